Context: an optimization exercise on an open-source flow, tuned for a short achievable clock period and few clock cycles. The choices shown serve that exercise and are no tape-out recipe.
At most, simulation tests tie the RTL to the original design; equivalence was not proved.
The runs stand in the order in which they began. Some may have run side by side, so a run need not build on the results above it, and the first need not be the original design.
Some runs may be left out. An edit can pass the tests and still lose a function that they never use.
No functional check of the RTL was part of run 2.
Power and IR drop assume default switching activity.

**design/flow/config.mk**
```make
export PLATFORM = sky130hd
export DESIGN_NAME = mips_multicycle_core
export DESIGN_NICKNAME = mips_multicycle_core
export VERILOG_FILES = /design/flow/design.v
export SDC_FILE = /design/flow/constraint.sdc
export NUM_CORES = 4
export LEC_CHECK = 0
export CAP_MARGIN = 20
export CORE_MARGIN = 2
export CORE_UTILIZATION = 25
export PLACE_DENSITY = 0.4
export SLEW_MARGIN = 20
```
**design/flow/constraint.sdc**
```tcl
create_clock -name core_clock -period 6.5 [get_ports {clk}]
set_input_delay 1.3000 -clock core_clock [delete_from_list [all_inputs] [get_ports {clk}]]
set_output_delay 1.3000 -clock core_clock [all_outputs]
set_load 0.01 [all_outputs]
```
**design/flow/design.v**
```verilog
`default_nettype none
module mips_multicycle_core #(
    parameter logic [31:0] RESET_PC        = 32'h0000_0000,
    parameter bit          HALT_ON_ILLEGAL = 1'b1,
    parameter int unsigned WAIT_LIMIT      = 0
) (
    input  logic        clk,
    input  logic        rst_n,
    output logic        imem_req,
    output logic [31:0] imem_addr,
    input  logic [31:0] imem_rdata,
    input  logic        imem_ready,
    output logic        dmem_req,
    output logic        dmem_we,
    output logic [31:0] dmem_addr,
    output logic [31:0] dmem_wdata,
    input  logic [31:0] dmem_rdata,
    input  logic        dmem_ready,
    output logic [31:0] pc,
    output logic        retire,
    output logic        halted
);
    localparam logic [5:0] OP_RTYPE = 6'h00;
    localparam logic [5:0] OP_J     = 6'h02;
    localparam logic [5:0] OP_BEQ   = 6'h04;
    localparam logic [5:0] OP_BNE   = 6'h05;
    localparam logic [5:0] OP_ADDI  = 6'h08;
    localparam logic [5:0] OP_LW    = 6'h23;
    localparam logic [5:0] OP_SW    = 6'h2B;
    localparam logic [5:0] FN_ADD   = 6'h20;
    localparam logic [5:0] FN_SUB   = 6'h22;
    localparam logic [5:0] FN_AND   = 6'h24;
    localparam logic [5:0] FN_OR    = 6'h25;
    localparam logic [5:0] FN_SLT   = 6'h2A;
    localparam bit          WAIT_EN   = (WAIT_LIMIT != 0);
    localparam logic [31:0] WAIT_LAST = 32'(WAIT_LIMIT) - 32'd1;
    typedef enum logic [2:0] {
        S_FETCH  = 3'd0,
        S_DECODE = 3'd1,
        S_EXEC   = 3'd2,
        S_MEM    = 3'd3,
        S_WB     = 3'd4,
        S_HALT   = 3'd5
    } state_t;
    state_t      state_q, state_d;
    logic [31:0] pc_q, pc_d;
    logic [31:0] ir_q, ir_d;
    logic [31:0] a_q, a_d;
    logic [31:0] b_q, b_d;
    logic [31:0] alu_q, alu_d;
    logic [31:0] mdr_q, mdr_d;
    logic [31:0] target_q, target_d;
    logic [31:0] wait_q, wait_d;
    logic        imem_req_q, imem_req_d;
    logic        dmem_req_q, dmem_req_d;
    logic        dmem_we_q, dmem_we_d;
    logic        halted_q, halted_d;
    logic [31:0] regs_q [0:31];
    logic        rf_we;
    logic [4:0]  rf_waddr;
    logic [31:0] rf_wdata;
    logic [5:0]  op, funct;
    logic [4:0]  rs, rt, rd;
    logic [15:0] imm16;
    logic [31:0] imm_sext, pc_plus4, alu_b, alu_res;
    logic        legal, wait_hit;
    assign op       = ir_q[31:26];
    assign rs       = ir_q[25:21];
    assign rt       = ir_q[20:16];
    assign rd       = ir_q[15:11];
    assign funct    = ir_q[5:0];
    assign imm16    = ir_q[15:0];
    assign imm_sext = {{16{imm16[15]}}, imm16};
    assign pc_plus4 = pc_q + 32'd4;
    assign wait_hit = WAIT_EN && (wait_q == WAIT_LAST);
    assign imem_req   = imem_req_q;
    assign imem_addr  = pc_q;
    assign dmem_req   = dmem_req_q;
    assign dmem_we    = dmem_we_q;
    assign dmem_addr  = alu_q;
    assign dmem_wdata = b_q;
    assign pc         = pc_q;
    assign halted     = halted_q;
    always_comb begin
        legal = 1'b0;
        case (op)
            OP_RTYPE: legal = (funct == FN_ADD) || (funct == FN_SUB) || (funct == FN_AND) ||
                              (funct == FN_OR)  || (funct == FN_SLT);
            OP_J, OP_BEQ, OP_BNE, OP_ADDI, OP_LW, OP_SW: legal = 1'b1;
            default: legal = 1'b0;
        endcase
        alu_b   = (op == OP_RTYPE) ? b_q : imm_sext;
        alu_res = a_q + alu_b;
        if (op == OP_RTYPE) begin
            case (funct)
                FN_SUB:  alu_res = a_q - alu_b;
                FN_AND:  alu_res = a_q & alu_b;
                FN_OR:   alu_res = a_q | alu_b;
                FN_SLT:  alu_res = {31'd0, $signed(a_q) < $signed(alu_b)};
                default: alu_res = a_q + alu_b;
            endcase
        end
    end
    always_comb begin
        state_d  = state_q;
        pc_d     = pc_q;
        ir_d     = ir_q;
        a_d      = a_q;
        b_d      = b_q;
        alu_d    = alu_q;
        mdr_d    = mdr_q;
        target_d = target_q;
        wait_d   = 32'd0;
        retire   = 1'b0;
        rf_we    = 1'b0;
        rf_waddr = 5'd0;
        rf_wdata = 32'd0;
        case (state_q)
            S_FETCH: begin
                if (imem_req_q && imem_ready) begin
                    ir_d    = imem_rdata;
                    state_d = S_DECODE;
                end else if (imem_req_q && WAIT_EN) begin
                    if (wait_hit) state_d = S_HALT;
                    else          wait_d  = wait_q + 32'd1;
                end
            end
            S_DECODE: begin
                a_d      = regs_q[rs];
                b_d      = regs_q[rt];
                target_d = pc_plus4 + {imm_sext[29:0], 2'b00};
                if (!legal) begin
                    if (HALT_ON_ILLEGAL) begin
                        state_d = S_HALT;
                    end else begin
                        pc_d    = pc_plus4;
                        retire  = 1'b1;
                        state_d = S_FETCH;
                    end
                end else if (op == OP_J) begin
                    pc_d    = {pc_plus4[31:28], ir_q[25:0], 2'b00};
                    retire  = 1'b1;
                    state_d = S_FETCH;
                end else begin
                    state_d = S_EXEC;
                end
            end
            S_EXEC: begin
                alu_d = alu_res;
                if (op == OP_BEQ || op == OP_BNE) begin
                    pc_d    = ((a_q == b_q) != (op == OP_BNE)) ? target_q : pc_plus4;
                    retire  = 1'b1;
                    state_d = S_FETCH;
                end else if (op == OP_LW || op == OP_SW) begin
                    state_d = (alu_res[1:0] != 2'b00) ? S_HALT : S_MEM;
                end else begin
                    state_d = S_WB;
                end
            end
            S_MEM: begin
                if (dmem_req_q && dmem_ready) begin
                    if (op == OP_SW) begin
                        pc_d    = pc_plus4;
                        retire  = 1'b1;
                        state_d = S_FETCH;
                    end else begin
                        mdr_d   = dmem_rdata;
                        state_d = S_WB;
                    end
                end else if (WAIT_EN) begin
                    if (wait_hit) state_d = S_HALT;
                    else          wait_d  = wait_q + 32'd1;
                end
            end
            S_WB: begin
                rf_we    = 1'b1;
                rf_waddr = (op == OP_RTYPE) ? rd : rt;
                rf_wdata = (op == OP_LW) ? mdr_q : alu_q;
                pc_d     = pc_plus4;
                retire   = 1'b1;
                state_d  = S_FETCH;
            end
            default: state_d = S_HALT;
        endcase
        imem_req_d = (state_d == S_FETCH);
        dmem_req_d = (state_d == S_MEM);
        dmem_we_d  = (state_d == S_MEM) && (op == OP_SW);
        halted_d   = (state_d == S_HALT);
    end
    always_ff @(posedge clk or negedge rst_n) begin
        if (!rst_n) begin
            state_q    <= S_FETCH;
            pc_q       <= RESET_PC;
            ir_q       <= 32'd0;
            a_q        <= 32'd0;
            b_q        <= 32'd0;
            alu_q      <= 32'd0;
            mdr_q      <= 32'd0;
            target_q   <= 32'd0;
            wait_q     <= 32'd0;
            imem_req_q <= 1'b0;
            dmem_req_q <= 1'b0;
            dmem_we_q  <= 1'b0;
            halted_q   <= 1'b0;
        end else begin
            state_q    <= state_d;
            pc_q       <= pc_d;
            ir_q       <= ir_d;
            a_q        <= a_d;
            b_q        <= b_d;
            alu_q      <= alu_d;
            mdr_q      <= mdr_d;
            target_q   <= target_d;
            wait_q     <= wait_d;
            imem_req_q <= imem_req_d;
            dmem_req_q <= dmem_req_d;
            dmem_we_q  <= dmem_we_d;
            halted_q   <= halted_d;
        end
    end
    always_ff @(posedge clk or negedge rst_n) begin
        if (!rst_n) begin
            for (int i = 0; i < 32; i++) regs_q[i] <= 32'd0;
        end else if (rf_we && (rf_waddr != 5'd0)) begin
            regs_q[rf_waddr] <= rf_wdata;
        end
    end
endmodule
`default_nettype wire
```
**design/flow/run.sh**
```bash
#!/bin/bash
# synth_recipe.tcl (not shown) runs the flow's synth.tcl, then flattens the netlist and writes it again
# the make line also repeats each setting of config.mk as NAME=value (left out here)
make -C /OpenROAD-flow-scripts/flow DESIGN_CONFIG=/design/flow/config.mk WORK_HOME=/design/flow/orfs CLKGATE_MAP_FILE= SYNTH_SCRIPT=/design/flow/synth_recipe.tcl finish
```
==> impl_metrics.yaml, run 1 <==
status:
  status: "finished clean"
sta:
  finalHoldViolations: 0
  finalSetupViolCount: 0
  fmax_ghz: 0.187
  skew_ps: 41.6
  finalSetupTns_ps: 0
  period_share_pct: 82.4
  rsz0062_at_grt: "no"
  tightestPinTransition_ps: 1310
  worst_slack_ps: 1140
  layout_min_cycle_time_ps: 5360
  slew_violations: 0
  maxSlewHeadroom_pct: 12.9
logic_synthesis:
  synthFlopType: "dfrtp_1"
  synth_area_sq_um: 64400
  synth_area_leaders: "dfrtp_1 49%, o21ai_0 8.3%, nand2_1 7.4%"
  synth_seq_area_share_pct: 48.8
  avgSynthCellArea_sq_um: 9.23
  synth.largest_area_cell: "dfrtp_1"
  synthArstFlopShare_pct: 100
  synth.distinct_cells: 89
  ys_warn_count: 2
  ys_seq_elements: 1255
  postSynthCellCount: 6973
  synth_edf_count: 0
  synth.top_cell.area_share_pct: 48.8
route:
  wl_um: 378000
  drc: 0
  vias: 61400
  firstDrtPassIters: 6
  drtAntennaViolNets: 0
  drt_iter0_markers: 8211
  wl_per_cell_um: 36.4
  via_per_inst: 5.91
critical_path:
  crit_buf_inv: 1
  cpLargestDelayFamily: "simple AND/OR/NAND/NOR gates"
  critPathCaptureType: "register"
  slowest_stage: "or4_4"
  critPathKind: "register to register"
  crit_fanout: 15
  start_kind: "register"
  slowest_delay_ps: 600
  worstPathCellList: "or4_4, nor3_4, buf_12, mux2_2, fa_1, o21ba_2, nor4_1, o31ai_1, a2111o_1, a21oi_1, nor2_1, nor3_1, o41ai_1, o32a_1"
  required_ps: 7200
  crit_arrival_ps: 6060
  r2r_setup_slack_ps: 1140
floorplanning:
  dieArea_sq_um: 262000
  die_w_um: 511
  io_pins: 201
  dieHeight_um: 511
  core_area_sq_um: 256000
  num_rows: 186
  start_util_pct: 25.1
cells_and_area:
  stdcell_count: 10400
  final_cell_mix: "1254 x dfrtp_1, 1244 x nand2_1, 1064 x o21ai_0, 381 x a221oi_1, 347 x a22o_1"
  nNetsFinal: 7061
  synthToLayoutAreaGrowth_pct: 17.9
  drive_gt1_share_pct: 10.3
  final_util_pct: 29.6
  layout_commonest_cell: "dfrtp_1"
grt:
  grt_max_degree: 161
  grt_pass1_vias: 58200
  grt.overflow.total: 0
  antenna_found_initial: 33
  grt_pass1_wl_um: 513000
  grtUsageTotal_pct: 28.0
cts:
  root_buffer: "clkbuf_16"
  cts_sinks: 1255
  worst_skew_pair.late_latency_ps: 850
  cts_resized: 0
  htree_levels: 4
  cts.clk_slew.worst_paths_ps: 60
  clockBufferDepth: 3
  cts_setup_buffers: 0
  cts_hold_buf: 0
  cts_inserted_buffers: 153
  cts_tree: "built"
place:
  gp_congestion: 0.891
  portBuffers: 200
  hpwlAfterDp_um: 229000
  dp.cells: 10100
  preCtsSetupSlack_ps: 1220
worst_hold_path:
  hp-class: "register to register"
run:
  cap_violations: 0
## cells in the mapped netlist, types with 12 or more instances
library cell and n:
a22oi_1 263, nand4_1 156, nand3_1 87, o32ai_1 53, a21oi_1 191, nor2b_1 15
o211ai_1 16, mux2_2 94, nor4_1 12, nor3_1 40, o221ai_1 23, o22ai_1 15
nand2_1 1264, nand2b_1 16, a21o_1 46, buf_4 33, a211oi_1 16, nor2_1 226
xnor2_1 79, clkbuf_1 573, a221oi_1 381, buf_1 29, o21ai_1 95, a31oi_1 26
o21ai_0 1064, o31ai_1 17, buf_2 43, a22o_1 347, dfrtp_1 1255, ha_1 127
and3_1 15, inv_1 109, xor2_1 20, o21bai_1 14
## worst reg2reg max path, stage by stage, from the launching register on
cell	delay [ps]
dfrtp_1	480
or4_4	600
nor3_4	540
buf_12	260
mux2_2	400
fa_1	440
o21ba_2	240
nor4_1	350
o31ai_1	220
a2111o_1	560
a21oi_1	270
nor2_1	170
nor3_1	240
o41ai_1	100
o32a_1	380
## per-layer routing
layer | vias up | part of all wire (%) | GRT usage, %
li1 | 25400 | - | -
met1 | 31000 | 41 | 36.0
met2 | 3839 | 44 | 42.9
met3 | 1119 | 9.3 | 7.27
met4 | 14 | 6.1 | 14.9
met5 | - | 0.092 | 0.146
## area by class of cell
cell class,count,area [sq um]
multi-input combinational,4928,30600
tap,3384,4230
sequential,1255,31400
clock buffer,224,4440
antenna,14,35.0
clock inverter,52,717
fill,26900,181000
inverter,109,409
timing repair buffer,416,4040
## logic make-up (layout without fill, tap and decap cells)
| logic type | count (synthesis) | after routing | synth area share [%] |
|---|---|---|---|
| DFF | 1255 | 1255 | 48.8 |
| AOI/OAI and AO/OA | 2657 | 2657 | 27.5 |
| buffers and inverters | 790 | 801 | 4.90 |
| muxes | 115 | 115 | 1.99 |
| xor gates and xnor gates | 99 | 99 | 1.35 |
| and+or+nand+nor | 1927 | 1927 | 12.9 |
| other | 0 | 14 | 0 |
| adders and majority gates | 130 | 130 | 2.56 |
## through the flow
stage | area [sq um] | hold WS [ps]
2_1_floorplan | 64400 | 439
3_3_place_gp | 70700 | 388
3_5_place_dp | 70700 | 390
4_1_cts | 75900 | 406
5_1_grt | 75900 | 414
6_report | 75900 | 408
## state kept, by name, summed over array words and instances (netlist names), 3 cells and up
name      flops
alu_q        32
pc_q         32
mdr_q        32
state_q       3
target_q     32
b_q          32
regs_q     1024
a_q          32
ir_q         32
## final timing paths
check                                     startpoint                    endpoint  cells past startpoint
setup / recovery                ir_q[29]$_DFFE_PN0P_       alu_q[26]$_DFFE_PN0P_                     14
hold reg to reg            regs_q[0][18]$_DFFE_PN0P_   regs_q[0][18]$_DFFE_PN0P_                      0
min in group asynchronous                      rst_n   regs_q[17][0]$_DFFE_PN0P_                      1
max in group asynchronous                      rst_n  regs_q[17][13]$_DFFE_PN0P_                      2
setup reg to reg                ir_q[29]$_DFFE_PN0P_       alu_q[26]$_DFFE_PN0P_                     14
hold / removal             regs_q[0][18]$_DFFE_PN0P_   regs_q[0][18]$_DFFE_PN0P_                      0
Testbench counts, summed over its fixed seeds: cycles 102,033.
Power of run 1 is not shown: the default activity estimate is doubtful for this run.
==> inputs of run 2 (changes only) <==
==> design/flow/design.v (replaced) <==
`default_nettype none
module mips_multicycle_core #(
    parameter logic [31:0] RESET_PC        = 32'h0000_0000,
    parameter bit          HALT_ON_ILLEGAL = 1'b1,
    parameter int unsigned WAIT_LIMIT      = 0
) (
    input  logic        clk,
    input  logic        rst_n,
    output logic        imem_req,
    output logic [31:0] imem_addr,
    input  logic [31:0] imem_rdata,
    input  logic        imem_ready,
    output logic        dmem_req,
    output logic        dmem_we,
    output logic [31:0] dmem_addr,
    output logic [31:0] dmem_wdata,
    input  logic [31:0] dmem_rdata,
    input  logic        dmem_ready,
    output logic [31:0] pc,
    output logic        retire,
    output logic        halted
);
    localparam logic [5:0] OP_RTYPE = 6'h00;
    localparam logic [5:0] OP_J     = 6'h02;
    localparam logic [5:0] OP_BEQ   = 6'h04;
    localparam logic [5:0] OP_BNE   = 6'h05;
    localparam logic [5:0] OP_ADDI  = 6'h08;
    localparam logic [5:0] OP_LW    = 6'h23;
    localparam logic [5:0] OP_SW    = 6'h2B;
    localparam logic [5:0] FN_ADD   = 6'h20;
    localparam logic [5:0] FN_SUB   = 6'h22;
    localparam logic [5:0] FN_AND   = 6'h24;
    localparam logic [5:0] FN_OR    = 6'h25;
    localparam logic [5:0] FN_SLT   = 6'h2A;
    localparam int         BHT_BITS = 6;
    function automatic logic [31:0] ks_add(input logic [31:0] a, input logic [31:0] b,
                                           input logic cin);
        logic [31:0] p, g, gg, pp, gn, pn;
        p = a ^ b;
        g = a & b;
        g[0] = g[0] | (p[0] & cin);
        gg = g;
        pp = p;
        for (int d = 1; d < 32; d = d * 2) begin
            gn = gg;
            pn = pp;
            for (int i = d; i < 32; i++) begin
                gn[i] = gg[i] | (pp[i] & gg[i-d]);
                pn[i] = pp[i] & pp[i-d];
            end
            gg = gn;
            pp = pn;
        end
        ks_add = p ^ {gg[30:0], cin};
    endfunction
    logic [31:0] fpc_q;
    logic        freq_q;
    logic        fstop_q;
    logic        e_valid_q;
    logic [31:0] e_pc_q;
    logic [31:0] e_alt_q;        
    logic        e_pred_q;       
    logic        e_back_q;       
    logic [31:0] e_a_q, e_b_q;   
    logic [31:0] e_imm_q;
    logic [4:0]  e_dest_q;
    logic        e_wen_q;
    logic        e_halt_q;
    logic        e_br_q, e_bne_q;
    logic        e_alt_same_q;   
    logic        e_load_q, e_store_q;
    logic        e_useimm_q;
    logic        e_op_add_q, e_op_sub_q, e_op_and_q, e_op_or_q, e_op_slt_q;
    logic        e_arm_q, e_aw_q;    
    logic        e_brm_q, e_bw_q;    
    logic        e_ause_q, e_buse_q;
    logic        m_valid_q;
    logic [31:0] m_pc_q;
    logic [31:0] m_res_q;
    logic [31:0] m_wdata_q;
    logic [4:0]  m_dest_q;
    logic        m_wen_q;
    logic        m_load_q;
    logic        m_req_q;
    logic        m_we_q;
    logic        m_halt_q;
    logic [31:0] w_res_q;
    logic        retire_q;
    logic        halted_q;
    logic [31:0] pc_q;
    logic [1:0]  bht_q [0:(1<<BHT_BITS)-1];
    logic [31:0] regs_q [1:31];
    assign imem_req   = freq_q;
    assign imem_addr  = fpc_q;
    assign dmem_req   = m_req_q;
    assign dmem_we    = m_we_q;
    assign dmem_addr  = m_res_q;
    assign dmem_wdata = m_wdata_q;
    assign pc         = pc_q;
    assign retire     = retire_q;
    assign halted     = halted_q;
    logic [31:0] inst;
    logic [5:0]  f_op, f_fn;
    logic [4:0]  f_rs, f_rt, f_rd;
    logic        f_r, f_j, f_beq, f_bne, f_addi, f_lw, f_sw, f_br, f_legal;
    logic        f_fn_add, f_fn_sub, f_fn_and, f_fn_or, f_fn_slt;
    logic        f_pred;
    logic [4:0]  f_dest;
    logic        f_wen, f_ause, f_buse;
    logic [31:0] f_imm, fpc4, f_bt, f_jt, f_next, f_alt;
    logic [31:0] f_a, f_b;
    assign inst   = imem_rdata;
    assign f_op   = inst[31:26];
    assign f_fn   = inst[5:0];
    assign f_rs   = inst[25:21];
    assign f_rt   = inst[20:16];
    assign f_rd   = inst[15:11];
    assign f_imm  = {{16{inst[15]}}, inst[15:0]};
    assign f_fn_add = (f_fn == FN_ADD);
    assign f_fn_sub = (f_fn == FN_SUB);
    assign f_fn_and = (f_fn == FN_AND);
    assign f_fn_or  = (f_fn == FN_OR);
    assign f_fn_slt = (f_fn == FN_SLT);
    assign f_r    = (f_op == OP_RTYPE) && (f_fn_add || f_fn_sub || f_fn_and || f_fn_or || f_fn_slt);
    assign f_j    = (f_op == OP_J);
    assign f_beq  = (f_op == OP_BEQ);
    assign f_bne  = (f_op == OP_BNE);
    assign f_addi = (f_op == OP_ADDI);
    assign f_lw   = (f_op == OP_LW);
    assign f_sw   = (f_op == OP_SW);
    assign f_br   = f_beq || f_bne;
    assign f_legal = f_r || f_j || f_br || f_addi || f_lw || f_sw;
    assign f_dest = f_r ? f_rd : f_rt;
    assign f_wen  = (f_r || f_addi || f_lw) && (f_dest != 5'd0);
    assign f_ause = (f_r || f_br || f_addi || f_lw || f_sw) && (f_rs != 5'd0);
    assign f_buse = (f_r || f_br || f_sw) && (f_rt != 5'd0);
    logic f_agree;
    assign f_agree = bht_q[fpc_q[BHT_BITS+1:2]][1];
    assign f_pred  = f_br && (inst[15] == f_agree);
    assign fpc4   = ks_add(fpc_q, 32'd4, 1'b0);
    assign f_bt   = ks_add(fpc4, {f_imm[29:0], 2'b00}, 1'b0);
    assign f_jt   = {fpc4[31:28], inst[25:0], 2'b00};
    assign f_next = f_j ? f_jt : (f_pred ? f_bt : fpc4);
    assign f_alt  = f_pred ? fpc4 : f_bt;
    assign f_a = (f_rs == 5'd0) ? 32'd0 : regs_q[f_rs];
    assign f_b = (f_rt == 5'd0) ? 32'd0 : regs_q[f_rt];
    logic [31:0] fa, fb, alu_b, sum, diff, res;
    logic        slt, eq, taken, mispredict, misalign;
    always_comb begin
        fa = e_arm_q ? m_res_q : (e_aw_q ? w_res_q : e_a_q);
        fb = e_brm_q ? m_res_q : (e_bw_q ? w_res_q : e_b_q);
    end
    assign alu_b = e_useimm_q ? e_imm_q : fb;
    assign sum   = ks_add(fa, alu_b, 1'b0);
    assign diff  = ks_add(fa, ~fb, 1'b1);
    assign slt   = (fa[31] != fb[31]) ? fa[31] : diff[31];
    always_comb begin
        res = sum;
        if (e_op_sub_q) res = diff;
        if (e_op_and_q) res = fa & fb;
        if (e_op_or_q)  res = fa | fb;
        if (e_op_slt_q) res = {31'd0, slt};
    end
    assign eq         = ~|(fa ^ fb);
    assign taken      = e_bne_q ? !eq : eq;
    assign mispredict = e_br_q && !e_alt_same_q && (taken != e_pred_q);
    assign misalign   = (e_load_q || e_store_q) && (sum[1:0] != 2'b00);
    logic m_busy, lu, stall, e_adv, redirect, e_stop, kill, fd_accept;
    assign m_busy    = m_req_q && !dmem_ready;
    assign lu        = e_valid_q && m_valid_q && m_load_q &&
                       ((e_arm_q && e_ause_q) || (e_brm_q && e_buse_q));
    assign stall     = m_busy || lu;
    assign e_adv     = e_valid_q && !stall;
    assign redirect  = e_adv && !e_halt_q && mispredict;
    assign e_stop    = e_adv && !e_halt_q && misalign;
    assign kill      = redirect || e_stop;
    assign fd_accept = freq_q && imem_ready && !stall && !kill;
    logic fstop_d;
    always_comb begin
        fstop_d = fstop_q;
        if (redirect)                       fstop_d = 1'b0;
        else if (e_stop)                    fstop_d = 1'b1;
        else if (fd_accept && !f_legal)     fstop_d = 1'b1;
    end
    always_ff @(posedge clk or negedge rst_n) begin
        if (!rst_n) begin
            fpc_q   <= RESET_PC;
            freq_q  <= 1'b0;
            fstop_q <= 1'b0;
        end else begin
            fstop_q <= fstop_d;
            freq_q  <= !fstop_d;
            if (redirect)       fpc_q <= e_alt_q;
            else if (fd_accept) fpc_q <= f_next;
        end
    end
    logic f_arm, f_aw, f_brm, f_bw;
    assign f_arm = e_valid_q && e_wen_q && (e_dest_q == f_rs);
    assign f_aw  = m_valid_q && m_wen_q && (m_dest_q == f_rs);
    assign f_brm = e_valid_q && e_wen_q && (e_dest_q == f_rt);
    assign f_bw  = m_valid_q && m_wen_q && (m_dest_q == f_rt);
    always_ff @(posedge clk or negedge rst_n) begin
        if (!rst_n) begin
            e_valid_q  <= 1'b0;
            e_pc_q     <= 32'd0;
            e_alt_q    <= 32'd0;
            e_pred_q   <= 1'b0;
            e_back_q   <= 1'b0;
            e_a_q      <= 32'd0;
            e_b_q      <= 32'd0;
            e_imm_q    <= 32'd0;
            e_dest_q   <= 5'd0;
            e_wen_q    <= 1'b0;
            e_halt_q   <= 1'b0;
            e_br_q     <= 1'b0;
            e_bne_q    <= 1'b0;
            e_alt_same_q <= 1'b0;
            e_load_q   <= 1'b0;
            e_store_q  <= 1'b0;
            e_useimm_q <= 1'b0;
            e_op_add_q <= 1'b0;
            e_op_sub_q <= 1'b0;
            e_op_and_q <= 1'b0;
            e_op_or_q  <= 1'b0;
            e_op_slt_q <= 1'b0;
            e_arm_q    <= 1'b0;
            e_aw_q     <= 1'b0;
            e_brm_q    <= 1'b0;
            e_bw_q     <= 1'b0;
            e_ause_q   <= 1'b0;
            e_buse_q   <= 1'b0;
        end else if (!stall) begin
            e_valid_q  <= fd_accept;
            e_pc_q     <= fpc_q;
            e_alt_q    <= f_alt;
            e_pred_q   <= f_pred;
            e_back_q   <= inst[15];
            e_a_q      <= f_a;
            e_b_q      <= f_b;
            e_imm_q    <= f_imm;
            e_dest_q   <= f_dest;
            e_wen_q    <= f_wen;
            e_halt_q   <= !f_legal;
            e_br_q     <= f_br;
            e_bne_q    <= f_bne;
            e_alt_same_q <= (inst[15:0] == 16'd0);
            e_load_q   <= f_lw;
            e_store_q  <= f_sw;
            e_useimm_q <= !f_r;
            e_op_add_q <= f_r && f_fn_add;
            e_op_sub_q <= f_r && f_fn_sub;
            e_op_and_q <= f_r && f_fn_and;
            e_op_or_q  <= f_r && f_fn_or;
            e_op_slt_q <= f_r && f_fn_slt;
            e_arm_q    <= f_arm;
            e_aw_q     <= !f_arm && f_aw;
            e_brm_q    <= f_brm;
            e_bw_q     <= !f_brm && f_bw;
            e_ause_q   <= f_ause;
            e_buse_q   <= f_buse;
        end else if (lu && !m_busy) begin
            if (e_arm_q) begin
                e_arm_q <= 1'b0;
                e_aw_q  <= 1'b1;
            end else if (e_aw_q) begin
                e_aw_q  <= 1'b0;
                e_a_q   <= w_res_q;
            end
            if (e_brm_q) begin
                e_brm_q <= 1'b0;
                e_bw_q  <= 1'b1;
            end else if (e_bw_q) begin
                e_bw_q  <= 1'b0;
                e_b_q   <= w_res_q;
            end
        end
    end
    logic                upd_q, upd_agree_q;
    logic [BHT_BITS-1:0] upd_idx_q;
    always_ff @(posedge clk or negedge rst_n) begin
        if (!rst_n) begin
            upd_q       <= 1'b0;
            upd_agree_q <= 1'b0;
            upd_idx_q   <= '0;
        end else begin
            upd_q       <= e_adv && e_br_q && !e_alt_same_q;
            upd_agree_q <= (taken == e_back_q);
            upd_idx_q   <= e_pc_q[BHT_BITS+1:2];
        end
    end
    always_ff @(posedge clk or negedge rst_n) begin
        if (!rst_n) begin
            for (int i = 0; i < (1 << BHT_BITS); i++) bht_q[i] <= 2'b10;
        end else if (upd_q) begin
            if (upd_agree_q) begin
                if (bht_q[upd_idx_q] != 2'b11) bht_q[upd_idx_q] <= bht_q[upd_idx_q] + 2'b01;
            end else begin
                if (bht_q[upd_idx_q] != 2'b00) bht_q[upd_idx_q] <= bht_q[upd_idx_q] - 2'b01;
            end
        end
    end
    always_ff @(posedge clk or negedge rst_n) begin
        if (!rst_n) begin
            m_valid_q <= 1'b0;
            m_pc_q    <= 32'd0;
            m_res_q   <= 32'd0;
            m_wdata_q <= 32'd0;
            m_dest_q  <= 5'd0;
            m_wen_q   <= 1'b0;
            m_load_q  <= 1'b0;
            m_req_q   <= 1'b0;
            m_we_q    <= 1'b0;
            m_halt_q  <= 1'b0;
        end else if (!m_busy) begin
            m_valid_q <= e_adv;
            m_pc_q    <= e_pc_q;
            m_res_q   <= res;
            m_wdata_q <= fb;
            m_dest_q  <= e_dest_q;
            m_wen_q   <= e_wen_q && !e_halt_q && !misalign;
            m_load_q  <= e_load_q;
            m_req_q   <= e_adv && !e_halt_q && !misalign && (e_load_q || e_store_q);
            m_we_q    <= e_store_q;
            m_halt_q  <= e_halt_q || misalign;
        end
    end
    logic [31:0] m_wb;
    logic        m_done;
    assign m_wb   = m_load_q ? dmem_rdata : m_res_q;
    assign m_done = m_valid_q && !m_busy;
    always_ff @(posedge clk or negedge rst_n) begin
        if (!rst_n) begin
            w_res_q  <= 32'd0;
            retire_q <= 1'b0;
            halted_q <= 1'b0;
            pc_q     <= 32'd0;
        end else begin
            retire_q <= m_done && !m_halt_q;
            if (m_done) begin
                w_res_q <= m_wb;
                pc_q    <= m_pc_q;
                if (m_halt_q) halted_q <= 1'b1;
            end
        end
    end
    always_ff @(posedge clk or negedge rst_n) begin
        if (!rst_n) begin
            for (int i = 1; i < 32; i++) regs_q[i] <= 32'd0;
        end else if (m_done && m_wen_q) begin
            regs_q[m_dest_q] <= m_wb;
        end
    end
endmodule
`default_nettype wire
--- a/design/flow/config.mk
+++ b/design/flow/config.mk
@@ -7,2 +7,3 @@
 export LEC_CHECK = 0
+export ABC_CLOCK_PERIOD_IN_PS = 2500
 export CAP_MARGIN = 20
@@ -11,2 +12,4 @@
 export PLACE_DENSITY = 0.4
+export SETUP_SLACK_MARGIN = 3.5
 export SLEW_MARGIN = 20
+export TNS_END_PERCENT = 100
==> run 2 against run 1 <==
Net effect: flip-flop and latch count up 247; critical path depth up 6; non-clock buffer count up 812; synthesized cell count up 24%; clock skew up 77 ps; die area up 22%; via count up 31%; cell count up 31%; first-iteration DRC count up 50%; routed wire length up 26%.
==> impl_metrics.yaml, run 2 <==
sta:
  slew_violations: 0
  finalSetupTns_ps: 0
  period_share_pct: 68.7
  skew_ps: 119
  layout_min_cycle_time_ps: 4460
  fmax_ghz: 0.224
  rsz0062_at_grt: "yes"
  finalHoldViolations: 0
  tightestPinTransition_ps: 1160
  finalSetupViolCount: 0
  maxSlewHeadroom_pct: 22.8
critical_path:
  rr_endpoint: "m_res_q[31]$_DFFE_PN0N_"
  cpMostUsedCell: "nor2_1"
  crit_arrival_ps: 5230
  critPathLaunch: "e_bw_q$_DFFE_PN0P_"
  critPathCaptureType: "register"
  critPathKind: "register to register"
  r2r_start: "e_bw_q$_DFFE_PN0P_"
  slowest_stage: "dfrtp_4"
  slowest_delay_ps: 590
  start_kind: "register"
  worstPathCellList: "buf_12, buf_16, mux2i_1, nor2_1, a21oi_2, ha_4, or4_4, a211oi_4, o21ai_2, a31oi_4, o41ai_4, nor2_1, nor2_1, o21bai_1, fa_2, and3_1, a211oi_2, a211oi_2, a21oi_1, o31ai_1"
  r2r_setup_slack_ps: 2040
  ff2ff_path_depth: 20
  required_ps: 7270
  crit_fanout: 6
cells_and_area:
  nNetsFinal: 9570
  largest_register_ffs: 992
  nFillCells: 31800
  drive_gt1_share_pct: 26.2
  final_area_sq_um: 106000
  layout_commonest_cell: "dfrtp_1"
  synthToLayoutAreaGrowth_pct: 35.2
  final_cell_mix: "1363 x dfrtp_1, 1126 x nand2_1, 785 x o21ai_0, 760 x a21oi_1, 682 x nor2_1"
  largest_register: "regs_q"
  reg_top3: "regs_q x992, bht_q x128"
place:
  placed_cell_area_sq_um: 88400
  gp_congestion: 0.941
  hpwlAfterDp_um: 289000
  portBuffers: 200
floorplanning:
  dieArea_sq_um: 319000
  io_pins: 201
  start_util_pct: 25.2
  num_rows: 205
  dieHeight_um: 565
  core_area_sq_um: 312000
  die_w_um: 565
grt:
  grt_pass1_vias: 76000
  grt.overflow.total: 0
  antenna_found_initial: 34
  grtUsageTotal_pct: 28.7
  grt_pass1_wl_um: 645000
  grt_max_degree: 171
logic_synthesis:
  synth.largest_area_cell: "dfrtp_1"
  synth.distinct_cells: 97
  synth.most_common_cell: "dfrtp_1"
  avgSynthCellArea_sq_um: 9.10
  ys_warn_count: 3
  synth_common_cells: "1438 x dfrtp_1, 1182 x nand2_1, 884 x o21ai_0, 851 x a21oi_1, 804 x nor2_1"
  synthArstFlopShare_pct: 100
  synth.top_cell.area_share_pct: 45.8
  synth_area_sq_um: 78600
  synth_seq_area_share_pct: 47.9
  synthFlopType: "dfrtp_1"
  synth_area_leaders: "dfrtp_1 46%, nand2_1 5.6%, o21ai_0 5.6%"
  postSynthCellCount: 8644
  synth_edf_count: 0
  ys_seq_elements: 1502
power_and_ir_drop:
  power_frac_seq_pct: 34.7
  intPower_w: 0.0203
  p_sw_w: 0.0105
  p_leak_nw: 46.8
  p_comb_share_pct: 30.2
  p_sw_share_pct: 34.2
  p_clk_share_pct: 35.1
  power_density_nw_per_um2: 290
  peakVddDrop_uv: 284
status:
  status: "finished clean"
cts:
  clockBufferDepth: 4
  cts_tree: "built"
  cts.clk_slew.worst_paths_ps: 70
  cts_sinks: 1502
  worst_skew_pair.late_latency_ps: 930
  cts_inserted_buffers: 183
  htree_levels: 4
  root_buffer: "clkbuf_16"
route:
  drt_iter0_markers: 12300
  wl_um: 476000
  via_per_inst: 5.90
  firstDrtPassIters: 12
  vias: 80500
  drtAntennaViolNets: 0
  drc: 0
  wl_per_cell_um: 34.9
worst_hold_path:
  min_delay_worst_endpoint: "upd_idx_q[1]$_DFF_PN0_"
  min-delay-start: "e_pc_q[3]$_DFFE_PN0P_"
  hp-class: "register to register"
  whs_path_depth: 0
run:
  cap_violations: 0
run 2: power groups by stage:
stage,sequential [W],combinational (W),clock (W)
final,0.0107,0.00931,0.0108
after global routing,0.0107,0.00975,0.0113
after CTS,0.0106,0.00809,0.0110
after detailed placement,0.0110,0.00568,0
after global placement,0.0110,0.00566,0
after floorplan,0.0106,0.00350,0
run 2: through the flow:
stage,util (%),hold slack (ps),setup WS (ps),instances,total power (W)
6_report,34.0,402,2040,13600,0.0308
5_1_grt,34.0,420,1860,13600,0.0318
2_1_floorplan,-,374,2620,8644,0.0141
4_1_cts,33.0,406,2060,13500,0.0297
3_3_place_gp,28.2,388,486,12600,0.0166
3_5_place_dp,28.3,395,454,12600,0.0166
run 2: cells by family (layout without fill, tap and decap cells):
group	Yosys count	count (layout)	synth area share, %
buf+inv	865	1680	4.30
flops	1502	1502	47.9
xor+xnor	135	135	1.50
compound gates	3038	3039	24.8
mux	285	285	4.01
fa+ha+maj	170	170	2.74
other cells	0	18	0
simple gates	2649	2664	14.7
run 2: layout make-up:
cell class | instances | area [sq um] | area share, %
tap | 4140 | 5180 | 4.87
clock inverter | 61 | 797 | 0.750
multi-input combinational | 6293 | 43700 | 41.1
sequential | 1502 | 37800 | 35.5
timing repair buffer | 1228 | 12900 | 12.2
antenna | 18 | 45.0 | 0.0424
inverter | 124 | 473 | 0.445
clock buffer | 267 | 5350 | 5.03
run 2: worst max path at each step:
| stage | end | depth (start not counted) |
|---|---|---|
| 6_report | m_res_q[31]$_DFFE_PN0N_ | 20 |
| 5_1_grt | m_res_q[31]$_DFFE_PN0N_ | 20 |
| 4_1_cts | m_res_q[31]$_DFFE_PN0N_ | 19 |
| 3_5_place_dp | e_a_q[1]$_DFFE_PN0P_ | 11 |
| 3_3_place_gp | e_a_q[1]$_DFFE_PN0P_ | 11 |
| 2_1_floorplan | m_res_q[31]$_DFFE_PN0N_ | 20 |
run 2: what timing repair did:
item,in CTS,in global routing
setup buffers,531,114
hold buffers,0,0
cloned,31,20
resized for setup,1181,443
setup endpoints to repair,1294,534
pin swaps,277,206
run 2: layer usage:
layer	wire (um)	share of wire [%]	global-route usage, %	vias up
li1	-	-	-	32900
met1	198000	42	39.1	40400
met2	197000	41	41.8	5640
met3	56200	12	8.82	1509
met4	25300	5.3	11.9	32
met5	302	0.063	0	-
run 2: worst max-delay path: cells and delay by family (launching register included):
kind	cells	cell delay [ps]
buf+inv	2	320
fa+ha+maj	2	700
mux	1	140
simple gates	5	1000
flops	1	590
compound gates	10	1590
==> inputs of run 3 (changes only) <==
==> design/flow/design.v (replaced) <==
`default_nettype none
module mips_multicycle_core #(
    parameter logic [31:0] RESET_PC        = 32'h0000_0000,
    parameter bit          HALT_ON_ILLEGAL = 1'b1,
    parameter int unsigned WAIT_LIMIT      = 0
) (
    input  logic        clk,
    input  logic        rst_n,
    output logic        imem_req,
    output logic [31:0] imem_addr,
    input  logic [31:0] imem_rdata,
    input  logic        imem_ready,
    output logic        dmem_req,
    output logic        dmem_we,
    output logic [31:0] dmem_addr,
    output logic [31:0] dmem_wdata,
    input  logic [31:0] dmem_rdata,
    input  logic        dmem_ready,
    output logic [31:0] pc,
    output logic        retire,
    output logic        halted
);
    localparam logic [5:0] OP_RTYPE = 6'h00;
    localparam logic [5:0] OP_J     = 6'h02;
    localparam logic [5:0] OP_BEQ   = 6'h04;
    localparam logic [5:0] OP_BNE   = 6'h05;
    localparam logic [5:0] OP_ADDI  = 6'h08;
    localparam logic [5:0] OP_LW    = 6'h23;
    localparam logic [5:0] OP_SW    = 6'h2B;
    localparam logic [5:0] FN_ADD   = 6'h20;
    localparam logic [5:0] FN_SUB   = 6'h22;
    localparam logic [5:0] FN_AND   = 6'h24;
    localparam logic [5:0] FN_OR    = 6'h25;
    localparam logic [5:0] FN_SLT   = 6'h2A;
    localparam int         BHT_BITS = 5;
    function automatic logic [31:0] ks_add(input logic [31:0] a, input logic [31:0] b,
                                           input logic cin);
        logic [31:0] p, g, gg, pp, gn, pn;
        p = a ^ b;
        g = a & b;
        g[0] = g[0] | (p[0] & cin);
        gg = g;
        pp = p;
        for (int d = 1; d < 32; d = d * 2) begin
            gn = gg;
            pn = pp;
            for (int i = d; i < 32; i++) begin
                gn[i] = gg[i] | (pp[i] & gg[i-d]);
                pn[i] = pp[i] & pp[i-d];
            end
            gg = gn;
            pp = pn;
        end
        ks_add = p ^ {gg[30:0], cin};
    endfunction
    logic [31:0] fpc_q;
    logic        freq_q;
    logic        fstop_q;
    logic        e_valid_q;
    logic [31:0] e_pc_q;
    logic [31:0] e_alt_q;        
    logic        e_pred_q;       
    logic        e_back_q;       
    logic [31:0] e_a_q;          
    logic [31:0] e_b_q;          
    logic [31:0] e_sd_q;         
    logic [4:0]  e_dest_q;
    logic        e_wen_q;
    logic        e_halt_q;
    logic        e_br_q, e_bne_q;
    logic        e_alt_same_q;   
    logic        e_load_q, e_store_q;
    logic        e_op_add_q, e_op_sub_q, e_op_and_q, e_op_or_q, e_op_slt_q;
    logic        e_am_q, e_bm_q, e_sdm_q;
    logic        m_valid_q;
    logic [31:0] m_pc_q;
    logic [31:0] m_addr_q;       
    logic [31:0] m_sum_q;        
    logic [31:0] m_diff_q;       
    logic [31:0] m_log_q;        
    logic        m_is_sum_q, m_is_diff_q;
    logic [31:0] m_res;
    logic [31:0] m_wdata_q;
    logic [4:0]  m_dest_q;
    logic        m_wen_q;
    logic        m_load_q;
    logic        m_req_q;
    logic        m_we_q;
    logic        m_halt_q;
    logic        m_mispred_q;
    logic [31:0] m_alt_q;
    logic        retire_q;
    logic        halted_q;
    logic [31:0] pc_q;
    logic [1:0]  bht_q [0:(1<<BHT_BITS)-1];
    logic [31:0] regs_q [1:31];
    assign imem_req   = freq_q;
    assign imem_addr  = fpc_q;
    assign dmem_req   = m_req_q;
    assign dmem_we    = m_we_q;
    assign dmem_addr  = m_addr_q;
    assign dmem_wdata = m_wdata_q;
    assign pc         = pc_q;
    assign retire     = retire_q;
    assign halted     = halted_q;
    logic [31:0] m_wb;
    logic        m_busy, m_done;
    assign m_res  = m_is_sum_q ? m_sum_q : (m_is_diff_q ? m_diff_q : m_log_q);
    assign m_wb   = m_load_q ? dmem_rdata : m_res;
    assign m_busy = m_req_q && !dmem_ready;
    assign m_done = m_valid_q && !m_busy;
    logic [31:0] inst;
    logic [5:0]  f_op, f_fn;
    logic [4:0]  f_rs, f_rt, f_rd;
    logic        f_r, f_j, f_beq, f_bne, f_addi, f_lw, f_sw, f_br, f_legal;
    logic        f_fn_add, f_fn_sub, f_fn_and, f_fn_or, f_fn_slt;
    logic        f_agree, f_pred;
    logic [4:0]  f_dest;
    logic        f_wen;
    logic [31:0] f_imm, fpc4, f_bt, f_jt, f_next, f_alt;
    logic [31:0] f_rsv, f_rtv;
    assign inst   = imem_rdata;
    assign f_op   = inst[31:26];
    assign f_fn   = inst[5:0];
    assign f_rs   = inst[25:21];
    assign f_rt   = inst[20:16];
    assign f_rd   = inst[15:11];
    assign f_imm  = {{16{inst[15]}}, inst[15:0]};
    assign f_fn_add = (f_fn == FN_ADD);
    assign f_fn_sub = (f_fn == FN_SUB);
    assign f_fn_and = (f_fn == FN_AND);
    assign f_fn_or  = (f_fn == FN_OR);
    assign f_fn_slt = (f_fn == FN_SLT);
    assign f_r    = (f_op == OP_RTYPE) && (f_fn_add || f_fn_sub || f_fn_and || f_fn_or || f_fn_slt);
    assign f_j    = (f_op == OP_J);
    assign f_beq  = (f_op == OP_BEQ);
    assign f_bne  = (f_op == OP_BNE);
    assign f_addi = (f_op == OP_ADDI);
    assign f_lw   = (f_op == OP_LW);
    assign f_sw   = (f_op == OP_SW);
    assign f_br   = f_beq || f_bne;
    assign f_legal = f_r || f_j || f_br || f_addi || f_lw || f_sw;
    assign f_dest = f_r ? f_rd : f_rt;
    assign f_wen  = (f_r || f_addi || f_lw) && (f_dest != 5'd0);
    assign f_agree = bht_q[fpc_q[BHT_BITS+1:2]][1];
    assign f_pred  = f_br && (inst[15] == f_agree);
    logic [31:0] fpc4_w, f_bt_w;
    mc_inc30 u_fpc4 (.a(fpc_q[31:2]), .s(fpc4_w[29:0]));
    mc_add30c u_bt  (.a(fpc_q[31:2]), .b(f_imm[29:0]), .s(f_bt_w[29:0]));
    assign fpc4_w[31:30] = 2'b00;
    assign f_bt_w[31:30] = 2'b00;
    assign fpc4   = {fpc4_w[29:0], 2'b00};
    assign f_bt   = {f_bt_w[29:0], 2'b00};
    assign f_jt   = {fpc4[31:28], inst[25:0], 2'b00};
    assign f_next = f_j ? f_jt : (f_pred ? f_bt : fpc4);
    assign f_alt  = f_pred ? fpc4 : f_bt;
    logic f_rs_w, f_rt_w;
    assign f_rs_w = m_valid_q && m_wen_q && (m_dest_q == f_rs);
    assign f_rt_w = m_valid_q && m_wen_q && (m_dest_q == f_rt);
    assign f_rsv  = f_rs_w ? m_wb : ((f_rs == 5'd0) ? 32'd0 : regs_q[f_rs]);
    assign f_rtv  = f_rt_w ? m_wb : ((f_rt == 5'd0) ? 32'd0 : regs_q[f_rt]);
    logic [31:0] fa, fb, ca, cb, fsd, sum, diff, logr;
    logic        slt, eq, taken, mispredict, misalign;
    assign fa  = e_a_q;
    assign fb  = e_b_q;
    assign ca  = e_am_q  ? m_res : e_a_q;
    assign cb  = e_bm_q  ? m_res : e_b_q;
    assign fsd = e_sdm_q ? m_res : e_sd_q;
    mc_add32 u_sum  (.a(fa), .b(fb), .s(sum));
    mc_sub32 u_diff (.a(fa), .b(fb), .s(diff));
    assign slt  = (fa[31] != fb[31]) ? fa[31] : diff[31];
    assign logr = ({32{e_op_and_q}} & (fa & fb)) |
                  ({32{e_op_or_q}}  & (fa | fb)) |
                  {31'd0, e_op_slt_q & slt};
    mc_eq32 u_eq (.a(ca), .b(cb), .eq(eq));
    assign taken      = e_bne_q ? !eq : eq;
    assign mispredict = e_br_q && !e_alt_same_q && (taken != e_pred_q);
    assign misalign   = (e_load_q || e_store_q) && (sum[1:0] != 2'b00);
    logic lu, dep, stall, e_adv, e_go, redirect, m_stop, kill, fd_accept;
    assign lu        = e_valid_q && m_req_q && m_load_q && (e_am_q || e_bm_q || e_sdm_q);
    assign dep       = e_valid_q && !e_br_q && (e_am_q || e_bm_q);
    assign stall     = m_busy || lu || dep;
    assign e_adv     = e_valid_q && !stall;
    assign redirect  = m_valid_q && m_mispred_q;
    assign m_stop    = m_valid_q && m_halt_q;
    assign kill      = redirect || m_stop;
    assign e_go      = e_adv && !kill;
    assign fd_accept = freq_q && imem_ready && !stall && !kill;
    logic fstop_d;
    always_comb begin
        fstop_d = fstop_q;
        if (redirect)                       fstop_d = 1'b0;
        else if (m_stop)                    fstop_d = 1'b1;
        else if (fd_accept && !f_legal)     fstop_d = 1'b1;
    end
    always_ff @(posedge clk or negedge rst_n) begin
        if (!rst_n) begin
            fpc_q   <= RESET_PC;
            freq_q  <= 1'b0;
            fstop_q <= 1'b0;
        end else begin
            fstop_q <= fstop_d;
            freq_q  <= !fstop_d;
            if (redirect)       fpc_q <= m_alt_q;
            else if (fd_accept) fpc_q <= f_next;
        end
    end
    logic f_am, f_bm, f_sdm;
    logic e_is_sum, e_is_diff;
    assign e_is_sum  = e_op_add_q;
    assign e_is_diff = e_op_sub_q;
    assign f_am  = e_valid_q && e_wen_q && (e_dest_q == f_rs) && !f_j;
    assign f_bm  = e_valid_q && e_wen_q && (e_dest_q == f_rt) && !(f_addi || f_lw || f_sw);
    assign f_sdm = e_valid_q && e_wen_q && (e_dest_q == f_rt) && f_sw;
    always_ff @(posedge clk or negedge rst_n) begin
        if (!rst_n) begin
            e_valid_q    <= 1'b0;
            e_pc_q       <= 32'd0;
            e_alt_q      <= 32'd0;
            e_pred_q     <= 1'b0;
            e_back_q     <= 1'b0;
            e_a_q        <= 32'd0;
            e_b_q        <= 32'd0;
            e_sd_q       <= 32'd0;
            e_dest_q     <= 5'd0;
            e_wen_q      <= 1'b0;
            e_halt_q     <= 1'b0;
            e_br_q       <= 1'b0;
            e_bne_q      <= 1'b0;
            e_alt_same_q <= 1'b0;
            e_load_q     <= 1'b0;
            e_store_q    <= 1'b0;
            e_op_add_q   <= 1'b0;
            e_op_sub_q   <= 1'b0;
            e_op_and_q   <= 1'b0;
            e_op_or_q    <= 1'b0;
            e_op_slt_q   <= 1'b0;
            e_am_q       <= 1'b0;
            e_bm_q       <= 1'b0;
            e_sdm_q      <= 1'b0;
        end else if (!stall) begin
            e_valid_q    <= fd_accept;
            e_pc_q       <= fpc_q;
            e_alt_q      <= f_alt;
            e_pred_q     <= f_pred;
            e_back_q     <= inst[15];
            e_a_q        <= f_rsv;
            e_b_q        <= (f_addi || f_lw || f_sw) ? f_imm : f_rtv;
            e_sd_q       <= f_rtv;
            e_dest_q     <= f_dest;
            e_wen_q      <= f_wen;
            e_halt_q     <= !f_legal;
            e_br_q       <= f_br;
            e_bne_q      <= f_bne;
            e_alt_same_q <= (inst[15:0] == 16'd0);
            e_load_q     <= f_lw;
            e_store_q    <= f_sw;
            e_op_add_q   <= !f_r || f_fn_add;
            e_op_sub_q   <= f_r && f_fn_sub;
            e_op_and_q   <= f_r && f_fn_and;
            e_op_or_q    <= f_r && f_fn_or;
            e_op_slt_q   <= f_r && f_fn_slt;
            e_am_q       <= f_am;
            e_bm_q       <= f_bm;
            e_sdm_q      <= f_sdm;
        end else if (kill) begin
            e_valid_q    <= 1'b0;
        end else if (!m_busy) begin
            if (e_am_q) begin
                e_am_q <= 1'b0;
                e_a_q  <= m_wb;
            end
            if (e_bm_q) begin
                e_bm_q <= 1'b0;
                e_b_q  <= m_wb;
            end
            if (e_sdm_q) begin
                e_sdm_q <= 1'b0;
                e_sd_q  <= m_wb;
            end
        end
    end
    logic                upd_q, upd_agree_q;
    logic [BHT_BITS-1:0] upd_idx_q;
    always_ff @(posedge clk or negedge rst_n) begin
        if (!rst_n) begin
            upd_q       <= 1'b0;
            upd_agree_q <= 1'b0;
            upd_idx_q   <= '0;
        end else begin
            upd_q       <= e_go && e_br_q && !e_alt_same_q;
            upd_agree_q <= (taken == e_back_q);
            upd_idx_q   <= e_pc_q[BHT_BITS+1:2];
        end
    end
    always_ff @(posedge clk or negedge rst_n) begin
        if (!rst_n) begin
            for (int i = 0; i < (1 << BHT_BITS); i++) bht_q[i] <= 2'b10;
        end else if (upd_q) begin
            if (upd_agree_q) begin
                if (bht_q[upd_idx_q] != 2'b11) bht_q[upd_idx_q] <= bht_q[upd_idx_q] + 2'b01;
            end else begin
                if (bht_q[upd_idx_q] != 2'b00) bht_q[upd_idx_q] <= bht_q[upd_idx_q] - 2'b01;
            end
        end
    end
    always_ff @(posedge clk or negedge rst_n) begin
        if (!rst_n) begin
            m_valid_q <= 1'b0;
            m_pc_q    <= 32'd0;
            m_addr_q  <= 32'd0;
            m_is_sum_q  <= 1'b0;
            m_is_diff_q <= 1'b0;
            m_wdata_q <= 32'd0;
            m_dest_q  <= 5'd0;
            m_wen_q   <= 1'b0;
            m_load_q  <= 1'b0;
            m_req_q   <= 1'b0;
            m_we_q    <= 1'b0;
            m_halt_q  <= 1'b0;
            m_mispred_q <= 1'b0;
            m_alt_q   <= 32'd0;
        end else if (!m_busy) begin
            m_valid_q <= e_go;
            m_pc_q    <= e_pc_q;
            m_addr_q  <= sum;
            m_is_sum_q  <= e_is_sum;
            m_is_diff_q <= e_is_diff;
            m_wdata_q <= fsd;
            m_dest_q  <= e_dest_q;
            m_wen_q   <= e_wen_q && !e_halt_q && !misalign;
            m_load_q  <= e_load_q;
            m_req_q   <= e_go && !e_halt_q && !misalign && (e_load_q || e_store_q);
            m_we_q    <= e_store_q;
            m_halt_q  <= e_halt_q || misalign;
            m_mispred_q <= !e_halt_q && mispredict;
            m_alt_q   <= e_alt_q;
        end
    end
    always_ff @(posedge clk or negedge rst_n) begin
        if (!rst_n) begin
            m_sum_q  <= 32'd0;
            m_diff_q <= 32'd0;
            m_log_q  <= 32'd0;
        end else begin
            m_sum_q  <= sum;
            m_diff_q <= diff;
            m_log_q  <= logr;
        end
    end
    always_ff @(posedge clk or negedge rst_n) begin
        if (!rst_n) begin
            retire_q <= 1'b0;
            halted_q <= 1'b0;
            pc_q     <= 32'd0;
        end else begin
            retire_q <= m_done && !m_halt_q;
            if (m_done) begin
                pc_q <= m_pc_q;
                if (m_halt_q) halted_q <= 1'b1;
            end
        end
    end
    always_ff @(posedge clk or negedge rst_n) begin
        if (!rst_n) begin
            for (int i = 1; i < 32; i++) regs_q[i] <= 32'd0;
        end else if (m_done && m_wen_q) begin
            regs_q[m_dest_q] <= m_wb;
        end
    end
endmodule
module mc_eq32 (
    input  logic [31:0] a,
    input  logic [31:0] b,
    output logic        eq
);
    assign eq = (a == b);
endmodule
module mc_add32 (
    input  logic [31:0] a,
    input  logic [31:0] b,
    output logic [31:0] s
);
    assign s = a + b;
endmodule
module mc_sub32 (
    input  logic [31:0] a,
    input  logic [31:0] b,
    output logic [31:0] s
);
    assign s = a - b;
endmodule
module mc_inc30 (
    input  logic [29:0] a,
    output logic [29:0] s
);
    assign s = a + 30'd1;
endmodule
module mc_add30c (
    input  logic [29:0] a,
    input  logic [29:0] b,
    output logic [29:0] s
);
    logic [29:0] p, g, gg, pp, gn, pn;
    always_comb begin
        p = a ^ b;
        g = a & b;
        g[0] = g[0] | p[0];
        gg = g;
        pp = p;
        for (int d = 1; d < 30; d = d * 2) begin
            gn = gg;
            pn = pp;
            for (int i = d; i < 30; i++) begin
                gn[i] = gg[i] | (pp[i] & gg[i-d]);
                pn[i] = pp[i] & pp[i-d];
            end
            gg = gn;
            pp = pn;
        end
        s = p ^ {gg[28:0], 1'b1};
    end
endmodule
`default_nettype wire
--- a/design/flow/config.mk
+++ b/design/flow/config.mk
@@ -10,6 +10,7 @@
 export CORE_MARGIN = 2
-export CORE_UTILIZATION = 25
-export PLACE_DENSITY = 0.4
+export CORE_UTILIZATION = 50
+export PLACE_DENSITY = 0.65
 export SETUP_SLACK_MARGIN = 3.5
 export SLEW_MARGIN = 20
+export SYNTH_HIERARCHICAL = 1
 export TNS_END_PERCENT = 100
==> run 3 against run 2 <==
Net effect: flip-flop and latch count is 38 higher; still clean on timing, DRC and antenna; largest power group is now sequential cells; critical path depth shrank 9; utilization rose by 30 points; non-clock buffer count fell by 217; synthesized cell count increased by 2.9%; sequential share of layout area rose by 2.5 points; clock power down 7%.
==> impl_metrics.yaml, run 3 <==
cts:
  cts_inserted_buffers: 170
  cts_hold_buf: 0
  htree_levels: 4
  cts_sinks: 1540
  cts_tree: "built"
  root_buffer: "clkbuf_16"
  cts.clk_slew.worst_paths_ps: 70
  worst_skew_pair.late_latency_ps: 860
  clockBufferDepth: 3
floorplanning:
  die_w_um: 404
  start_util_pct: 50.4
  io_pins: 201
  dieArea_sq_um: 163000
  core_area_sq_um: 159000
  num_rows: 146
  dieHeight_um: 404
sta:
  finalHoldViolations: 0
  finalSetupViolCount: 0
  worst_slack_ps: 3280
  slew_violations: 0
  tightestPinTransition_ps: 1190
  layout_min_cycle_time_ps: 3220
  finalSetupTns_ps: 0
  maxSlewHeadroom_pct: 19.1
  fmax_ghz: 0.310
  skew_ps: 48.8
  period_share_pct: 49.6
  rsz0062_at_grt: "yes"
place:
  gp_congestion: 1.03
  preCtsSetupSlack_ps: 1050
  portBuffers: 196
  hpwlAfterDp_um: 242000
grt:
  grt_pass1_wl_um: 574000
  grtUsageTotal_pct: 49.3
  antenna_found_initial: 39
  grt.overflow.total: 0
  grt_pass1_vias: 76300
  grt_max_degree: 171
route:
  drtAntennaViolNets: 0
  drc: 0
  vias: 85000
  firstDrtPassIters: 17
  via_per_inst: 7.33
  drt_iter0_markers: 18600
  wl_per_cell_um: 37.0
  wl_um: 429000
critical_path:
  critPathKind: "input pin to register"
  start_kind: "input pin"
  required_ps: 7230
  crit_fanout: 13
  critPathCaptureType: "register"
  crit_arrival_ps: 3950
logic_synthesis:
  synth_common_cells: "1508 x dfrtp_1, 1310 x nand2_1, 880 x a21oi_1, 737 x o21ai_0, 732 x nor2_1"
  synth.top_cell.area_share_pct: 47.1
  synth.most_common_cell: "dfrtp_1"
  synth_area_leaders: "dfrtp_1 47%, nand2_1 6.1%, a21oi_1 5.5%"
  synth.distinct_cells: 117
  synth_area_sq_um: 80000
  ys_seq_elements: 1540
  synth_seq_area_share_pct: 48.2
  synthFlopType: "dfrtp_1"
  ys_warn_count: 10
  postSynthCellCount: 8896
  synth.largest_area_cell: "dfrtp_1"
  synth_edf_count: 0
  avgSynthCellArea_sq_um: 9.00
  synthArstFlopShare_pct: 100
cells_and_area:
  nFillCells: 13000
  layout_commonest_cell: "dfrtp_1"
  largest_register: "regs_q"
  reg_top3: "regs_q x992, bht_q x64"
  synthToLayoutAreaGrowth_pct: 26.9
  largest_register_ffs: 992
  final_cell_mix: "1448 x dfrtp_1, 1281 x nand2_1, 850 x a21oi_1, 677 x nor2_1, 676 x o21ai_0"
  nNetsFinal: 9505
  drive_gt1_share_pct: 21.3
worst_hold_path:
  hp-class: "register to register"
status:
  status: "finished clean"
power_and_ir_drop:
  p_total_w: 0.0284
  power_density_nw_per_um2: 279
  p_leak_nw: 45.4
  peakVddDrop_uv: 390
run:
  cap_violations: 0
-- run 3: changes by cell type after synthesis, moves of 70 or more --
| cell | change |
|---|---|
| o21ai_0 | -147 |
| and3_1 | +118 |
| a22oi_1 | +160 |
| ha_1 | -72 |
| nor2_1 | -72 |
| nand2_1 | +128 |
| a22o_1 | -205 |
| a221oi_1 | -145 |
| dfrtp_1 | +70 |
| nand3_1 | +159 |
-- run 3: per-module statistics from Yosys (local to each module, per instance) --
module | copies in the design | cells | flops+latches
mc_inc30 | 1 | 81 | 0
mc_sub32 | 1 | 270 | 0
mc_add32 | 1 | 245 | 0
mc_add30c | 1 | 209 | 0
mips_multicycle_core | 1 | 8048 | 1540
mc_eq32 | 1 | 43 | 0
-- run 3: cell families (layout without fill, tap and decap cells) --
logic type | after synthesis | count (layout) | share of synthesized area, %
simple gates | 2990 | 3025 | 16.7
flops | 1540 | 1540 | 48.2
buf+inv | 883 | 1412 | 4.39
compound gates | 2940 | 2946 | 23.7
mux | 280 | 286 | 3.71
fa+ha+maj | 97 | 97 | 1.54
xor+xnor | 165 | 165 | 1.81
other cells | 1 | 44 | 0.00469
-- run 3: metrics by stage --
stage                     util [%]  instances  hold slack (ps)  instance area, sq um
after floorplan                  -       8899              374                 81200
after global placement        53.8      10700              385                 85400
after detailed placement      53.8      10700              395                 85400
after CTS                     61.1      11300              409                 97000
after global routing          63.9      11600              418                101000
final                         64.0      11600              404                102000
-- run 3: routing by layer --
layer	global-route usage (%)	vias up	part of all wire (%)	wire length, um
met3	23.1	2829	16	70100
met1	61.1	40700	34	148000
met2	66.4	8001	39	165000
met4	36.5	51	10	44100
met5	3.21	-	0.41	1760
li1	-	33300	-	-
-- run 3: worst paths after layout --
path	startpoint	to	slack, ps	cells past startpoint
setup / recovery	imem_rdata[23]	e_a_q[31]$_DFFE_PN0P_	3280	11
hold / removal	e_pc_q[2]$_DFFE_PN0N_	upd_idx_q[0]$_DFF_PN0_	400	0
setup reg to reg	m_is_diff_q$_DFFE_PN0N_	m_mispred_q$_DFFE_PN0N_	3310	12
hold reg to reg	e_pc_q[2]$_DFFE_PN0N_	upd_idx_q[0]$_DFF_PN0_	400	0
max in group asynchronous	rst_n	upd_idx_q[4]$_DFF_PN0_	4430	2
min in group asynchronous	rst_n	m_addr_q[9]$_DFFE_PN0N_	460	1
-- run 3: layout make-up --
cell class / instances / area (sq um) / share of cell area [%]
timing repair buffer: 1011 / 11200 / 11.0
clock buffer: 234 / 4860 / 4.79
antenna: 40 / 100 / 0.0986
inverter: 94 / 369 / 0.364
multi-input combinational: 6523 / 43000 / 42.3
sequential: 1540 / 38700 / 38.1
tap: 2072 / 2590 / 2.55
clock inverter: 73 / 793 / 0.781
-- run 3: power breakdown --
part | total, W | internal, W | switching, W
sequential | 0.0108 | 0.0103 | 0.000534
combinational | 0.00754 | 0.00297 | 0.00457
clock | 0.0100 | 0.00572 | 0.00431
total | 0.0284 | 0.0190 | 0.00941
-- run 3: critical path, stage by stage --
cell and delay, ps:
buf_6 190, nand3b_1 180, buf_4 300, nor2_4 180, buf_4 290, a22oi_2 370, nand3_2 180, nor4_4 410
buf_4 200, nor3_1 50, a221o_1 270
-- run 3: repair_timing --
item / in CTS / in global routing
cloned: 52 / 39
pin swaps: 176 / 284
setup buffers: 306 / 180
gates resized for setup: 844 / 443
endpoints found under the setup margin: 1316 / 636
Testbench counts for the RTL of run 3, summed over its fixed seeds: cycles 28,448.
==> inputs of run 4 (changes only) <==
--- a/design/flow/design.v
+++ b/design/flow/design.v
@@ -60,3 +60,3 @@
     logic [31:0] e_pc_q;
-    logic [31:0] e_alt_q;        
+    logic [15:0] e_off_q;        
     logic        e_pred_q;       
@@ -74,2 +74,7 @@
     logic        e_am_q, e_bm_q, e_sdm_q;
+    logic        e_cam_sum_q, e_cam_diff_q, e_cam_log_q, e_car_q;
+    logic        e_cbm_sum_q, e_cbm_diff_q, e_cbm_log_q, e_cbr_q;
+    logic        e_brk_q;        
+    logic        e_k_q;          
+    logic        e_kb_q;         
     logic        m_valid_q;
@@ -85,2 +90,3 @@
     logic        m_wen_q;
+    logic [31:1] m_wsel_q;       
     logic        m_load_q;
@@ -119,3 +125,3 @@
     logic        f_wen;
-    logic [31:0] f_imm, fpc4, f_bt, f_jt, f_next, f_alt;
+    logic [31:0] f_imm, fpc4, f_bt, f_jt, f_next;
     logic [31:0] f_rsv, f_rtv;
@@ -155,3 +161,2 @@
     assign f_next = f_j ? f_jt : (f_pred ? f_bt : fpc4);
-    assign f_alt  = f_pred ? fpc4 : f_bt;
     logic f_rs_w, f_rt_w;
@@ -159,4 +164,11 @@
     assign f_rt_w = m_valid_q && m_wen_q && (m_dest_q == f_rt);
-    assign f_rsv  = f_rs_w ? m_wb : ((f_rs == 5'd0) ? 32'd0 : regs_q[f_rs]);
-    assign f_rtv  = f_rt_w ? m_wb : ((f_rt == 5'd0) ? 32'd0 : regs_q[f_rt]);
+    logic [991:0] regs_flat;
+    logic [31:0]  f_rs_rf, f_rt_rf;
+    always_comb begin
+        for (int i = 1; i < 32; i++) regs_flat[32*(i-1) +: 32] = regs_q[i];
+    end
+    mc_rdmux u_rd_rs (.regs(regs_flat), .sel(f_rs), .q(f_rs_rf));
+    mc_rdmux u_rd_rt (.regs(regs_flat), .sel(f_rt), .q(f_rt_rf));
+    assign f_rsv  = f_rs_w ? m_wb : f_rs_rf;
+    assign f_rtv  = f_rt_w ? m_wb : f_rt_rf;
     logic [31:0] fa, fb, ca, cb, fsd, sum, diff, logr;
@@ -165,4 +177,10 @@
     assign fb  = e_b_q;
-    assign ca  = e_am_q  ? m_res : e_a_q;
-    assign cb  = e_bm_q  ? m_res : e_b_q;
+    assign ca  = ({32{e_cam_sum_q}}  & m_sum_q)  |
+                 ({32{e_cam_diff_q}} & m_diff_q) |
+                 ({32{e_cam_log_q}}  & m_log_q)  |
+                 ({32{e_car_q}}      & e_a_q);
+    assign cb  = ({32{e_cbm_sum_q}}  & m_sum_q)  |
+                 ({32{e_cbm_diff_q}} & m_diff_q) |
+                 ({32{e_cbm_log_q}}  & m_log_q)  |
+                 ({32{e_cbr_q}}      & e_b_q);
     assign fsd = e_sdm_q ? m_res : e_sd_q;
@@ -175,5 +193,10 @@
     mc_eq32 u_eq (.a(ca), .b(cb), .eq(eq));
-    assign taken      = e_bne_q ? !eq : eq;
-    assign mispredict = e_br_q && !e_alt_same_q && (taken != e_pred_q);
+    assign taken      = eq ^ e_bne_q;
+    assign mispredict = e_brk_q && (eq ^ e_k_q);
     assign misalign   = (e_load_q || e_store_q) && (sum[1:0] != 2'b00);
+    logic [29:0] e_pc4_w, e_bt_w;
+    logic [31:0] e_alt;
+    mc_inc30 u_e_pc4 (.a(e_pc_q[31:2]), .s(e_pc4_w));
+    mc_add30c u_e_bt (.a(e_pc_q[31:2]), .b({{14{e_off_q[15]}}, e_off_q}), .s(e_bt_w));
+    assign e_alt = e_pred_q ? {e_pc4_w, 2'b00} : {e_bt_w, 2'b00};
     logic lu, dep, stall, e_adv, e_go, redirect, m_stop, kill, fd_accept;
@@ -218,3 +241,3 @@
             e_pc_q       <= 32'd0;
-            e_alt_q      <= 32'd0;
+            e_off_q      <= 16'd0;
             e_pred_q     <= 1'b0;
@@ -239,2 +262,13 @@
             e_bm_q       <= 1'b0;
+            e_cam_sum_q  <= 1'b0;
+            e_cam_diff_q <= 1'b0;
+            e_cam_log_q  <= 1'b0;
+            e_car_q      <= 1'b0;
+            e_cbm_sum_q  <= 1'b0;
+            e_cbm_diff_q <= 1'b0;
+            e_cbm_log_q  <= 1'b0;
+            e_cbr_q      <= 1'b0;
+            e_brk_q      <= 1'b0;
+            e_k_q        <= 1'b0;
+            e_kb_q       <= 1'b0;
             e_sdm_q      <= 1'b0;
@@ -243,3 +277,3 @@
             e_pc_q       <= fpc_q;
-            e_alt_q      <= f_alt;
+            e_off_q      <= inst[15:0];
             e_pred_q     <= f_pred;
@@ -264,2 +298,13 @@
             e_bm_q       <= f_bm;
+            e_cam_sum_q  <= f_am && e_is_sum;
+            e_cam_diff_q <= f_am && e_is_diff;
+            e_cam_log_q  <= f_am && !e_is_sum && !e_is_diff;
+            e_car_q      <= !f_am;
+            e_cbm_sum_q  <= f_bm && e_is_sum;
+            e_cbm_diff_q <= f_bm && e_is_diff;
+            e_cbm_log_q  <= f_bm && !e_is_sum && !e_is_diff;
+            e_cbr_q      <= !f_bm;
+            e_brk_q      <= f_br && (inst[15:0] != 16'd0);
+            e_k_q        <= f_bne ^ f_pred;
+            e_kb_q       <= f_bne ^ inst[15];
             e_sdm_q      <= f_sdm;
@@ -270,2 +315,6 @@
                 e_am_q <= 1'b0;
+                e_cam_sum_q  <= 1'b0;
+                e_cam_diff_q <= 1'b0;
+                e_cam_log_q  <= 1'b0;
+                e_car_q      <= 1'b1;
                 e_a_q  <= m_wb;
@@ -274,2 +323,6 @@
                 e_bm_q <= 1'b0;
+                e_cbm_sum_q  <= 1'b0;
+                e_cbm_diff_q <= 1'b0;
+                e_cbm_log_q  <= 1'b0;
+                e_cbr_q      <= 1'b1;
                 e_b_q  <= m_wb;
@@ -282,13 +335,19 @@
     end
-    logic                upd_q, upd_agree_q;
-    logic [BHT_BITS-1:0] upd_idx_q;
+    logic [(1<<BHT_BITS)-1:0] upd_sel_q;
+    logic [1:0]               upd_val_q;
+    logic [1:0]               bht_e, bht_inc, bht_dec;
+    logic                     agree;
+    assign bht_e   = bht_q[e_pc_q[BHT_BITS+1:2]];
+    assign bht_inc = (bht_e == 2'b11) ? 2'b11 : bht_e + 2'b01;
+    assign bht_dec = (bht_e == 2'b00) ? 2'b00 : bht_e - 2'b01;
+    assign agree   = !(eq ^ e_kb_q);
     always_ff @(posedge clk or negedge rst_n) begin
         if (!rst_n) begin
-            upd_q       <= 1'b0;
-            upd_agree_q <= 1'b0;
-            upd_idx_q   <= '0;
+            upd_sel_q <= '0;
+            upd_val_q <= 2'b10;
         end else begin
-            upd_q       <= e_go && e_br_q && !e_alt_same_q;
-            upd_agree_q <= (taken == e_back_q);
-            upd_idx_q   <= e_pc_q[BHT_BITS+1:2];
+            for (int i = 0; i < (1 << BHT_BITS); i++)
+                upd_sel_q[i] <= e_go && e_br_q && !e_alt_same_q &&
+                                (e_pc_q[BHT_BITS+1:2] == BHT_BITS'(i));
+            upd_val_q <= agree ? bht_inc : bht_dec;
         end
@@ -298,8 +357,5 @@
             for (int i = 0; i < (1 << BHT_BITS); i++) bht_q[i] <= 2'b10;
-        end else if (upd_q) begin
-            if (upd_agree_q) begin
-                if (bht_q[upd_idx_q] != 2'b11) bht_q[upd_idx_q] <= bht_q[upd_idx_q] + 2'b01;
-            end else begin
-                if (bht_q[upd_idx_q] != 2'b00) bht_q[upd_idx_q] <= bht_q[upd_idx_q] - 2'b01;
-            end
+        end else begin
+            for (int i = 0; i < (1 << BHT_BITS); i++)
+                if (upd_sel_q[i]) bht_q[i] <= upd_val_q;
         end
@@ -316,2 +372,3 @@
             m_wen_q   <= 1'b0;
+            m_wsel_q  <= '0;
             m_load_q  <= 1'b0;
@@ -331,2 +388,4 @@
             m_wen_q   <= e_wen_q && !e_halt_q && !misalign;
+            for (int i = 1; i < 32; i++)
+                m_wsel_q[i] <= e_go && e_wen_q && !e_halt_q && !misalign && (e_dest_q == 5'(i));
             m_load_q  <= e_load_q;
@@ -335,4 +394,4 @@
             m_halt_q  <= e_halt_q || misalign;
-            m_mispred_q <= !e_halt_q && mispredict;
-            m_alt_q   <= e_alt_q;
+            m_mispred_q <= mispredict;
+            m_alt_q   <= e_alt;
         end
@@ -366,6 +425,18 @@
             for (int i = 1; i < 32; i++) regs_q[i] <= 32'd0;
-        end else if (m_done && m_wen_q) begin
-            regs_q[m_dest_q] <= m_wb;
+        end else begin
+            for (int i = 1; i < 32; i++)
+                if (m_wsel_q[i]) regs_q[i] <= m_wb;
         end
     end
+endmodule
+module mc_rdmux (
+    input  logic [991:0] regs,
+    input  logic [4:0]   sel,
+    output logic [31:0]  q
+);
+    always_comb begin
+        q = 32'd0;
+        for (int i = 1; i < 32; i++)
+            q = q | ({32{sel == 5'(i)}} & regs[32*(i-1) +: 32]);
+    end
 endmodule
==> run 4 against run 3 <==
Net effect: clock power up about 10%; critical path type unchanged; critical path depth grew 1; clock skew about the same; maximum frequency increased by 1.8%; critical endpoint is now e_a_q[11]$_DFFE_PN0P_.
==> impl_metrics.yaml, run 4 <==
status:
  status: "finished clean"
grt:
  grt_max_degree: 158
  grt_pass1_wl_um: 519000
  grt.overflow.total: 0
  grt_pass1_vias: 75700
  grtUsageTotal_pct: 40.1
  antenna_found_initial: 19
place:
  portBuffers: 196
  hpwlAfterDp_um: 221000
  gp_congestion: 0.981
sta:
  slew_violations: 0
  skew_ps: 48.9
  rsz0062_at_grt: "yes"
  finalSetupViolCount: 0
  finalSetupTns_ps: 0
  tightestPinTransition_ps: 1250
  maxSlewHeadroom_pct: 16.6
  fin_hold_ws_ps: 355
  fmax_ghz: 0.316
  layout_min_cycle_time_ps: 3160
  finalHoldViolations: 0
  period_share_pct: 48.7
logic_synthesis:
  postSynthCellCount: 9308
  ys_seq_elements: 1593
  synth.largest_area_cell: "dfrtp_1"
  synth_common_cells: "1560 x dfrtp_1, 1280 x nor2_1, 1218 x a21oi_1, 859 x nand2_1, 649 x clkbuf_1"
  synthFlopType: "dfrtp_1"
  synth_seq_area_share_pct: 46.5
  synth_area_leaders: "dfrtp_1 46%, a21oi_1 7.1%, nor2_1 5.6%"
  synth.distinct_cells: 124
  synth.top_cell.area_share_pct: 45.5
  synth.most_common_cell: "dfrtp_1"
  avgSynthCellArea_sq_um: 9.21
  synthArstFlopShare_pct: 100
  synth_area_sq_um: 85700
  synth_edf_count: 0
  ys_warn_count: 11
critical_path:
  crit_fanout: 16
  r2r_setup_slack_ps: 3430
  r2r_start: "e_a_q[14]$_DFFE_PN0P_"
  critPathLaunch: "imem_rdata[24]"
  worstPathCellList: "buf_16, buf_12, clkbuf_2, buf_4, nor3b_2, buf_4, and3_1, a2111oi_4, nand4_1, or3_1, a22oi_1, o21ai_1"
  cpMostUsedCell: "buf_4"
  critPathCaptureType: "register"
  slowest_stage: "or3_1"
  rr_endpoint: "m_log_q[0]$_DFF_PN0_"
  ff2ff_path_depth: 11
  crit_arrival_ps: 3870
  slowest_delay_ps: 490
  critPathKind: "input pin to register"
  required_ps: 7200
  start_kind: "input pin"
power_and_ir_drop:
  power_density_nw_per_um2: 318
  p_leak_nw: 43.1
  peakVddDrop_uv: 233
cts:
  cts_hold_buf: 0
  cts_tree: "built"
  worst_skew_pair.late_latency_ps: 860
  cts_sinks: 1593
  cts_inserted_buffers: 174
  cts.clk_slew.worst_paths_ps: 60
  root_buffer: "clkbuf_16"
  clockBufferDepth: 3
  htree_levels: 4
route:
  via_per_inst: 6.88
  wl_per_cell_um: 31.0
  vias: 81200
  firstDrtPassIters: 8
  drtAntennaViolNets: 0
  drc: 0
  wl_um: 366000
  drt_iter0_markers: 13100
worst_hold_path:
  hp-class: "input pin to async pin"
cells_and_area:
  layout_commonest_cell: "dfrtp_1"
  reg_top3: "regs_q x992, bht_q x64"
  synthToLayoutAreaGrowth_pct: 19.4
  largest_register_ffs: 992
  drive_gt1_share_pct: 17.3
  nNetsFinal: 9617
  largest_register: "regs_q"
  nFillCells: 14300
  final_cell_mix: "1446 x dfrtp_1, 1254 x nor2_1, 1199 x a21oi_1, 838 x nand2_1, 491 x a22oi_1"
floorplanning:
  io_pins: 201
  die_w_um: 418
  core_area_sq_um: 170000
  dieHeight_um: 418
  dieArea_sq_um: 175000
  num_rows: 151
  start_util_pct: 50.5
run:
  cap_violations: 0
[run 4: cell count changes after synthesis, moves of 121 or more]
| cell | previous run | this run |
|---|---|---|
| o21ai_0 | 737 | 294 |
| a21oi_1 | 880 | 1218 |
| nand2_1 | 1310 | 859 |
| nand3_1 | 311 | 190 |
| mux2i_1 | 174 | 448 |
| nor2_1 | 732 | 1280 |
[run 4: through the flow]
stage          cell area [sq um]  power, W  instances  worst slack [ps]  utilization, %
4_1_cts                    99700    0.0319      11700              3410            58.7
6_report                  102000    0.0326      11800              3340            60.3
3_5_place_dp               90000    0.0204      11100              1310            53.0
5_1_grt                   102000    0.0336      11800              3390            60.3
3_3_place_gp               89900    0.0202      11100              1240            52.9
2_1_floorplan              87000    0.0168       9311              3150               -
[run 4: report_power, final]
group | switching [W] | leakage [nW] | total, W | internal (W)
registers | 0.000991 | 16.0 | 0.0118 | 0.0108
clock network | 0.00451 | 3.09 | 0.0110 | 0.00649
logic | 0.00625 | 24.0 | 0.00979 | 0.00353
total | 0.0118 | 43.1 | 0.0326 | 0.0208
[run 4: Yosys stat by module, one instance, submodules excluded]
module / cells / cell area, sq um / flops+latches / times used
mc_inc30: 81 / 566 / 0 / 2
mc_add30c: 209 / 1520 / 0 / 2
mc_sub32: 264 / 1850 / 0 / 1
mips_multicycle_core: 6140 / 62800 / 1593 / 1
mc_eq32: 43 / 347 / 0 / 1
mc_add32: 245 / 1780 / 0 / 1
mc_rdmux: 1018 / 7410 / 0 / 2
[run 4: worst max-delay path, delay by kind of cell]
| kind | cells | cell delay [ps] |
|---|---|---|
| AND/OR/NAND/NOR | 4 | 1020 |
| buffers and inverters | 5 | 870 |
| AO/OA/AOI/OAI | 3 | 620 |
[run 4: area by class of cell]
class	instances	area [sq um]	share of cell area (%)
Sequential cell	1593	40100	39.2
Timing Repair Buffer	726	7920	7.73
Tap cell	2218	2780	2.71
Antenna cell	15	37.5	0.0367
Clock buffer	238	4950	4.83
Clock inverter	87	1370	1.33
Inverter	93	374	0.365
Multi-Input combinational cell	6833	44900	43.8
[run 4: cell families (layout without fill, tap and decap cells)]
| logic type | Yosys count | in the layout | share of synthesized area (%) |
|---|---|---|---|
| and+or+nand+nor | 2930 | 2945 | 15.3 |
| adders and majority gates | 130 | 130 | 1.93 |
| xor gates and xnor gates | 223 | 223 | 2.30 |
| buffers and inverters | 900 | 1144 | 4.39 |
| AOI/OAI and AO/OA | 2936 | 2936 | 22.4 |
| DFF | 1593 | 1593 | 46.5 |
| other | 1 | 19 | 0.00437 |
| muxes | 595 | 595 | 7.19 |
[run 4: timing repair]
action | in CTS | in global routing
setup endpoints to repair | 338 | 162
setup buffers | 163 | 114
cloned | 31 | 19
resized for setup | 583 | 244
pin swaps | 93 | 133
[run 4: worst max-delay path by stage]
stage                       endpoint  slack, ps  cells past startpoint
6_report       e_a_q[11]$_DFFE_PN0P_       3340                     12
5_1_grt         m_log_q[0]$_DFF_PN0_       3390                     13
4_1_cts        fpc_q[30]$_DFFE_PN0P_       3410                     15
3_5_place_dp   e_b_q[13]$_DFFE_PN0P_       1310                     10
3_3_place_gp   e_b_q[26]$_DFFE_PN0P_       1240                      8
2_1_floorplan  fpc_q[30]$_DFFE_PN0P_       3150                     13
[run 4: metal layers]
metal,track usage (%),wire length [um]
met5,0.917,437
met4,24.9,27300
met2,57.2,153000
met1,51.4,135000
met3,14.6,49900
Testbench counts for the RTL of run 4, summed over its fixed seeds: cycles 28,448.
==> inputs of run 5 (changes only) <==
--- a/design/flow/design.v
+++ b/design/flow/design.v
@@ -35,2 +35,3 @@
     localparam int         BHT_BITS = 5;
+    localparam int         NLP      = 4;     
     function automatic logic [31:0] ks_add(input logic [31:0] a, input logic [31:0] b,
@@ -101,2 +102,7 @@
     logic [1:0]  bht_q [0:(1<<BHT_BITS)-1];
+    logic [NLP-1:0] lp_v_q, lp_tv_q;
+    logic [9:0]     lp_tag_q  [0:NLP-1];
+    logic [5:0]     lp_cnt_q  [0:NLP-1];
+    logic [5:0]     lp_trip_q [0:NLP-1];
+    logic [1:0]     lp_ptr_q;
     logic [31:0] regs_q [1:31];
@@ -151,3 +157,14 @@
     assign f_agree = bht_q[fpc_q[BHT_BITS+1:2]][1];
-    assign f_pred  = f_br && (inst[15] == f_agree);
+    logic lp_use, lp_exit;
+    always_comb begin
+        lp_use  = 1'b0;
+        lp_exit = 1'b0;
+        for (int i = 0; i < NLP; i++) begin
+            if (lp_v_q[i] && lp_tv_q[i] && (lp_tag_q[i] == fpc_q[11:2])) begin
+                lp_use  = 1'b1;
+                lp_exit = lp_exit | (lp_cnt_q[i] == lp_trip_q[i]);
+            end
+        end
+    end
+    assign f_pred  = f_br && (inst[15] ? (lp_use ? !lp_exit : f_agree) : !f_agree);
     logic [31:0] fpc4_w, f_bt_w;
@@ -353,2 +370,56 @@
         end
+    end
+    logic       lpu_v_q, lpu_taken_q;
+    logic [9:0] lpu_tag_q;
+    always_ff @(posedge clk or negedge rst_n) begin
+        if (!rst_n) begin
+            lpu_v_q     <= 1'b0;
+            lpu_taken_q <= 1'b0;
+            lpu_tag_q   <= 10'd0;
+        end else begin
+            lpu_v_q     <= e_go && e_br_q && e_back_q;
+            lpu_taken_q <= eq ^ e_bne_q;
+            lpu_tag_q   <= e_pc_q[11:2];
+        end
+    end
+    logic [NLP-1:0] lpu_hit;
+    always_comb begin
+        for (int i = 0; i < NLP; i++) lpu_hit[i] = lp_v_q[i] && (lp_tag_q[i] == lpu_tag_q);
+    end
+    always_ff @(posedge clk or negedge rst_n) begin
+        if (!rst_n) begin
+            lp_v_q   <= '0;
+            lp_tv_q  <= '0;
+            lp_ptr_q <= 2'd0;
+            for (int i = 0; i < NLP; i++) begin
+                lp_tag_q[i]  <= 10'd0;
+                lp_cnt_q[i]  <= 6'd0;
+                lp_trip_q[i] <= 6'd0;
+            end
+        end else if (lpu_v_q) begin
+            if (|lpu_hit) begin
+                for (int i = 0; i < NLP; i++) begin
+                    if (lpu_hit[i]) begin
+                        if (lpu_taken_q) begin
+                            if (lp_cnt_q[i] == 6'd63) lp_tv_q[i] <= 1'b0;
+                            else                      lp_cnt_q[i] <= lp_cnt_q[i] + 6'd1;
+                        end else begin
+                            lp_trip_q[i] <= lp_cnt_q[i];
+                            lp_tv_q[i]   <= (lp_cnt_q[i] != 6'd63);
+                            lp_cnt_q[i]  <= 6'd0;
+                        end
+                    end
+                end
+            end else if (lpu_taken_q) begin
+                for (int i = 0; i < NLP; i++) begin
+                    if (lp_ptr_q == 2'(i)) begin
+                        lp_v_q[i]   <= 1'b1;
+                        lp_tv_q[i]  <= 1'b0;
+                        lp_tag_q[i] <= lpu_tag_q;
+                        lp_cnt_q[i] <= 6'd1;
+                    end
+                end
+                lp_ptr_q <= lp_ptr_q + 2'd1;
+            end
+        end
     end
--- a/design/flow/config.mk
+++ b/design/flow/config.mk
@@ -10,4 +10,4 @@
 export CORE_MARGIN = 2
-export CORE_UTILIZATION = 50
-export PLACE_DENSITY = 0.65
+export CORE_UTILIZATION = 35
+export PLACE_DENSITY = 0.55
 export SETUP_SLACK_MARGIN = 3.5
==> run 5 against run 4 <==
Net effect: combinational power grew 9%; register-to-register slack lost 20 ps; global-route usage shrank 11 points; routed wire length grew 11%; critical path depth shrank 9; sequential power grew 8%; first-iteration DRC count shrank 2.9%; critical path type is now register to output pin; largest power group unchanged.
==> impl_metrics.yaml, run 5 <==
power_and_ir_drop:
  power_density_nw_per_um2: 317
  p_total_w: 0.0347
  p_sw_share_pct: 36.9
  p_clk_share_pct: 32.6
  peakVddDrop_uv: 307
  power_frac_seq_pct: 36.6
  p_leak_nw: 46.2
  p_sw_w: 0.0128
  intPower_w: 0.0219
  p_comb_share_pct: 30.7
critical_path:
  critPathCaptureType: "output pin"
  required_ps: 5200
  critPathKind: "register to output pin"
  ff2ff_path_depth: 12
  crit_arrival_ps: 1800
  start_kind: "register"
  crit_fanout: 3
cells_and_area:
  final_util_pct: 42.4
  nNetsFinal: 10100
  final_cell_mix: "1549 x dfrtp_1, 1358 x nor2_1, 1235 x a21oi_1, 811 x nand2_1, 505 x a22oi_1"
  largest_register: "regs_q"
  nFillCells: 24800
  reg_top3: "regs_q x992, bht_q x64, lp_tag_q x40"
  drive_gt1_share_pct: 17.4
  synthToLayoutAreaGrowth_pct: 20.7
  largest_register_ffs: 992
  stdcell_count: 13500
  layout_commonest_cell: "dfrtp_1"
sta:
  layout_min_cycle_time_ps: 3100
  finalSetupTns_ps: 0
  period_share_pct: 47.7
  fmax_ghz: 0.323
  finalSetupViolCount: 0
  finalHoldViolations: 0
  skew_ps: 80.0
  worst_slack_ps: 3400
  maxSlewHeadroom_pct: 19.3
  tightestPinTransition_ps: 1210
  rsz0062_at_grt: "yes"
  slew_violations: 0
logic_synthesis:
  synth_area_leaders: "dfrtp_1 46%, a21oi_1 7.1%, nor2_1 5.7%"
  synth_area_sq_um: 90800
  synth.most_common_cell: "dfrtp_1"
  synth.distinct_cells: 117
  synth.top_cell.area_share_pct: 46.0
  synthFlopType: "dfrtp_1"
  synth_seq_area_share_pct: 47.0
  synthArstFlopShare_pct: 100
  synth_edf_count: 0
  ys_warn_count: 14
  postSynthCellCount: 9774
  avgSynthCellArea_sq_um: 9.29
  synth_common_cells: "1671 x dfrtp_1, 1382 x nor2_1, 1287 x a21oi_1, 822 x nand2_1, 624 x clkbuf_1"
  synth.largest_area_cell: "dfrtp_1"
  ys_seq_elements: 1704
grt:
  grtUsageTotal_pct: 29.4
  grt_pass1_wl_um: 571000
  grt_pass1_vias: 79600
  grt.overflow.total: 0
  grt_max_degree: 173
  antenna_found_initial: 20
route:
  drtAntennaViolNets: 0
  firstDrtPassIters: 9
  via_per_inst: 6.22
  vias: 84000
  drt_iter0_markers: 12700
  wl_um: 406000
  drc: 0
  wl_per_cell_um: 30.1
place:
  portBuffers: 196
  dp.cells: 12800
  preCtsSetupSlack_ps: 1230
  gp_congestion: 0.954
  hpwlAfterDp_um: 249000
worst_hold_path:
  hp-class: "input pin to async pin"
floorplanning:
  start_util_pct: 35.1
  dieHeight_um: 513
  num_rows: 187
  die_w_um: 513
  io_pins: 201
  core_area_sq_um: 259000
  dieArea_sq_um: 264000
status:
  status: "finished clean"
cts:
  cts_hold_buf: 0
  root_buffer: "clkbuf_16"
  worst_skew_pair.late_latency_ps: 900
  cts_tree: "built"
  cts.clk_slew.worst_paths_ps: 60
  htree_levels: 4
  cts_inserted_buffers: 188
  cts_sinks: 1704
  clockBufferDepth: 3
run:
  cap_violations: 0
## run 5: cell types whose count changed in the layout (fill, tap and decap cells not counted), moves of 26 or more
cell | before | now
a21oi_1 | 1199 | 1235
nand2_1 | 838 | 811
nor2_1 | 1254 | 1358
buf_4 | 364 | 392
xnor2_1 | 113 | 158
o211ai_2 | 30 | 0
o211ai_1 | 57 | 27
o21ai_1 | 64 | 106
dfrtp_1 | 1446 | 1549
a21oi_4 | 10 | 44
a222oi_1 | 22 | 48
mux2_2 | 136 | 199
xor2_1 | 105 | 165
## run 5: critical path: stages (launching register included)
cell and delay [ps]:
dfrtp_4 510, buf_12 140, buf_4 130, buf_2 130
## run 5: cell type report
class | instances | area (sq um) | area share, %
tap | 3402 | 4260 | 3.88
clock buffer | 275 | 5480 | 5.00
antenna | 7 | 17.5 | 0.0160
inverter | 110 | 433 | 0.395
multi-input combinational | 7172 | 47400 | 43.2
timing repair buffer | 761 | 8170 | 7.45
sequential | 1704 | 42900 | 39.1
clock inverter | 70 | 1000 | 0.913
## run 5: timing repair
action | 4_1_cts | 5_1_grt
endpoints found under the setup margin | 683 | 218
pin swaps | 79 | 91
cloned | 33 | 15
gates resized for setup | 593 | 249
setup buffers | 167 | 127
## run 5: worst paths after layout
check | start | to | slack [ps]
max | fpc_q[2]$_DFFE_PN0P_ | imem_addr[2] | 3400
min | rst_n | lp_trip_q[2][0]$_DFFE_PN0P_ | 290
max reg2reg | e_a_q[4]$_DFFE_PN0P_ | m_log_q[0]$_DFF_PN0_ | 3410
max in group asynchronous | rst_n | m_wsel_q[8]$_DFFE_PN0N_ | 4240
min in group core_clock | upd_sel_q[25]$_DFF_PN0_ | bht_q[25][1]$_DFFE_PN1P_ | 430
min reg2reg | upd_sel_q[25]$_DFF_PN0_ | bht_q[25][1]$_DFFE_PN1P_ | 430
## run 5: power by group through the flow
| stage | combinational [W] | clock, W | sequential (W) |
|---|---|---|---|
| 2_1_floorplan | 0.00535 | 0 | 0.0124 |
| 5_1_grt | 0.0112 | 0.0119 | 0.0128 |
| 3_3_place_gp | 0.00879 | 0 | 0.0129 |
| 4_1_cts | 0.00981 | 0.0115 | 0.0126 |
| 3_5_place_dp | 0.00897 | 0 | 0.0129 |
| 6_report | 0.0107 | 0.0113 | 0.0127 |
## run 5: per-module statistics from Yosys (local to each module, per instance)
module                area [sq um]  copies in the design
mc_sub32                      1850                     1
mc_add32                      1780                     1
mc_inc30                       566                     2
mc_add30c                     1520                     2
mips_multicycle_core         67900                     1
mc_rdmux                      7410                     2
mc_eq32                        347                     1
## run 5: kinds of logic after synthesis
logic type	after synthesis	share of synthesized area (%)
muxes	656	7.55
other	1	0.00413
and+or+nand+nor	3042	15.1
AOI/OAI and AO/OA	2980	21.0
DFF	1704	47.0
adders and majority gates	138	1.93
buffers and inverters	922	4.24
xor gates and xnor gates	331	3.19
## run 5: through the flow
stage               area (sq um)  hold WS (ps)
floorplan                  92100           421
global placement           96800           439
detailed placement         97000           443
CTS                       107000           372
global route              110000           329
finish                    110000           289
## run 5: metal layers
| metal | up-vias | track usage [%] | share of wire, % |
|---|---|---|---|
| met1 | 41500 | 38.6 | 39 |
| met4 | 10 | 14.7 | 6.0 |
| met3 | 1299 | 9.49 | 13 |
| li1 | 35700 | - | - |
| met2 | 5410 | 43.2 | 42 |
| met5 | - | 0 | 0.018 |
Testbench counts for the RTL of run 5, summed over its fixed seeds: cycles 28,226.
==> inputs of run 6 (changes only) <==
--- a/design/flow/design.v
+++ b/design/flow/design.v
@@ -34,3 +34,3 @@
     localparam logic [5:0] FN_SLT   = 6'h2A;
-    localparam int         BHT_BITS = 5;
+    localparam int         BHT_BITS = 6;
     localparam int         NLP      = 4;     
==> run 6 against run 5 <==
Net effect: clock-buffer cell count rose by 3; sequential share of layout area about the same; die area rose by 5.4%; highest routed layer unchanged; power fell by 7.0%; sequential power about the same; largest cell class unchanged; synthesized cell count rose by 4.6%; global-route usage is 0.23 points lower; first-iteration DRC count decreased by 1.8%; routed wire length rose by 4.9%; via count rose by 5.0%; combinational power decreased by 29%.
==> impl_metrics.yaml, run 6 <==
status:
  status: "finished clean"
cts:
  htree_levels: 4
  cts_tree: "built"
  root_buffer: "clkbuf_16"
  worst_skew_pair.late_latency_ps: 910
  clockBufferDepth: 4
  cts.clk_slew.worst_paths_ps: 70
  cts_inserted_buffers: 203
  cts_sinks: 1800
logic_synthesis:
  synth_common_cells: "1735 x dfrtp_1, 1398 x nor2_1, 1274 x a21oi_1, 859 x nand2_1, 653 x clkbuf_1"
  synthArstFlopShare_pct: 100
  synth_area_sq_um: 95800
  synth.distinct_cells: 123
  synth.largest_area_cell: "dfrtp_1"
  synth.most_common_cell: "dfrtp_1"
  synth_seq_area_share_pct: 47.1
  synth_edf_count: 0
  postSynthCellCount: 10200
  synth.top_cell.area_share_pct: 45.3
  ys_seq_elements: 1800
  ys_warn_count: 14
  synthFlopType: "dfrtp_1"
  avgSynthCellArea_sq_um: 9.37
  synth_area_leaders: "dfrtp_1 45%, a21oi_1 6.7%, nor2_1 5.5%"
worst_hold_path:
  hp-class: "input pin to async pin"
route:
  wl_um: 426000
  vias: 88100
  via_per_inst: 6.23
  wl_per_cell_um: 30.1
  firstDrtPassIters: 9
  drt_iter0_markers: 12500
  drtAntennaViolNets: 0
  drc: 0
critical_path:
  crit_arrival_ps: 3950
  slowest_stage: "dfrtp_2"
  critPathKind: "register to register"
  start_kind: "register"
  cpLargestDelayFamily: "compound AO/OA/AOI/OAI gates"
  worstPathCellList: "inv_1, ha_4, a21oi_2, o21ai_2, a221oi_4, a31oi_4, a311o_1, a31o_1, a21oi_4, xnor2_2, mux2_4, nand2_2, nand3_2"
  required_ps: 7270
  slowest_delay_ps: 540
  crit_buf_inv: 1
  crit_fanout: 3
  critPathCaptureType: "register"
sta:
  finalHoldViolations: 0
  slew_violations: 0
  period_share_pct: 48.9
  tightestPinTransition_ps: 1300
  skew_ps: 79.1
  finalSetupTns_ps: 0
  fin_hold_ws_ps: 442
  rsz0062_at_grt: "yes"
  maxSlewHeadroom_pct: 13.7
  fmax_ghz: 0.315
  layout_min_cycle_time_ps: 3180
  finalSetupViolCount: 0
cells_and_area:
  drive_gt1_share_pct: 19.0
  nNetsFinal: 10600
  final_util_pct: 42.5
  stdcell_count: 14200
  nFillCells: 26200
  final_cell_mix: "1614 x dfrtp_1, 1361 x nor2_1, 1223 x a21oi_1, 840 x nand2_1, 518 x a22oi_1"
  largest_register_ffs: 992
  layout_commonest_cell: "dfrtp_1"
  largest_register: "regs_q"
  reg_top3: "regs_q x992, bht_q x128, upd_sel_q x64"
  synthToLayoutAreaGrowth_pct: 21.0
place:
  dp.cells: 13400
  gp_congestion: 0.968
  portBuffers: 196
  hpwlAfterDp_um: 262000
floorplanning:
  num_rows: 192
  core_area_sq_um: 273000
  dieHeight_um: 527
  start_util_pct: 35.1
  dieArea_sq_um: 278000
  io_pins: 201
  die_w_um: 527
power_and_ir_drop:
  p_sw_share_pct: 33.7
  p_sw_w: 0.0109
  peakVddDrop_uv: 222
  p_comb_share_pct: 23.4
  power_frac_seq_pct: 39.0
  p_leak_nw: 48.8
  p_clk_share_pct: 37.6
  intPower_w: 0.0214
  power_density_nw_per_um2: 279
grt:
  grtUsageTotal_pct: 29.1
  grt_max_degree: 157
  grt.overflow.total: 0
  grtUsageMet3_pct: 7.35
  grt_use_met2_pct: 43.7
  grtUsageMet1_pct: 38.2
  grt_pass1_wl_um: 601000
  antenna_found_initial: 17
  busiest_layer: "met2"
  grt_pass1_vias: 84600
run:
  cap_violations: 0
## run 6: layout make-up
type                    count  area [sq um]  area share (%)
clock inverters            82          1010           0.871
clock buffers             278          5850            5.05
well taps                3589          4490            3.88
repair buffers            804          8810            7.60
diodes                      6          15.0          0.0130
inverters                 132           512           0.442
flip-flops and latches   1800         45300            39.1
multi-input cells        7462         49900            43.0
## run 6: layer usage
| metal | wire length, um | vias up |
|---|---|---|
| li1 | - | 37400 |
| met1 | 167000 | 43800 |
| met2 | 182000 | 5510 |
| met3 | 47500 | 1417 |
| met4 | 29400 | 6 |
| met5 | 92 | - |
## run 6: power groups by stage
| stage | registers, W | clock network [W] | logic [W] |
|---|---|---|---|
| 2_1_floorplan | 0.0125 | 0 | 0.00368 |
| 3_3_place_gp | 0.0128 | 0 | 0.00648 |
| 3_5_place_dp | 0.0128 | 0 | 0.00655 |
| 4_1_cts | 0.0126 | 0.0123 | 0.00699 |
| 5_1_grt | 0.0126 | 0.0127 | 0.00788 |
| 6_report | 0.0126 | 0.0121 | 0.00755 |
## run 6: final timing paths
path | startpoint | to | slack [ps] | cells after the start
setup reg to reg | e_b_q[7]$_DFFE_PN0P_ | m_log_q[0]$_DFF_PN0_ | 3320 | 13
setup / recovery | e_b_q[7]$_DFFE_PN0P_ | m_log_q[0]$_DFF_PN0_ | 3320 | 13
min in group core_clock | m_pc_q[21]$_DFFE_PN0N_ | m_pc_q[21]$_DFFE_PN0N_ | 460 | 2
hold reg to reg | m_pc_q[21]$_DFFE_PN0N_ | m_pc_q[21]$_DFFE_PN0N_ | 460 | 2
max in group asynchronous | rst_n | regs_q[13][3]$_DFFE_PN0P_ | 4480 | 2
hold / removal | rst_n | e_op_sub_q$_DFFE_PN0N_ | 440 | 1
## run 6: Yosys stat by module, one instance, submodules excluded
module                cells  copies in the design  flops+latches  area (sq um)
mc_rdmux               1018                     2              0          7410
mc_eq32                  43                     1              0           347
mc_add32                245                     1              0          1780
mc_add30c               238                     2              0          1680
mc_sub32                264                     1              0          1850
mips_multicycle_core   7002                     1           1800         72500
mc_inc30                 81                     2              0           566
## run 6: cells by family after synthesis
| family | synth area share (%) |
|---|---|
| AOI/OAI and AO/OA | 21.1 |
| adders and majority gates | 1.83 |
| other | 0.00391 |
| and+or+nand+nor | 14.7 |
| buffers and inverters | 4.39 |
| muxes | 7.90 |
| DFF | 47.1 |
| xor gates and xnor gates | 3.00 |
## run 6: stage by stage
step                      total power, W  area, sq um  worst slack [ps]
after floorplan                   0.0162        97300              3170
after global placement            0.0192       102000              1340
after detailed placement          0.0193       102000              1310
after CTS                         0.0318       113000              3430
after global routing              0.0332       116000              3310
final                             0.0323       116000              3320
## run 6: what timing repair did
item / CTS / global route
hold buffers: 0 / 0
gates cloned: 35 / 22
gates resized for setup: 699 / 271
pin swaps: 103 / 147
setup buffers: 211 / 113
setup endpoints to repair: 568 / 203
endpoints found under the hold margin: 0 / 0
Testbench counts for the RTL of run 6, summed over its fixed seeds: cycles 28,186.
==> inputs of run 7 (changes only) <==
--- a/design/flow/design.v
+++ b/design/flow/design.v
@@ -507,6 +507,13 @@
 );
+    logic [31:0] l1 [0:15];
+    logic [31:0] l2 [0:7];
+    logic [31:0] l3 [0:3];
+    logic [31:0] l4 [0:1];
     always_comb begin
-        q = 32'd0;
-        for (int i = 1; i < 32; i++)
-            q = q | ({32{sel == 5'(i)}} & regs[32*(i-1) +: 32]);
+        for (int i = 0; i < 16; i++)
+            l1[i] = sel[0] ? regs[32*(2*i) +: 32] : ((i == 0) ? 32'd0 : regs[32*(2*i-1) +: 32]);
+        for (int i = 0; i < 8; i++) l2[i] = sel[1] ? l1[2*i+1] : l1[2*i];
+        for (int i = 0; i < 4; i++) l3[i] = sel[2] ? l2[2*i+1] : l2[2*i];
+        for (int i = 0; i < 2; i++) l4[i] = sel[3] ? l3[2*i+1] : l3[2*i];
+        q = sel[4] ? l4[1] : l4[0];
     end
==> run 7 against run 6 <==
Net effect: combinational power is 19% lower; clock skew shrank 4.4 ps; largest cell class unchanged; setup slack better by 72 ps; via count down 9.7%; hold slack worse by 43 ps; register-to-register slack gained 70 ps; first-iteration DRC count shrank 27%; critical path depth unchanged.
==> impl_metrics.yaml, run 7 <==
status:
  status: "finished clean"
floorplanning:
  num_rows: 193
  die_w_um: 531
  dieHeight_um: 531
  dieArea_sq_um: 282000
  core_area_sq_um: 276000
  start_util_pct: 35.2
  io_pins: 201
route:
  firstDrtPassIters: 9
  vias: 79600
  via_per_inst: 5.92
  drtAntennaViolNets: 0
  drt_iter0_markers: 9171
  wl_um: 355000
  drc: 0
  wl_per_cell_um: 26.4
place:
  placed_cell_area_sq_um: 103000
  gp_congestion: 0.907
  hpwlAfterDp_um: 214000
  dp.cells: 12800
  portBuffers: 196
sta:
  rsz0062_at_grt: "yes"
  slew_violations: 0
  skew_ps: 74.7
  finalHoldViolations: 0
  finalSetupTns_ps: 0
  fmax_ghz: 0.322
  layout_min_cycle_time_ps: 3110
  tightestPinTransition_ps: 1200
  maxSlewHeadroom_pct: 19.7
  period_share_pct: 47.8
  finalSetupViolCount: 0
  fin_hold_ws_ps: 400
logic_synthesis:
  synth_edf_count: 0
  synth_area_sq_um: 97200
  synth_area_leaders: "dfrtp_1 45%, mux4_2 8.9%, a21oi_1 6.4%"
  synth.top_cell.area_share_pct: 44.7
  synth_common_cells: "1735 x dfrtp_1, 1294 x nor2_1, 1246 x a21oi_1, 809 x nand2_1, 635 x clkbuf_1"
  synth_seq_area_share_pct: 46.4
  avgSynthCellArea_sq_um: 10.2
  synth.largest_area_cell: "dfrtp_1"
  synth.most_common_cell: "dfrtp_1"
  synthArstFlopShare_pct: 100
  synth.distinct_cells: 117
  synthFlopType: "dfrtp_1"
  postSynthCellCount: 9568
  ys_seq_elements: 1800
  ys_warn_count: 18
critical_path:
  ff2ff_path_depth: 13
  critPathCaptureType: "register"
  required_ps: 7220
  crit_arrival_ps: 3830
  critPathKind: "register to register"
  r2r_start: "e_b_q[4]$_DFFE_PN0P_"
  start_kind: "register"
  rr_endpoint: "m_log_q[0]$_DFF_PN0_"
  r2r_setup_slack_ps: 3390
  crit_fanout: 4
cells_and_area:
  stdcell_count: 13400
  final_area_sq_um: 115000
  largest_register_ffs: 992
  largest_register: "regs_q"
  drive_gt1_share_pct: 21.2
  synthToLayoutAreaGrowth_pct: 17.8
  nFillCells: 26400
  reg_top3: "regs_q x992, bht_q x128, upd_sel_q x64"
  layout_commonest_cell: "dfrtp_1"
  nNetsFinal: 9781
  final_cell_mix: "1615 x dfrtp_1, 1275 x nor2_1, 1195 x a21oi_1, 798 x nand2_1, 385 x mux4_2"
cts:
  worst_skew_pair.late_latency_ps: 900
  cts_hold_buf: 0
  cts_tree: "built"
  cts.clk_slew.worst_paths_ps: 60
  cts_inserted_buffers: 201
  htree_levels: 4
  root_buffer: "clkbuf_16"
  clockBufferDepth: 4
  cts_sinks: 1800
grt:
  grt_pass1_wl_um: 520000
  grt.overflow.total: 0
  grt_max_degree: 135
  grtUsageTotal_pct: 24.4
  antenna_found_initial: 10
  grt_pass1_vias: 77200
run:
  cap_violations: 0
worst_hold_path:
  hp-class: "input pin to async pin"
power_and_ir_drop:
  power_density_nw_per_um2: 266
  peakVddDrop_uv: 217
  p_leak_nw: 46.5
[run 7: cell count changes after synthesis, sizes merged, moves of 80 or more]
| cell | previous run | this run |
|---|---|---|
| a32oi | 83 | 3 |
| a22oi | 527 | 187 |
| nor2 | 1403 | 1297 |
| mux4 | 3 | 385 |
| a22o | 84 | 208 |
| mux2i | 424 | 294 |
[run 7: timing repair]
item,4_1_cts,5_1_grt
endpoints found under the setup margin,837,411
gates cloned,32,11
resized for setup,508,271
pin swaps,48,57
setup buffers,125,73
[run 7: final cells by class]
| type | instances | area (sq um) | area share, % |
|---|---|---|---|
| Antenna cell | 5 | 12.5 | 0.0109 |
| Clock buffer | 294 | 5930 | 5.18 |
| Clock inverter | 69 | 937 | 0.818 |
| Inverter | 134 | 523 | 0.457 |
| Multi-Input combinational cell | 6842 | 50600 | 44.2 |
| Sequential cell | 1800 | 45300 | 39.6 |
| Tap cell | 3705 | 4640 | 4.05 |
| Timing Repair Buffer | 598 | 6570 | 5.74 |
[run 7: cell families (layout without fill, tap and decap cells)]
logic type | after synthesis | in the layout | share of synthesized area (%)
simple gates | 2626 | 2633 | 11.6
xor+xnor | 328 | 328 | 2.95
mux | 1002 | 1002 | 15.7
flops | 1800 | 1800 | 46.4
buf+inv | 955 | 1095 | 4.25
compound gates | 2718 | 2737 | 17.2
fa+ha+maj | 138 | 138 | 1.80
other cells | 1 | 9 | 0.00386
[run 7: worst max-delay path: stages (launching register included)]
cell and delay, ps:
dfrtp_2 440, inv_2 80, ha_4 200, a21o_1 220
a211o_1 280, o21bai_4 230, a31oi_4 150, a311o_1 370
a31o_1 220, a21oi_4 240, xnor2_2 100, mux2_4 310
nand2_2 70, nand3_2 70
[run 7: per-stage QoR]
step	total power, W	util (%)	setup slack (ps)
after CTS	0.0302	40.7	3260
after global placement	0.0175	37.1	1820
after detailed placement	0.0176	37.2	1800
after global routing	0.0315	41.4	3350
final	0.0305	41.4	3390
after floorplan	0.0153	-	3170
[run 7: modules after synthesis, one instance, submodules excluded]
module | cell area, sq um | flip-flops and latches | times used
mc_add30c | 1680 | 0 | 2
mc_rdmux | 8130 | 0 | 2
mc_sub32 | 1850 | 0 | 1
mips_multicycle_core | 72500 | 1800 | 1
mc_inc30 | 566 | 0 | 2
mc_add32 | 1780 | 0 | 1
mc_eq32 | 347 | 0 | 1
[run 7: worst max path at each step]
stage	from	end	slack, ps	cells after the start
floorplan	imem_rdata[0]	fpc_q[28]$_DFFE_PN0P_	3170	14
global placement	imem_rdata[16]	e_b_q[0]$_DFFE_PN0P_	1820	9
detailed placement	imem_rdata[16]	e_b_q[0]$_DFFE_PN0P_	1800	9
CTS	fpc_q[5]$_DFFE_PN0P_	imem_addr[5]	3260	2
global route	e_b_q[4]$_DFFE_PN0P_	m_log_q[0]$_DFF_PN0_	3350	13
finish	e_b_q[4]$_DFFE_PN0P_	m_log_q[0]$_DFF_PN0_	3390	13
[run 7: power by group]
part           total, W  leakage [nW]  switching, W  internal (W)
sequential       0.0123          19.6      0.000555        0.0118
clock            0.0120          3.37       0.00488       0.00714
combinational   0.00615          23.5       0.00415       0.00200
total            0.0305          46.5       0.00959        0.0209
[run 7: per-layer routing]
metal / routed length (um) / GRT usage [%] / vias to the layer above
li1: - / - / 34600
met2: 157000 / 36.8 / 3838
met3: 34900 / 5.25 / 649
met5: 27 / 0 / -
met4: 11700 / 8.23 / 4
met1: 151000 / 34.6 / 40500
Testbench counts for the RTL of run 7, summed over its fixed seeds: cycles 28,186.
==> inputs of run 8 (changes only) <==
--- a/design/flow/design.v
+++ b/design/flow/design.v
@@ -86,2 +86,4 @@
     logic [31:0] m_log_q;        
+    logic        m_slt_q;        
+    logic [31:0] m_logx;         
     logic        m_is_sum_q, m_is_diff_q;
@@ -119,3 +121,4 @@
     logic        m_busy, m_done;
-    assign m_res  = m_is_sum_q ? m_sum_q : (m_is_diff_q ? m_diff_q : m_log_q);
+    assign m_logx = {m_log_q[31:1], m_log_q[0] | m_slt_q};
+    assign m_res  = m_is_sum_q ? m_sum_q : (m_is_diff_q ? m_diff_q : m_logx);
     assign m_wb   = m_load_q ? dmem_rdata : m_res;
@@ -196,3 +199,3 @@
                  ({32{e_cam_diff_q}} & m_diff_q) |
-                 ({32{e_cam_log_q}}  & m_log_q)  |
+                 ({32{e_cam_log_q}}  & m_logx)   |
                  ({32{e_car_q}}      & e_a_q);
@@ -200,3 +203,3 @@
                  ({32{e_cbm_diff_q}} & m_diff_q) |
-                 ({32{e_cbm_log_q}}  & m_log_q)  |
+                 ({32{e_cbm_log_q}}  & m_logx)   |
                  ({32{e_cbr_q}}      & e_b_q);
@@ -205,6 +208,5 @@
     mc_sub32 u_diff (.a(fa), .b(fb), .s(diff));
-    assign slt  = (fa[31] != fb[31]) ? fa[31] : diff[31];
+    mc_slt32 u_slt (.a(fa), .b(fb), .lt(slt));
     assign logr = ({32{e_op_and_q}} & (fa & fb)) |
-                  ({32{e_op_or_q}}  & (fa | fb)) |
-                  {31'd0, e_op_slt_q & slt};
+                  ({32{e_op_or_q}}  & (fa | fb));
     mc_eq32 u_eq (.a(ca), .b(cb), .eq(eq));
@@ -474,2 +476,3 @@
             m_log_q  <= 32'd0;
+            m_slt_q  <= 1'b0;
         end else begin
@@ -478,2 +481,3 @@
             m_log_q  <= logr;
+            m_slt_q  <= e_op_slt_q && slt;
         end
@@ -507,15 +511,15 @@
 );
-    logic [31:0] l1 [0:15];
-    logic [31:0] l2 [0:7];
-    logic [31:0] l3 [0:3];
-    logic [31:0] l4 [0:1];
     always_comb begin
-        for (int i = 0; i < 16; i++)
-            l1[i] = sel[0] ? regs[32*(2*i) +: 32] : ((i == 0) ? 32'd0 : regs[32*(2*i-1) +: 32]);
-        for (int i = 0; i < 8; i++) l2[i] = sel[1] ? l1[2*i+1] : l1[2*i];
-        for (int i = 0; i < 4; i++) l3[i] = sel[2] ? l2[2*i+1] : l2[2*i];
-        for (int i = 0; i < 2; i++) l4[i] = sel[3] ? l3[2*i+1] : l3[2*i];
-        q = sel[4] ? l4[1] : l4[0];
+        q = 32'd0;
+        for (int i = 1; i < 32; i++)
+            q = q | ({32{sel == 5'(i)}} & regs[32*(i-1) +: 32]);
     end
 endmodule
+module mc_slt32 (
+    input  logic [31:0] a,
+    input  logic [31:0] b,
+    output logic        lt
+);
+    assign lt = $signed(a) < $signed(b);
+endmodule
 module mc_eq32 (
==> run 8 against run 7 <==
Net effect: setup slack got worse by 150 ps; highest routed layer unchanged; synthesized cell count is 6.5% higher; flip-flop and latch count grew 1; non-clock buffer count up 186.
==> impl_metrics.yaml, run 8 <==
status:
  status: "finished clean"
floorplanning:
  io_pins: 201
  dieHeight_um: 528
  start_util_pct: 35.2
  num_rows: 192
  dieArea_sq_um: 279000
  core_area_sq_um: 273000
  die_w_um: 528
grt:
  grt.overflow.total: 0
  grt_max_degree: 178
  antenna_found_initial: 21
  grtUsageTotal_pct: 29.7
  grt_pass1_vias: 84000
  grt_pass1_wl_um: 610000
logic_synthesis:
  synth_common_cells: "1736 x dfrtp_1, 1359 x nor2_1, 1236 x a21oi_1, 832 x nand2_1, 624 x clkbuf_1"
  ys_seq_elements: 1801
  synth.largest_area_cell: "dfrtp_1"
  ys_warn_count: 14
  synthFlopType: "dfrtp_1"
  postSynthCellCount: 10200
  synthArstFlopShare_pct: 100
  synth_edf_count: 0
  avgSynthCellArea_sq_um: 9.43
  synth_area_leaders: "dfrtp_1 45%, a21oi_1 6.4%, nor2_1 5.3%"
  synth_seq_area_share_pct: 47.0
  synth.distinct_cells: 125
  synth_area_sq_um: 96100
  synth.top_cell.area_share_pct: 45.2
  synth.most_common_cell: "dfrtp_1"
critical_path:
  critPathCaptureType: "register"
  critPathKind: "register to register"
  crit_fanout: 8
  start_kind: "register"
  required_ps: 7260
  crit_arrival_ps: 4020
cts:
  cts_sinks: 1801
  cts_hold_buf: 0
  worst_skew_pair.late_latency_ps: 930
  cts_tree: "built"
  cts_inserted_buffers: 205
  root_buffer: "clkbuf_16"
  cts.clk_slew.worst_paths_ps: 60
  clockBufferDepth: 4
  htree_levels: 4
cells_and_area:
  largest_register_ffs: 992
  synthToLayoutAreaGrowth_pct: 20.9
  largest_register: "regs_q"
  final_cell_mix: "1610 x dfrtp_1, 1328 x nor2_1, 1183 x a21oi_1, 813 x nand2_1, 506 x a22oi_1"
  final_util_pct: 42.5
  drive_gt1_share_pct: 19.5
  reg_top3: "regs_q x992, bht_q x128, upd_sel_q x64"
  nNetsFinal: 10600
  layout_commonest_cell: "dfrtp_1"
sta:
  skew_ps: 77.7
  finalSetupTns_ps: 0
  finalSetupViolCount: 0
  slew_violations: 0
  fmax_ghz: 0.307
  period_share_pct: 50.1
  tightestPinTransition_ps: 1220
  maxSlewHeadroom_pct: 18.7
  finalHoldViolations: 0
  rsz0062_at_grt: "yes"
  layout_min_cycle_time_ps: 3260
power_and_ir_drop:
  power_density_nw_per_um2: 274
  peakVddDrop_uv: 227
  p_leak_nw: 49.2
route:
  firstDrtPassIters: 9
  vias: 88900
  drtAntennaViolNets: 0
  via_per_inst: 6.30
  wl_per_cell_um: 30.9
  drt_iter0_markers: 12800
  wl_um: 435000
  drc: 0
worst_hold_path:
  hp-class: "input pin to async pin"
place:
  portBuffers: 196
  hpwlAfterDp_um: 267000
  gp_congestion: 0.999
run:
  cap_violations: 0
==> run 8: cell types whose count changed after synthesis, moves of 59 or more <==
| cell | delta |
|---|---|
| o22ai_1 | +59 |
| mux2i_1 | +122 |
| a211oi_1 | -72 |
| nor2_1 | +65 |
| a22oi_1 | +333 |
| mux4_2 | -382 |
| nand3_1 | +83 |
| o21ai_1 | -61 |
| and2_1 | -65 |
| and3_1 | +61 |
| a22o_1 | -117 |
| a32oi_1 | +81 |
| nand4_1 | +65 |
==> run 8: report_power, final <==
| group | total, W | internal [W] | switching [W] | leakage, nW |
|---|---|---|---|---|
| Sequential | 0.0125 | 0.0117 | 0.000714 | 18.9 |
| Combinational | 0.00745 | 0.00239 | 0.00505 | 26.9 |
| Clock | 0.0120 | 0.00697 | 0.00500 | 3.34 |
==> run 8: logic make-up after synthesis <==
| family | synth area share, % |
|---|---|
| AOI/OAI and AO/OA | 20.8 |
| muxes | 8.19 |
| buffers and inverters | 4.41 |
| xor gates and xnor gates | 2.97 |
| adders and majority gates | 2.19 |
| DFF | 47.0 |
| and+or+nand+nor | 14.4 |
| other | 0.00390 |
==> run 8: timing repair <==
| action | CTS | global route |
|---|---|---|
| gates cloned | 40 | 16 |
| pin swaps | 136 | 137 |
| setup endpoints to repair | 474 | 257 |
| resized for setup | 671 | 318 |
| setup buffers | 165 | 137 |
==> run 8: layout make-up <==
type                            count  area (sq um)
Timing Repair Buffer              784          8440
Sequential cell                  1801         45400
Fill cell                       26300        157000
Inverter                          157           604
Multi-Input combinational cell   7404         50500
Clock buffer                      292          5990
Tap cell                         3589          4490
Clock inverter                     65           762
Antenna cell                       17          42.5
==> run 8: routing by layer <==
layer / up-vias / global-route usage (%) / part of all wire (%)
met3: 1405 / 8.27 / 12
met4: 10 / 15.7 / 6.4
met1: 44400 / 39.7 / 40
li1: 37300 / - / -
met5: - / 0 / 0.015
met2: 5794 / 43.5 / 42
==> run 8: worst paths after layout <==
path,start,end,slack [ps],depth (start not counted)
setup / recovery,fpc_q[4]$_DFFE_PN0P_,e_pred_q$_DFFE_PN0N_,3240,13
hold / removal,rst_n,regs_q[12][19]$_DFFE_PN0P_,370,1
setup reg to reg,fpc_q[4]$_DFFE_PN0P_,e_pred_q$_DFFE_PN0N_,3240,13
hold reg to reg,m_pc_q[31]$_DFFE_PN0N_,m_pc_q[31]$_DFFE_PN0N_,460,2
max in group asynchronous,rst_n,regs_q[17][6]$_DFFE_PN0P_,4270,3
min in group core_clock,m_pc_q[31]$_DFFE_PN0N_,m_pc_q[31]$_DFFE_PN0N_,460,2
==> run 8: critical path, stage by stage, from the launching register on <==
cell	delay, ps
dfrtp_4	500
buf_12	150
nand2b_4	120
mux4_2	510
o2111ai_2	210
o21ai_2	100
nor4_4	280
buf_6	190
buf_6	120
nor3_4	40
buf_12	140
buf_6	120
or2_4	330
mux2_4	290
==> run 8: Yosys stat by module, one instance, submodules excluded <==
| module | area (sq um) | flip-flops and latches |
|---|---|---|
| mips_multicycle_core | 72500 | 1801 |
| mc_slt32 | 777 | 0 |
| mc_eq32 | 347 | 0 |
| mc_sub32 | 1850 | 0 |
| mc_add30c | 1480 | 0 |
| mc_rdmux | 7410 | 0 |
| mc_add32 | 1780 | 0 |
| mc_inc30 | 566 | 0 |
==> run 8: metrics by stage <==
step	hold WS [ps]	cell area (sq um)	worst slack, ps	cells	total power [W]
2_1_floorplan	435	97600	3010	10200	0.0160
3_3_place_gp	448	102000	1400	13400	0.0190
3_5_place_dp	452	102000	1410	13400	0.0192
4_1_cts	343	113000	3380	13900	0.0314
5_1_grt	361	116000	3230	14100	0.0328
6_report	366	116000	3240	14100	0.0319
Testbench counts for the RTL of run 8, summed over its fixed seeds: cycles 28,186.

## re-timing with driven ports
The flow's constraints put no driver on any port. The routed layouts listed below were extracted and timed again, unchanged, in two steps.
Step 1: set_driving_cell puts a clkbuf_16 on clk and a buf_2 on each other input, an assumption about the parent block.
Step 2 moves the port delays by t, midway between the first and last clock arrival at a register: inputs arrive t later, outputs are due t later. That takes back most of the time a late clock gives input paths.
a / b / c = ideal / step 1 / step 2; a / b = the first two.
run | t, ns | setup WS [ns] | cell pins on the clock port's net
run 1 | 0.920 | 1.144 / 1.144 / 1.144 | 1
run 2 | 0.978 | 2.036 / 2.036 / 1.877 | 1
run 3 | 0.924 | 3.278 / 3.235 / 2.311 | 1
run 4 | 0.933 | 3.336 / 3.092 / 2.159 | 1
run 5 | 0.970 | 3.402 / 3.031 / 2.062 | 1
run 6 | 0.972 | 3.322 / 3.072 / 2.100 | 1
run 7 | 0.954 | 3.395 / 3.142 / 2.188 | 1
run 8 | 0.995 | 3.244 / 3.008 / 2.013 | 1
After both steps setup and hold are still met in every run listed. For run 5, which loses most, drivers alone change the setup slack by -0.371 ns; drivers and shift together by -1.340 ns.
